From an optimization exercise on the open Yosys and OpenROAD flow, aimed at small area, a short achievable clock period and few clock cycles per item; shortcuts taken in it are not production practice.
In this exercise RTL edits were held to simulation tests only and were not proved equivalent to the original.
The runs stand in the order in which they began. Some may have run side by side, so a run need not build on the results above it, and the first need not be the original design.
Not every run is shown, and edits may drop behaviour that the tests do not exercise.
The flow treats the clock pin as an ideal source, which a real chip does not have.
No activity file was given, so power comes from the tool's default toggle rates.

==> design/flow/design.v <==
package axil_pkg;
    localparam logic [1:0] RESP_OKAY   = 2'b00;
    localparam logic [1:0] RESP_SLVERR = 2'b10;
    typedef enum logic [1:0] {
        ST_IDLE   = 2'd0,
        ST_GOT_AW = 2'd1,
        ST_GOT_W  = 2'd2,
        ST_RESP   = 2'd3
    } wr_state_e;
endpackage
module axil_regfile_be
#(
    parameter int unsigned          DATA_W   = 32,
    parameter int unsigned          NUM_REGS = 64,
    localparam int unsigned         IDX_W    = $clog2(NUM_REGS),
    localparam int unsigned         STRB_W   = DATA_W / 8
) (
    input  logic                aclk,
    input  logic                aresetn,
    input  logic                we,
    input  logic [IDX_W-1:0]    widx,
    input  logic [DATA_W-1:0]   wdata,
    input  logic [STRB_W-1:0]   wstrb,
    input  logic [IDX_W-1:0]    ridx,
    output logic [DATA_W-1:0]   rdata
);
    logic [NUM_REGS-1:0]        vld;
    logic [DATA_W-1:0]          words [NUM_REGS];
    logic [DATA_W-1:0]          wd_z;
    always_comb begin
        for (int b = 0; b < STRB_W; b++) begin
            wd_z[b*8 +: 8] = wstrb[b] ? wdata[b*8 +: 8] : 8'h00;
        end
    end
    for (genvar i = 0; i < NUM_REGS; i++) begin : g_reg
        logic                   sel;
        logic [DATA_W-1:0]      q;
        assign sel = we && (widx == IDX_W'(i));
        always_ff @(posedge aclk or negedge aresetn) begin
            if (!aresetn) vld[i] <= 1'b0;
            else if (sel) vld[i] <= 1'b1;
        end
        for (genvar b = 0; b < STRB_W; b++) begin : g_byte
            always_ff @(posedge aclk) begin
                if (sel && (wstrb[b] || !vld[i])) q[b*8 +: 8] <= wd_z[b*8 +: 8];
            end
        end
        assign words[i] = q;
    end
    assign rdata = vld[ridx] ? words[ridx] : '0;
endmodule
module axil_write_slave_strb
#(
    parameter int unsigned          DATA_W   = 32,
    parameter int unsigned          ADDR_W   = 32,
    parameter int unsigned          NUM_REGS = 64,
    localparam int unsigned         IDX_W    = $clog2(NUM_REGS),
    localparam int unsigned         STRB_W   = DATA_W / 8
) (
    input  logic                aclk,
    input  logic                aresetn,
    input  logic                awvalid,
    input  logic [ADDR_W-1:0]   awaddr,
    output logic                awready,
    input  logic                wvalid,
    input  logic [DATA_W-1:0]   wdata,
    input  logic [STRB_W-1:0]   wstrb,
    output logic                wready,
    output logic                bvalid,
    output logic [1:0]          bresp,
    input  logic                bready,
    input  logic [IDX_W-1:0]    rd_idx,
    output logic [DATA_W-1:0]   rd_data,
    output logic                wr_pulse,
    output logic [IDX_W-1:0]    wr_idx
);
    localparam int unsigned LSB = $clog2(STRB_W);
    logic                   commit;
    logic                   in_range;
    logic                   reg_we;
    logic                   bresp_err;
    assign commit   = awvalid && wvalid && (!bvalid || bready);
    assign awready  = commit;
    assign wready   = commit;
    assign in_range = (awaddr >> (LSB + IDX_W)) == '0;
    assign reg_we   = commit && in_range;
    assign bresp    = {bresp_err, 1'b0};
    always_ff @(posedge aclk or negedge aresetn) begin
        if (!aresetn) begin
            bvalid   <= 1'b0;
            wr_pulse <= 1'b0;
        end else begin
            if (commit) bvalid <= 1'b1;
            else if (bready) bvalid <= 1'b0;
            wr_pulse <= reg_we && (wstrb != '0);
        end
    end
    always_ff @(posedge aclk) begin
        if (commit) bresp_err <= !in_range;
        wr_idx <= awaddr[LSB +: IDX_W];
    end
    axil_regfile_be #(
        .DATA_W   (DATA_W),
        .NUM_REGS (NUM_REGS)
    ) u_regs (
        .aclk    (aclk),
        .aresetn (aresetn),
        .we      (reg_we),
        .widx    (awaddr[LSB +: IDX_W]),
        .wdata   (wdata),
        .wstrb   (wstrb),
        .ridx    (rd_idx),
        .rdata   (rd_data)
    );
endmodule
==> design/flow/run.sh <==
#!/bin/bash
# synth_recipe.tcl (not shown) runs the flow's synth.tcl, then flattens the netlist and writes it again
# the make line also repeats each setting of config.mk as NAME=value (left out here)
make -C /OpenROAD-flow-scripts/flow DESIGN_CONFIG=/design/flow/config.mk WORK_HOME=/design/flow/orfs CLKGATE_MAP_FILE= SYNTH_SCRIPT=/design/flow/synth_recipe.tcl finish
==> design/flow/config.mk <==
export PLATFORM = sky130hd
export DESIGN_NAME = axil_write_slave_strb
export DESIGN_NICKNAME = axil_write_slave_strb
export VERILOG_FILES = /design/flow/design.v
export SDC_FILE = /design/flow/constraint.sdc
export NUM_CORES = 4
export LEC_CHECK = 0
export CAP_MARGIN = 20
export CORE_MARGIN = 2
export CORE_UTILIZATION = 45
export SLEW_MARGIN = 20
==> design/flow/constraint.sdc <==
create_clock -name core_clock -period 8.0 [get_ports {aclk}]
set_input_delay 1.6000 -clock core_clock [delete_from_list [all_inputs] [get_ports {aclk}]]
set_output_delay 1.6000 -clock core_clock [all_outputs]
set_load 0.01 [all_outputs]
==> reports/metrics.csv, run 1 <==
stage;metric;value;unit
drt;DRT Wirelength;321000;um
finish;layout cell share with drive strength beyond 1;0.1405;
timing;RSZ-0062 raised after global routing;no;
pwr;Max VDD drop;0.2384;mV
clock_tree;htree depth;4;
logic_synthesis;Post-synth top flop;edfxtp_1;
drt;TritonRoute pass-1 iters;6;
logic_synthesis;Synth cell types;46;
timing;Tcrit/Tclk final;0.9093;
logic_synthesis;Synthesized Nets;5944;
logic_synthesis;sequential area share after synthesis;0.7570;
timing;post-route minimum period;7274;ps
clock_tree;Clock Latency Late Sink;890;ps
pwr;Sw Share;0.2234;
setup_path;CP Cell Sequence;clkdlybuf4s50_1, and4bb_4, buf_12, nand3_1, nand4_1, nor4_2, nand4_1, o211a_1, clkdlybuf4s50_1;
pwr;Reg power frac;0.537;
setup_path;family with the most delay on the worst path;simple AND/OR/NAND/NOR gates;
timing;Hold Fails Final Rpt;0;
finish;Area Overhead vs Synth;15.46;%
flow_run;total of max-cap violations;0;
global_route;remaining global-route overflow;0;
finish;Nets;6146;
outcome;outcome;no timing/DRC/antenna violations;
clock_tree;setup repair bufs after CTS;0;
pwr;power share of the clock group;0.422;
timing;Max Clk Rate;0.1375;GHz
clock_tree;CTS buffer count;212;
clock_tree;Max clock buf depth;3;
setup_path;WP data required;6400;ps
global_route;vias in the first global route;55330;
clock_tree;CTS tree;built;
clock_tree;Clk pin slew, worst setup/hold paths;60;ps
drt;wire per inst;36.79;um
timing;clk_skew;44.02;ps
setup_path;Crit. End Element;output port;
drt;drt initial violations;10110;
logic_synthesis;Yosys warnings;3;
setup_path;CP max FO;38;
floorplan;Chip Height;435.1;um
setup_path;CP Class;in -> out;
logic_synthesis;Mapped Area;83620;um2
timing;Slew Viols, Final;0;
place;post-DP HPWL;186300;um
place;Buffers on Ports;119;
floorplan;die width;435.1;um
pwr;Comb pwr share;0.041;
clock_tree;Hold-fix buffers, CTS;0;
timing;normalized max-slew margin;0.1662;
setup_path;startpoint types;input pin;
global_route;All-Layer GR Usage;0.3326;
logic_synthesis;gate count of the mapped netlist;5865;
global_route;largest net degree at the start of global routing;106;
logic_synthesis;Avg Synthesized Cell Area;14.26;um2
timing;Tightest Pin Transition;1251;ps
floorplan;row cnt;158;
clock_tree;Post-CTS Resized;0;
timing;final worst setup slack;725.6;ps
timing;Final setup violation count;0;
logic_synthesis;ys async rst share;0.03112;
timing;setup tns final;0;ps
pwr;Leak Pwr;32.22;nW
pwr;Internal;0.01761;W
floorplan;die area;189300;um2
drt;Final ANT Viol Nets;0;
logic_synthesis;post-synthesis register bit count;2121;
pwr;power per cell area;234.9;nW/um2
logic_synthesis;number of synthesized flops with an enable pin;2049;
place;global placer's final weighted congestion;1.103;
floorplan;num ports;123;
worst_hold_path;Tightest Hold Check Type;reg -> reg;
drt;DRC;0;
clock_tree;root buf cell;clkbuf_16;
setup_path;Critical Path AT;5670;ps
setup_path;r2r setup slk;3910;ps
pwr;Sw Pwr;0.005066;W
setup_path;CP peak stage delay;980;ps
floorplan;Core Area;185000;um2
floorplan;initial core utilization;0.4519;
setup_path;worst path bufs/invs;3;
drt;via/cell ratio;6.748;
global_route;initial antenna violation count;5;
global_route;first-pass GRT wire length;441200;um
drt;Vias;58890;
setup_path;CP max stage cell;nor4_2;
clock_tree;Clock Sinks;2121;
place;post-placement worst setup slack;721.4;ps
finish;Layout Utilization;0.5218;
## layout by cell type, fill, tap and decap left out, types with 46 or more instances in the layout
cell type	count
a21oi_2	104
nand4_1	511
nand3_1	1870
nor4_1	124
edfxtp_1	2049
clkbuf_1	46
dfrtp_1	66
clkdlybuf4s50_1	114
and3b_1	48
clkbuf_16	213
nand2b_1	67
a21oi_1	147
nand2_1	84
buf_12	50
buf_4	324
clkinv_1	52
## logic make-up (layout without fill, tap and decap cells)
family / after synthesis / in the layout / synth area share
AO/OA/AOI/OAI: 368 / 368 / 0.02572
other: 1 / 5 / 0.00004485
flip-flops: 2121 / 2121 / 0.7570
multiplexers: 27 / 27 / 0.005671
AND/OR/NAND/NOR: 2837 / 2837 / 0.1865
buffers and inverters: 511 / 888 / 0.02505
## stage by stage
step	cell area (um2)	std cells	hold WS [ps]	total power, W
after global routing	96540	8722	533.2	0.02318
final	96550	8726	514.5	0.02268
after floorplan	83620	5865	516.5	0.01285
after global placement	89830	8331	476.8	0.01331
after detailed placement	89880	8332	500.6	0.01332
after CTS	96490	8721	493.3	0.02271
## Yosys cell counts, types with 48 or more instances
| master | instances | area [um2] |
|---|---|---|
| nand2_1 | 86 | 322.8 |
| dfrtp_1 | 66 | 1652 |
| a21oi_1 | 256 | 1281 |
| buf_1 | 71 | 266.5 |
| nand4_1 | 511 | 3197 |
| nand3_1 | 1870 | 9359 |
| clkbuf_1 | 312 | 1171 |
| nor4_1 | 127 | 794.5 |
| buf_2 | 111 | 555.5 |
| nand2b_1 | 67 | 419.2 |
| and3b_1 | 48 | 420.4 |
| edfxtp_1 | 2049 | 61530 |
## power by group through the flow
| stage | clock (W) | sequential (W) | combinational (W) |
|---|---|---|---|
| after CTS | 0.00962 | 0.0122 | 0.000912 |
| after global placement | 0 | 0.0124 | 0.000899 |
| after floorplan | 0 | 0.0124 | 0.000437 |
| final | 0.00957 | 0.0122 | 0.000933 |
| after detailed placement | 0 | 0.0124 | 0.000911 |
| after global routing | 0.0100 | 0.0122 | 0.000965 |
## area by class of cell
cell class              instances  area [um2]
flip-flops and latches       2121       63300
repair buffers                492        4601
clock buffers                 265        5585
well taps                    2480        3103
multi-input cells            3233       18900
inverters                       7       26.28
clock inverters               124        1018
diodes                          4       10.01
fillers                     15430       88490
## layer usage
layer  vias up  GRT usage  wire, um
li1      23680          -         -
met5         -          0         0
met1     30050     0.4553    121300
met2      4329     0.4965    142300
met3       828    0.08546     39720
met4         0     0.1612     17750
## state kept, by name (all words and copies together) (netlist names)
signal / cells
bresp_err: 1
bvalid: 1
u_regs.g.q: 2048
u_regs.vld: 64
wr_pulse: 1
wr_idx: 6
## final timing paths
path | startpoint | to | cells past startpoint
worst max-delay path | rd_idx[3] | rd_data[23] | 9
worst min-delay path | bvalid | bvalid | 2
worst max register to register | bvalid | u_regs.g_reg[52].q[25] | 6
worst min register to register | bvalid | bvalid | 2
max in group asynchronous | aresetn | u_regs.vld[35] | 2
min in group asynchronous | aresetn | wr_pulse | 1
## tightest hold or removal path, stage by stage (launching register included)
cell and delay, ps:
dfrtp_1 350, nand2b_1 70, nand2_1 60
Testbench counts, summed over its fixed seeds: cycles 3,208, items 3,200.
==> run 2, diff against run 1 <==
--- a/design/flow/config.mk
+++ b/design/flow/config.mk
@@ -10,2 +10,3 @@
 export CORE_UTILIZATION = 45
+export SETUP_SLACK_MARGIN = 3.0
 export SLEW_MARGIN = 20
==> reports/metrics.csv, run 2 <==
stage;metric;value;unit
drt;Vias;63040;
drt;Final ANT Viol Nets;0;
global_route;largest net degree at the start of global routing;99;
clock_tree;root buf cell;clkbuf_16;
logic_synthesis;post-synthesis register bit count;2121;
finish;fill cell count;14770;
setup_path;startpoint types;input pin;
logic_synthesis;most common cell in the synthesized netlist;edfxtp_1;
clock_tree;Clk pin slew, worst setup/hold paths;60;ps
worst_hold_path;Worst Hold Path EP;bvalid;
outcome;outcome;no timing/DRC/antenna violations;
finish;Area Overhead vs Synth;22.98;%
clock_tree;CTS tree;built;
floorplan;num ports;123;
timing;WHS;514.7;ps
finish;max reg flops;2048;
timing;Final setup violation count;0;
timing;Slew Viols, Final;0;
timing;Tcrit/Tclk final;0.6866;
timing;setup tns final;0;ps
setup_path;WP data required;6400;ps
floorplan;die width;435.1;um
global_route;initial antenna violation count;19;
clock_tree;CTS buffer count;212;
floorplan;die area;189300;um2
worst_hold_path;hold depth;2;
floorplan;initial core utilization;0.4519;
worst_hold_path;Tightest Hold Check Type;reg -> reg;
global_route;first-pass GRT wire length;490000;um
place;Buffers on Ports;119;
flow_run;total of max-cap violations;0;
setup_path;CP max FO;51;
logic_synthesis;Synth cell types;46;
logic_synthesis;Post-synth top flop;edfxtp_1;
logic_synthesis;Synthesized Nets;5944;
setup_path;cells on worst reg2reg path;6;
setup_path;Critical Path AT;3890;ps
setup_path;CP Class;in -> out;
finish;Finished Layout Cells;9012;
floorplan;Core Area;185000;um2
setup_path;Worst R2R Start;bvalid;
place;DP Area;89880;um2
place;global placer's final weighted congestion;1.103;
timing;normalized max-slew margin;0.1261;
setup_path;Crit. End Element;output port;
timing;Max Clk Rate;0.1821;GHz
logic_synthesis;Avg Synthesized Cell Area;14.26;um2
logic_synthesis;Mapped Area;83620;um2
clock_tree;Clock Sinks;2121;
finish;Top reg by flops;u_regs.g.q;
logic_synthesis;area leader, netlist;edfxtp_1;
clock_tree;Max clock buf depth;3;
finish;layout cell share with drive strength beyond 1;0.2026;
drt;DRC;0;
place;Placed Cells;8332;
drt;DRT Wirelength;367800;um
logic_synthesis;ys async rst share;0.03112;
clock_tree;Clock Latency Late Sink;910;ps
finish;Reg area;63300;um2
global_route;remaining global-route overflow;0;
clock_tree;Hold-fix buffers, CTS;0;
drt;TritonRoute pass-1 iters;7;
finish;commonest non-fill, non-tap cells in the layout;edfxtp_1, nand3_1, nand4_1;
timing;RSZ-0062 raised after global routing;yes;
place;post-placement worst setup slack;721.4;ps
global_route;All-Layer GR Usage;0.3765;
finish;final instance area;102800;um2
finish;most common cell after layout, fill and taps aside;edfxtp_1;
logic_synthesis;gate count of the mapped netlist;5865;
pwr;Leak Pwr;35.08;nW
logic_synthesis;sequential area share after synthesis;0.7570;
drt;drt initial violations;12530;
finish;Nets;6429;
logic_synthesis;Synth top cells by count;edfxtp_1, nand3_1, nand4_1, clkbuf_1, a21oi_1;
logic_synthesis;Yosys warnings;3;
pwr;Max VDD drop;0.2469;mV
pwr;power per cell area;224.5;nW/um2
logic_synthesis;Area contributors post-synth;edfxtp_1, nand3_1, nand4_1;
timing;final worst setup slack;2507;ps
clock_tree;htree depth;4;
timing;Hold Fails Final Rpt;0;
floorplan;Chip Height;435.1;um
drt;via/cell ratio;6.995;
place;post-DP HPWL;186300;um
worst_hold_path;HP Start;bvalid;
timing;clk_skew;49.01;ps
global_route;vias in the first global route;58310;
logic_synthesis;number of synthesized flops with an enable pin;2049;
drt;wire per inst;40.81;um
finish;biggest regs;u_regs.g.q (2048), u_regs.vld (64), wr_idx (6);
logic_synthesis;post-synth top area share;0.7358;
timing;post-route minimum period;5493;ps
floorplan;row cnt;158;
timing;Tightest Pin Transition;1311;ps
setup_path;RR Endpoint;u_regs.g_reg[59].q[24];
setup_path;r2r setup slk;3840;ps
finish;Multi-input gate area;20130;um2
==> run 2: cell counts after synthesis <==
Identical to the previous run, type by type.
==> run 2: layer usage <==
layer  vias up  wire (um)  track usage
li1      24340          -            -
met1     31710     127000       0.4881
met2      5653     156400       0.5404
met3      1319      54270       0.1227
met4        18      29950       0.2527
met5         -        125     0.002268
==> run 2: kinds of logic after synthesis <==
| group | count (synthesis) | share of synthesized area |
|---|---|---|
| buf+inv | 511 | 0.02505 |
| other cells | 1 | 0.00004485 |
| compound gates | 368 | 0.02572 |
| mux | 27 | 0.005671 |
| simple gates | 2837 | 0.1865 |
| flops | 2121 | 0.7570 |
==> run 2: final cells by class <==
class / count / area share
inverters: 7 / 0.0002555
flip-flops and latches: 2121 / 0.6156
well taps: 2480 / 0.03017
multi-input cells: 3246 / 0.1958
clock buffers: 265 / 0.05431
diodes: 7 / 0.0001703
clock inverters: 124 / 0.009904
repair buffers: 762 / 0.09387
==> run 2: how the worst max path moves through the flow <==
stage	slack, ps	cells after the start	start	to
2_1_floorplan	3210	10	rd_idx[2]	rd_data[18]
3_3_place_gp	780	9	rd_idx[3]	rd_data[23]
3_5_place_dp	720	9	rd_idx[2]	rd_data[24]
4_1_cts	2540	11	rd_idx[3]	rd_data[23]
5_1_grt	2480	9	rd_idx[1]	rd_data[23]
6_report	2510	9	rd_idx[1]	rd_data[23]
==> run 2: worst max-delay path, stage by stage <==
cell and delay, ps:
buf_16 140, and4b_4 270, buf_12 220, nand3_1 150, nand4_1 170, nor4_4 710, nand4_1 220, o211a_1 170
buf_6 120
==> run 2: through the flow <==
step / util / total power [W]
after CTS: 0.5520 / 0.02300
final: 0.5558 / 0.02308
after detailed placement: 0.4858 / 0.01332
after global placement: 0.4855 / 0.01331
after floorplan: - / 0.01285
after global routing: 0.5557 / 0.02351
==> run 2: timing repair <==
action | CTS | global route
hold endpoints to repair | 0 | 0
gates resized for setup | 531 | 47
setup endpoints to repair | 32 | 32
pin swaps | 171 | 57
setup buffers | 178 | 12
gates cloned | 82 | 11
==> run 2: power breakdown <==
part	internal (W)	leakage, nW	switching, W
Sequential	0.0122	20.0	0.000000710
Combinational	0.000399	11.9	0.000881
Clock	0.00523	3.22	0.00441
Total	0.0178	35.1	0.00529
==> run 3, diff against run 2 <==
--- a/design/flow/design.v
+++ b/design/flow/design.v
@@ -49,3 +49,8 @@
     end
-    assign rdata = vld[ridx] ? words[ridx] : '0;
+    logic [NUM_REGS-1:0]        rsel;
+    always_comb begin
+        for (int i = 0; i < NUM_REGS; i++) rsel[i] = vld[i] && (ridx == IDX_W'(i));
+        rdata = '0;
+        for (int i = 0; i < NUM_REGS; i++) rdata = rdata | (words[i] & {DATA_W{rsel[i]}});
+    end
 endmodule
--- a/design/flow/config.mk
+++ b/design/flow/config.mk
@@ -10,2 +10,4 @@
 export CORE_UTILIZATION = 45
+export CTS_BUF_LIST = sky130_fd_sc_hd__clkbuf_8
+export CTS_CLUSTER_SIZE = 20
 export SETUP_SLACK_MARGIN = 3.0
==> reports/metrics.csv, run 3 <==
stage;metric;value;unit
drt;DRT Wirelength;363200;um
clock_tree;htree depth;5;
setup_path;startpoint types;input pin;
clock_tree;CTS buffer count;348;
timing;RSZ-0062 raised after global routing;yes;
floorplan;Core Area;175900;um2
clock_tree;Hold-fix buffers, CTS;0;
pwr;Max VDD drop;0.1695;mV
drt;drt initial violations;12260;
timing;Tightest Pin Transition;1298;ps
place;Buffers on Ports;119;
drt;via/cell ratio;7.096;
place;post-placement worst setup slack;290.1;ps
logic_synthesis;number of synthesized flops with an enable pin;2049;
setup_path;WP data required;6400;ps
timing;Tcrit/Tclk final;0.7535;
place;global placer's final weighted congestion;0.9781;
floorplan;row cnt;154;
logic_synthesis;post-synth top area share;0.7736;
logic_synthesis;Yosys warnings;3;
timing;setup tns final;0;ps
timing;normalized max-slew margin;0.1318;
setup_path;Crit. End Element;output port;
finish;Layout Utilization;0.5714;
logic_synthesis;Synthesized Nets;4593;
setup_path;Critical Path AT;4430;ps
clock_tree;CTS tree;built;
finish;biggest regs;u_regs.g.q (2048), u_regs.vld (64), wr_idx (6);
logic_synthesis;post-synthesis register bit count;2121;
global_route;All-Layer GR Usage;0.3960;
logic_synthesis;most common cell in the synthesized netlist;edfxtp_1;
clock_tree;Clock Latency Late Sink;1100;ps
floorplan;Chip Height;424.4;um
logic_synthesis;Post-synth top flop;edfxtp_1;
logic_synthesis;area leader, netlist;edfxtp_1;
logic_synthesis;Avg Synthesized Cell Area;17.62;um2
timing;clk_skew;65.88;ps
timing;Slew Viols, Final;0;
setup_path;CP max FO;7;
finish;commonest non-fill, non-tap cells in the layout;edfxtp_1, buf_4, a22o_1;
floorplan;initial core utilization;0.4521;
pwr;power per cell area;211.4;nW/um2
global_route;first-pass GRT wire length;471300;um
floorplan;die width;424.4;um
timing;Max Clk Rate;0.1659;GHz
global_route;initial antenna violation count;21;
finish;max reg flops;2048;
timing;Hold Fails Final Rpt;0;
outcome;outcome;no timing/DRC/antenna violations;
drt;Final ANT Viol Nets;0;
flow_run;total of max-cap violations;0;
clock_tree;root buf cell;clkbuf_8;
floorplan;die area;180100;um2
logic_synthesis;Synth top cells by count;edfxtp_1, a22o_1, a221oi_1, nor2b_1, clkbuf_1;
finish;most common cell after layout, fill and taps aside;edfxtp_1;
timing;WHS;298.2;ps
global_route;remaining global-route overflow;0;
clock_tree;Max clock buf depth;4;
drt;TritonRoute pass-1 iters;19;
floorplan;num ports;123;
clock_tree;Clock Sinks;2121;
logic_synthesis;Mapped Area;79540;um2
finish;Area Overhead vs Synth;26.39;%
drt;wire per inst;45.34;um
finish;Nets;5504;
drt;DRC;0;
timing;Final setup violation count;0;
timing;final worst setup slack;1972;ps
place;post-DP HPWL;203900;um
setup_path;CP Class;in -> out;
drt;Vias;56860;
worst_hold_path;Tightest Hold Check Type;in -> async;
logic_synthesis;sequential area share after synthesis;0.7959;
logic_synthesis;gate count of the mapped netlist;4514;
pwr;Leak Pwr;33.63;nW
finish;Top reg by flops;u_regs.g.q;
finish;fill cell count;13250;
logic_synthesis;Area contributors post-synth;edfxtp_1, a22o_1, a221oi_1;
global_route;vias in the first global route;51740;
timing;post-route minimum period;6028;ps
finish;layout cell share with drive strength beyond 1;0.3240;
logic_synthesis;Synth cell types;47;
clock_tree;Clk pin slew, worst setup/hold paths;60;ps
logic_synthesis;ys async rst share;0.03112;
global_route;largest net degree at the start of global routing;81;
## run 3: cell types whose count changed after synthesis, sizes merged, moves of 67 or more
cell / previous run / this run
a221oi: 0 / 362
a22o: 0 / 384
a21oi: 256 / 14
nand2b: 67 / 0
nand3: 1870 / 53
nor2b: 7 / 263
buf: 192 / 91
nor3: 12 / 259
nand4: 511 / 136
nor4: 132 / 14
a22oi: 11 / 195
## run 3: cell type report
class	instances	area, um2	share of cell area
multi-input combinational	2051	18890	0.1879
clock buffer	359	4941	0.04915
antenna	14	35.03	0.0003485
timing repair buffer	899	9379	0.09330
sequential	2121	63300	0.6297
tap	2340	2928	0.02912
inverter	4	15.01	0.0001494
clock inverter	224	1035	0.01029
## run 3: logic make-up after synthesis
| kind of cell | synth area share |
|---|---|
| AO/OA/AOI/OAI | 0.1171 |
| buffers and inverters | 0.01825 |
| flip-flops | 0.7959 |
| other | 0.00004715 |
| AND/OR/NAND/NOR | 0.06870 |
## run 3: timing repair
action                     in CTS  in global routing
gates resized for setup       580                 94
setup buffers                 283                 61
pin swaps                     185                 98
setup endpoints to repair      32                 63
gates cloned                   30                  3
hold endpoints to repair        0                  0
## run 3: per-layer routing
metal / global-route usage / vias up / share of wire
met3: 0.1745 / 1487 / 0.17
met4: 0.2553 / 18 / 0.081
met2: 0.5551 / 6096 / 0.41
met1: 0.4986 / 28390 / 0.33
li1: - / 20860 / -
met5: 0.009259 / - / 0.0011
## run 3: path summary, 6_finish.rpt
check                      cells past startpoint  slack (ps)      start                     end
max in group asynchronous                      2        6420    aresetn           u_regs.vld[3]
setup / recovery                              11        1970  rd_idx[0]              rd_data[7]
hold reg to reg                                2         570     bvalid                  bvalid
min in group core_clock                        2         570     bvalid                  bvalid
hold / removal                                 1         300    aresetn          u_regs.vld[37]
setup reg to reg                               6        4000     bvalid  u_regs.g_reg[40].q[10]
## run 3: where the power goes
| part | total [W] | internal, W | switching, W |
|---|---|---|---|
| registers | 0.0122 | 0.0122 | 0.000000784 |
| logic | 0.000430 | 0.000111 | 0.000319 |
| clock network | 0.00864 | 0.00428 | 0.00436 |
## run 3: per-stage QoR
step	instances	area [um2]	power (W)
2_1_floorplan	4514	81320	0.01256
3_3_place_gp	7031	87790	0.01275
3_5_place_dp	7035	87940	0.01276
4_1_cts	7931	99310	0.02115
5_1_grt	8002	100500	0.02166
6_report	8012	100500	0.02125
## run 3: critical path, cell delays in order
cell             delay (ps)
buf_12                  120
buf_4                   130
nor4bb_4                510
buf_4                   290
and3_4                  350
buf_4                   280
a22oi_1                 150
nand4_1                 200
nor4_2                   90
nand2_1                 130
clkdlybuf4s50_1         550
Testbench counts for the RTL of run 3, summed over its fixed seeds: cycles 3,208, items 3,200.
==> run 4, diff against run 3 <==
--- a/design/flow/config.mk
+++ b/design/flow/config.mk
@@ -9,6 +9,6 @@
 export CORE_MARGIN = 2
-export CORE_UTILIZATION = 45
+export CORE_UTILIZATION = 65
 export CTS_BUF_LIST = sky130_fd_sc_hd__clkbuf_8
 export CTS_CLUSTER_SIZE = 20
-export SETUP_SLACK_MARGIN = 3.0
+export SETUP_SLACK_MARGIN = 3.5
 export SLEW_MARGIN = 20
==> reports/metrics.csv, run 4 <==
stage;metric;value;unit
timing;WHS;585.2;ps
pwr;Leak Pwr;34.02;nW
setup_path;family with the most delay on the worst path;simple AND/OR/NAND/NOR gates;
floorplan;Chip Height;353.8;um
setup_path;startpoint types;input pin;
setup_path;cells on worst reg2reg path;7;
finish;biggest regs;u_regs.g.q (2048), u_regs.vld (64), wr_idx (6);
logic_synthesis;area leader, netlist;edfxtp_1;
global_route;All-Layer GR Usage;0.5561;
logic_synthesis;Synthesized Nets;4593;
clock_tree;htree depth;5;
pwr;Max VDD drop;0.2283;mV
logic_synthesis;post-synth top area share;0.7736;
setup_path;worst path bufs/invs;5;
flow_run;total of max-cap violations;0;
logic_synthesis;Post-synth top flop;edfxtp_1;
drt;wire per inst;47.83;um
global_route;largest net degree at the start of global routing;74;
floorplan;num ports;123;
drt;via/cell ratio;8.004;
drt;DRT Wirelength;353100;um
logic_synthesis;gate count of the mapped netlist;4514;
setup_path;WP data required;6400;ps
place;Buffers on Ports;119;
drt;Vias;59080;
floorplan;row cnt;128;
floorplan;die width;353.8;um
finish;fill cell count;5917;
setup_path;Critical Path End;rd_data[17];
logic_synthesis;Avg Synthesized Cell Area;17.62;um2
timing;Tcrit/Tclk final;0.7562;
finish;commonest non-fill, non-tap cells in the layout;edfxtp_1, buf_4, a22o_1;
logic_synthesis;Yosys warnings;3;
setup_path;CP Cell Sequence;buf_12, buf_8, and4b_4, and3_4, buf_12, buf_4, a221oi_4, nand4_1, or4_4, buf_6;
setup_path;r2r setup slk;4450;ps
finish;max reg flops;2048;
logic_synthesis;post-synthesis register bit count;2121;
finish;Area Overhead vs Synth;26.36;%
setup_path;most frequent CP cell;buf_12;
timing;Slew Viols, Final;0;
place;global placer's final weighted congestion;1.039;
timing;Hold Fails Final Rpt;0;
logic_synthesis;ys async rst share;0.03112;
drt;drt initial violations;14460;
timing;Max Clk Rate;0.1653;GHz
setup_path;Worst R2R Start;bvalid;
outcome;outcome;no timing/DRC/antenna violations;
place;post-DP HPWL;194700;um
clock_tree;Clock Sinks;2121;
drt;TritonRoute pass-1 iters;19;
clock_tree;Clk pin slew, worst setup/hold paths;60;ps
clock_tree;Clock Latency Late Sink;1080;ps
setup_path;CP startpoint;rd_idx[1];
clock_tree;CTS buffer count;340;
timing;Tightest Pin Transition;1232;ps
timing;RSZ-0062 raised after global routing;yes;
logic_synthesis;most common cell in the synthesized netlist;edfxtp_1;
floorplan;initial core utilization;0.6543;
finish;most common cell after layout, fill and taps aside;edfxtp_1;
logic_synthesis;Mapped Area;79540;um2
logic_synthesis;Area contributors post-synth;edfxtp_1, a22o_1, a221oi_1;
global_route;remaining global-route overflow;0;
global_route;vias in the first global route;53350;
clock_tree;Hold-fix buffers, CTS;0;
clock_tree;root buf cell;clkbuf_8;
setup_path;CP Class;in -> out;
worst_hold_path;Tightest Hold Check Type;reg -> reg;
drt;Final ANT Viol Nets;0;
setup_path;CP max FO;6;
setup_path;CP peak stage delay;730;ps
global_route;initial antenna violation count;23;
floorplan;die area;125200;um2
finish;layout cell share with drive strength beyond 1;0.3281;
setup_path;critical path depth;10;
setup_path;CP max stage cell;or4_4;
timing;normalized max-slew margin;0.1744;
finish;Top reg by flops;u_regs.g.q;
logic_synthesis;number of synthesized flops with an enable pin;2049;
setup_path;RR Endpoint;u_regs.g_reg[8].q[0];
pwr;power per cell area;208.4;nW/um2
logic_synthesis;Synth top cells by count;edfxtp_1, a22o_1, a221oi_1, nor2b_1, clkbuf_1;
global_route;first-pass GRT wire length;457400;um
clock_tree;CTS tree;built;
clock_tree;Max clock buf depth;4;
setup_path;Critical Path AT;4450;ps
timing;clk_skew;61.12;ps
floorplan;Core Area;121600;um2
setup_path;Crit. End Element;output port;
timing;setup tns final;0;ps
timing;Final setup violation count;0;
logic_synthesis;sequential area share after synthesis;0.7959;
timing;post-route minimum period;6050;ps
finish;Nets;5570;
logic_synthesis;Synth cell types;47;
drt;DRC;0;
[run 4: how the worst min path moves through the flow]
stage / depth (start not counted) / endpoint / start
after floorplan: 1 / u_regs.vld[2] / u_regs.vld[2]
after global routing: 2 / bvalid / bvalid
final: 2 / bvalid / bvalid
after global placement: 2 / bvalid / bvalid
after detailed placement: 2 / bvalid / bvalid
after CTS: 2 / bvalid / bvalid
[run 4: routing by layer]
layer	vias up	share of wire	GRT usage
met5	-	0.0018	0.02226
met4	30	0.10	0.4125
met3	2064	0.20	0.3013
met2	7518	0.40	0.7426
met1	28470	0.30	0.6803
li1	21000	-	-
[run 4: through the flow]
stage / area [um2] / power, W / worst slack, ps / utilization / std cells
detailed placement: 86840 / 0.01274 / 646.8 / 0.7144 / 6302
finish: 100500 / 0.02095 / 1950 / 0.8268 / 7382
floorplan: 81360 / 0.01256 / 2888 / - / 4514
CTS: 98720 / 0.02077 / 2245 / 0.8122 / 7253
global placement: 86720 / 0.01273 / 517.7 / 0.7134 / 6300
global route: 100400 / 0.02129 / 2077 / 0.8262 / 7353
[run 4: cells by family after synthesis]
family                 Yosys count  synth area share
flip-flops                    2121            0.7959
buffers and inverters          357           0.01825
AND/OR/NAND/NOR                932           0.06870
other                            1        0.00004715
AO/OA/AOI/OAI                 1103            0.1171
[run 4: report_power, final]
group	total (W)	internal, W	switching, W
sequential	0.0122	0.0122	0.000000713
combinational	0.000429	0.000107	0.000322
clock	0.00834	0.00414	0.00420
total	0.0209	0.0164	0.00452
[run 4: tightest hold or removal path, cell delays in order, from the launching register on]
cell and delay, ps:
dfrtp_1 400, inv_1 60, o21ai_0 80
[run 4: area by class of cell]
| class | instances | area, um2 | area share |
|---|---|---|---|
| diodes | 39 | 97.59 | 0.0009710 |
| repair buffers | 971 | 10380 | 0.1032 |
| well taps | 1625 | 2033 | 0.02023 |
| inverters | 4 | 15.01 | 0.0001494 |
| clock inverters | 216 | 942.2 | 0.009374 |
| flip-flops and latches | 2121 | 63300 | 0.6298 |
| multi-input cells | 2053 | 18880 | 0.1879 |
| clock buffers | 353 | 4858 | 0.04834 |
[run 4: timing repair]
item	CTS	global route
endpoints found under the setup margin	289	245
setup buffers	353	85
pin swaps	203	123
gates resized for setup	621	97
gates cloned	29	4
==> run 5, diff against run 4 <==
--- a/design/flow/design.v
+++ b/design/flow/design.v
@@ -27,4 +27,5 @@
     logic [NUM_REGS-1:0]        vld;
-    logic [DATA_W-1:0]          words [NUM_REGS];
+    logic [NUM_REGS*DATA_W-1:0] words;
     logic [DATA_W-1:0]          wd_z;
+    logic [NUM_REGS-1:0]        rsel;
     always_comb begin
@@ -47,9 +48,72 @@
         end
-        assign words[i] = q;
+        assign words[i*DATA_W +: DATA_W] = q;
     end
-    logic [NUM_REGS-1:0]        rsel;
+    axil_rd_dec #(
+        .NUM_REGS (NUM_REGS)
+    ) u_rd_dec (
+        .ridx (ridx),
+        .vld  (vld),
+        .rsel (rsel)
+    );
+    axil_rd_mux #(
+        .DATA_W   (DATA_W),
+        .NUM_REGS (NUM_REGS)
+    ) u_rd_mux (
+        .rsel  (rsel),
+        .words (words),
+        .rdata (rdata)
+    );
+endmodule
+module axil_rd_dec
+#(
+    parameter int unsigned          NUM_REGS = 64,
+    localparam int unsigned         IDX_W    = $clog2(NUM_REGS)
+) (
+    input  logic [IDX_W-1:0]    ridx,
+    input  logic [NUM_REGS-1:0] vld,
+    output logic [NUM_REGS-1:0] rsel
+);
     always_comb begin
         for (int i = 0; i < NUM_REGS; i++) rsel[i] = vld[i] && (ridx == IDX_W'(i));
+    end
+endmodule
+module axil_rd_mux
+#(
+    parameter int unsigned          DATA_W   = 32,
+    parameter int unsigned          NUM_REGS = 64,
+    parameter int unsigned          GRP      = 8,
+    localparam int unsigned         NGRP     = NUM_REGS / GRP
+) (
+    input  logic [NUM_REGS-1:0]         rsel,
+    input  logic [NUM_REGS*DATA_W-1:0]  words,
+    output logic [DATA_W-1:0]           rdata
+);
+    logic [NGRP*DATA_W-1:0] grp_or;
+    for (genvar g = 0; g < NGRP; g++) begin : g_grp
+        axil_rd_grp #(
+            .DATA_W (DATA_W),
+            .GRP    (GRP)
+        ) u_grp (
+            .rsel  (rsel[g*GRP +: GRP]),
+            .words (words[g*GRP*DATA_W +: GRP*DATA_W]),
+            .o     (grp_or[g*DATA_W +: DATA_W])
+        );
+    end
+    always_comb begin
         rdata = '0;
-        for (int i = 0; i < NUM_REGS; i++) rdata = rdata | (words[i] & {DATA_W{rsel[i]}});
+        for (int g = 0; g < NGRP; g++) rdata = rdata | grp_or[g*DATA_W +: DATA_W];
+    end
+endmodule
+module axil_rd_grp
+#(
+    parameter int unsigned          DATA_W   = 32,
+    parameter int unsigned          GRP      = 8
+) (
+    input  logic [GRP-1:0]              rsel,
+    input  logic [GRP*DATA_W-1:0]       words,
+    output logic [DATA_W-1:0]           o
+);
+    always_comb begin
+        o = '0;
+        for (int i = 0; i < GRP; i++) o = o | (words[i*DATA_W +: DATA_W] & {DATA_W{rsel[i]}});
     end
--- a/design/flow/config.mk
+++ b/design/flow/config.mk
@@ -9,6 +9,9 @@
 export CORE_MARGIN = 2
-export CORE_UTILIZATION = 65
+export CORE_UTILIZATION = 55
 export CTS_BUF_LIST = sky130_fd_sc_hd__clkbuf_8
-export CTS_CLUSTER_SIZE = 20
-export SETUP_SLACK_MARGIN = 3.5
+export CTS_CLUSTER_DIAMETER = 60
+export CTS_CLUSTER_SIZE = 16
+export SETUP_SLACK_MARGIN = 2.5
 export SLEW_MARGIN = 20
+export SYNTH_HIERARCHICAL = 1
+export SYNTH_MINIMUM_KEEP_SIZE = 0
==> reports/metrics.csv, run 5 <==
stage;metric;value;unit
place;Placed Cells;6600;
timing;Max Clk Rate;0.1802;GHz
timing;Tcrit/Tclk final;0.6937;
global_route;vias in the first global route;44450;
drt;TritonRoute pass-1 iters;27;
finish;final instance area;89960;um2
pwr;Comb pwr share;0.021;
flow_run;total of max-cap violations;0;
timing;final worst setup slack;2451;ps
timing;post-route minimum period;5549;ps
drt;DRT Wirelength;240000;um
pwr;power per cell area;201.4;nW/um2
timing;Hold Fails Final Rpt;0;
logic_synthesis;gate count of the mapped netlist;4533;
logic_synthesis;number of synthesized flops with an enable pin;2049;
finish;most common cell after layout, fill and taps aside;edfxtp_1;
setup_path;Critical Path AT;3950;ps
finish;Area Overhead vs Synth;12.98;%
finish;Nets;5040;
pwr;Leak Pwr;28.62;nW
clock_tree;CTS tree;built;
logic_synthesis;Avg Synthesized Cell Area;17.56;um2
global_route;All-Layer GR Usage;0.3221;
place;global placer's final weighted congestion;0.9026;
global_route;first-pass GRT wire length;331300;um
worst_hold_path;hold depth;2;
timing;RSZ-0062 raised after global routing;yes;
setup_path;CP Class;in -> out;
logic_synthesis;sequential area share after synthesis;0.7950;
floorplan;num ports;123;
setup_path;Crit. End Element;output port;
logic_synthesis;area leader, netlist;edfxtp_1;
drt;wire per inst;34.41;um
timing;Slew Viols, Final;0;
logic_synthesis;ys async rst share;0.03112;
clock_tree;Max clock buf depth;3;
timing;WHS;513.9;ps
logic_synthesis;Yosys warnings;11;
finish;max reg flops;2048;
logic_synthesis;Synth cell types;36;
timing;clk_skew;46.47;ps
drt;Final ANT Viol Nets;0;
worst_hold_path;Tightest Hold Check Type;reg -> reg;
place;Buffers on Ports;119;
global_route;initial antenna violation count;11;
timing;Tightest Pin Transition;1199;ps
clock_tree;CTS buffer count;160;
drt;drt initial violations;6298;
logic_synthesis;Synth top cells by count;edfxtp_1, a22oi_1, nand4_1, nor2b_1, nor3_1;
timing;normalized max-slew margin;0.1945;
clock_tree;htree depth;4;
timing;Final setup violation count;0;
logic_synthesis;Area contributors post-synth;edfxtp_1, a22oi_1, dfrtp_1;
floorplan;Chip Height;384.5;um
clock_tree;root buf cell;clkbuf_8;
logic_synthesis;post-synth top area share;0.7728;
setup_path;cells on worst reg2reg path;6;
clock_tree;Clk pin slew, worst setup/hold paths;100;ps
logic_synthesis;post-synthesis register bit count;2121;
pwr;Reg power frac;0.671;
finish;biggest regs;u_regs.g.q (2048), u_regs.vld (64), wr_idx (6);
logic_synthesis;Mapped Area;79620;um2
pwr;power share of the clock group;0.308;
place;post-DP HPWL;146600;um
setup_path;WP data required;6400;ps
pwr;Sw Share;0.2085;
outcome;outcome;no timing/DRC/antenna violations;
clock_tree;Clock Sinks;2121;
finish;layout cell share with drive strength beyond 1;0.2094;
global_route;remaining global-route overflow;0;
drt;DRC;0;
logic_synthesis;most common cell in the synthesized netlist;edfxtp_1;
logic_synthesis;Post-synth top flop;edfxtp_1;
timing;setup tns final;0;ps
logic_synthesis;Synthesized Nets;4612;
floorplan;die width;384.5;um
finish;commonest non-fill, non-tap cells in the layout;edfxtp_1, a22oi_1, buf_4;
global_route;largest net degree at the start of global routing;80;
drt;Vias;46890;
setup_path;CP max FO;10;
floorplan;initial core utilization;0.5542;
clock_tree;Clock Latency Late Sink;960;ps
pwr;Sw Pwr;0.003778;W
pwr;Max VDD drop;0.1655;mV
drt;via/cell ratio;6.724;
floorplan;row cnt;139;
place;DP Area;84270;um2
finish;fill cell count;10420;
pwr;Internal;0.01434;W
floorplan;die area;147800;um2
floorplan;Core Area;143700;um2
setup_path;startpoint types;input pin;
place;post-placement worst setup slack;457.4;ps
finish;Finished Layout Cells;6973;
finish;Top reg by flops;u_regs.g.q;
-- run 5: cell count changes after synthesis, sizes merged, moves of 51 or more --
cell / change
a22oi: +829
a22o: -384
a221oi: -362
clkbuf: -186
buf: +139
nand4: +122
nor4: +59
nand3: -51
-- run 5: worst paths after layout --
kind                                          endpoint  startpoint  slack (ps)
min in group asynchronous                u_regs.vld[4]     aresetn         790
worst max-delay path                       rd_data[31]   rd_idx[1]        2450
worst min-delay path                            bvalid      bvalid         510
max in group asynchronous               u_regs.vld[38]     aresetn        6520
worst max register to register  u_regs.g_reg[21].q[24]      bvalid        4260
worst min register to register                  bvalid      bvalid         510
-- run 5: per-stage QoR --
step | total power [W] | util
floorplan | 0.01255 | -
global placement | 0.01275 | 0.5858
detailed placement | 0.01276 | 0.5866
CTS | 0.01817 | 0.6210
global route | 0.01858 | 0.6259
finish | 0.01812 | 0.6262
-- run 5: kinds of logic after synthesis --
group                  Yosys count  synth area share
buffers and inverters          307           0.02266
other                            1        0.00004710
flip-flops                    2121            0.7950
AND/OR/NAND/NOR               1016           0.07966
AO/OA/AOI/OAI                 1088            0.1026
-- run 5: layout make-up --
class                   count  area (um2)  share of cell area
clock buffers             173        2381             0.02647
multi-input cells        2110       16260              0.1808
flip-flops and latches   2121       63300              0.7037
diodes                     18       45.04           0.0005007
repair buffers            567        5091             0.05660
inverters                   1       3.754          0.00004173
well taps                1903        2381             0.02647
clock inverters            80       489.2            0.005438
-- run 5: repair_timing --
item,in CTS,in global routing
hold buffers,0,0
gates cloned,5,3
gates resized for setup,462,87
setup buffers,76,16
endpoints found under the setup margin,32,32
pin swaps,163,76
-- run 5: per-layer routing --
| metal | vias to the layer above | global-route usage | wire length [um] |
|---|---|---|---|
| li1 | 19560 | - | - |
| met3 | 482 | 0.08330 | 25300 |
| met2 | 2792 | 0.4906 | 110300 |
| met5 | - | 0.002599 | 143 |
| met4 | 18 | 0.1073 | 8512 |
| met1 | 24030 | 0.4566 | 95750 |
-- run 5: critical path, stage by stage --
cell and delay, ps:
buf_12 110, buf_12 140, and4bb_4 290, and3_4 220, buf_16 150, buf_4 190, a22oi_1 300, nand4_1 310
nor4_4 340, nand2_2 120, buf_2 170
-- run 5: power groups by stage --
| stage | registers (W) | clock network (W) | logic (W) |
|---|---|---|---|
| floorplan | 0.0124 | 0 | 0.000136 |
| global placement | 0.0124 | 0 | 0.000341 |
| detailed placement | 0.0124 | 0 | 0.000355 |
| CTS | 0.0122 | 0.00564 | 0.000366 |
| global route | 0.0122 | 0.00603 | 0.000398 |
| finish | 0.0122 | 0.00558 | 0.000382 |
Testbench counts for the RTL of run 5, summed over its fixed seeds: cycles 3,208, items 3,200.
==> run 6, diff against run 5 <==
--- a/design/flow/design.v
+++ b/design/flow/design.v
@@ -101,5 +101,16 @@
     end
-    always_comb begin
-        rdata = '0;
-        for (int g = 0; g < NGRP; g++) rdata = rdata | grp_or[g*DATA_W +: DATA_W];
+    logic [NGRP/2*DATA_W-1:0] pair_n;
+    for (genvar g = 0; g < NGRP / 2; g++) begin : g_pair
+        axil_rd_nor2 #(
+            .DATA_W (DATA_W)
+        ) u_nor2 (
+            .a (grp_or[(2*g)*DATA_W +: DATA_W]),
+            .b (grp_or[(2*g+1)*DATA_W +: DATA_W]),
+            .y (pair_n[g*DATA_W +: DATA_W])
+        );
+    end
+    always_comb begin
+        rdata = '1;
+        for (int g = 0; g < NGRP / 2; g++) rdata = rdata & pair_n[g*DATA_W +: DATA_W];
+        rdata = ~rdata;
     end
@@ -119,2 +130,12 @@
     end
+endmodule
+module axil_rd_nor2
+#(
+    parameter int unsigned          DATA_W   = 32
+) (
+    input  logic [DATA_W-1:0]           a,
+    input  logic [DATA_W-1:0]           b,
+    output logic [DATA_W-1:0]           y
+);
+    assign y = ~(a | b);
 endmodule
==> design/flow/flow/run.sh (new file) <==
#!/bin/bash
# The standard layout, with the port buffers made of buf_4 instead of the flow's default
# choice (a delay buffer). Everything else is the standard flow with config.mk's settings.
set -euo pipefail
bash standard.sh "BUFFER_PORTS_ARGS=-buffer_cell sky130_fd_sc_hd__buf_4" finish > make_finish.log 2>&1
==> design/flow/standard.sh (new file) <==
#!/bin/bash
# synth_recipe.tcl (not shown) runs the flow's synth.tcl, then flattens the netlist and writes it again
# the make line also repeats each setting of config.mk as NAME=value (left out here)
make -C /OpenROAD-flow-scripts/flow DESIGN_CONFIG=/design/flow/config.mk WORK_HOME=/design/flow/orfs CLKGATE_MAP_FILE= SYNTH_SCRIPT=/design/flow/synth_recipe.tcl "${@:-finish}"
removed: design/flow/run.sh
==> reports/metrics.csv, run 6 <==
stage;metric;value;unit
finish;most common cell after layout, fill and taps aside;edfxtp_1;
clock_tree;Clk pin slew, worst setup/hold paths;100;ps
timing;normalized max-slew margin;0.2237;
logic_synthesis;Synth cell types;36;
setup_path;startpoint types;input pin;
global_route;vias in the first global route;43670;
clock_tree;CTS buffer count;157;
pwr;Leak Pwr;27.56;nW
floorplan;Chip Height;384.9;um
logic_synthesis;combinational family with the most area after synthesis;compound AO/OA/AOI/OAI gates;
timing;RSZ-0062 raised after global routing;yes;
logic_synthesis;simple-gate share of the synthesized area;0.08151;
clock_tree;htree depth;4;
global_route;All-Layer GR Usage;0.3101;
setup_path;Critical Path AT;3990;ps
place;global placer's final weighted congestion;0.8625;
logic_synthesis;adder-cell share of the synthesized area;0;
place;Buffers on Ports;119;
finish;Nets;4942;
place;post-DP HPWL;142600;um
timing;Final setup violation count;0;
clock_tree;Clock Latency Late Sink;950;ps
outcome;outcome;no timing/DRC/antenna violations;
logic_synthesis;number of synthesized flops with an enable pin;2049;
floorplan;initial core utilization;0.5547;
logic_synthesis;mux contribution to synthesized area;0;
logic_synthesis;Mapped Area;79780;um2
logic_synthesis;area leader, netlist;edfxtp_1;
setup_path;CP max FO;17;
finish;layout cell share with drive strength beyond 1;0.1770;
clock_tree;CTS tree;built;
clock_tree;root buf cell;clkbuf_8;
timing;Slew Viols, Final;0;
drt;DRT Wirelength;230200;um
logic_synthesis;post-synthesis compound-gate area fraction;0.1024;
clock_tree;Hold-fix buffers, CTS;0;
drt;via/cell ratio;6.652;
setup_path;WP data required;6400;ps
finish;fill cell count;10650;
timing;setup tns final;0;ps
logic_synthesis;Synthesized Nets;4676;
finish;biggest regs;u_regs.g.q (2048), u_regs.vld (64), wr_idx (6);
timing;Tcrit/Tclk final;0.6986;
timing;Hold Fails Final Rpt;0;
setup_path;Crit. End Element;output port;
drt;TritonRoute pass-1 iters;6;
logic_synthesis;gate count of the mapped netlist;4597;
floorplan;Core Area;143800;um2
setup_path;r2r setup slk;4560;ps
timing;Tightest Pin Transition;1156;ps
drt;Final ANT Viol Nets;0;
floorplan;die width;384.9;um
global_route;first-pass GRT wire length;319800;um
logic_synthesis;post-synthesis register bit count;2121;
logic_synthesis;Area contributors post-synth;edfxtp_1, a22oi_1, nand4_1;
pwr;power per cell area;207.7;nW/um2
logic_synthesis;Post-synth top flop;edfxtp_1;
logic_synthesis;ys async rst share;0.03112;
timing;clk_skew;47.62;ps
clock_tree;Clock Sinks;2121;
logic_synthesis;post-synth top area share;0.7712;
pwr;Max VDD drop;0.1287;mV
finish;Finished Layout Cells;6866;
logic_synthesis;most common cell in the synthesized netlist;edfxtp_1;
clock_tree;Max clock buf depth;3;
place;Placed Cells;6584;
timing;WHS;470.0;ps
drt;Vias;45680;
logic_synthesis;Synth top cells by count;edfxtp_1, a22oi_1, nand4_1, nor2b_1, nor3_1;
timing;Max Clk Rate;0.1789;GHz
drt;drt initial violations;5262;
flow_run;total of max-cap violations;0;
global_route;largest net degree at the start of global routing;81;
worst_hold_path;Tightest Hold Check Type;in -> async;
logic_synthesis;Avg Synthesized Cell Area;17.35;um2
logic_synthesis;Yosys warnings;11;
logic_synthesis;sequential area share after synthesis;0.7935;
drt;wire per inst;33.53;um
floorplan;num ports;123;
floorplan;row cnt;139;
finish;Top reg by flops;u_regs.g.q;
logic_synthesis;post-synthesis xor/xnor area fraction;0;
global_route;initial antenna violation count;22;
setup_path;CP Class;in -> out;
finish;max reg flops;2048;
timing;post-route minimum period;5589;ps
global_route;remaining global-route overflow;0;
finish;Area Overhead vs Synth;9.582;%
floorplan;die area;148100;um2
drt;DRC;0;
finish;commonest non-fill, non-tap cells in the layout;edfxtp_1, a22oi_1, buf_4;
## run 6: routing by layer
layer	track usage	part of all wire	wire, um
met2	0.4831	0.47	107300
met1	0.4240	0.40	91110
met4	0.08464	0.025	5781
met5	0.008447	0.0013	308
met3	0.09884	0.11	25700
## run 6: where the power goes
group	switching [W]	leakage [nW]	internal (W)	total, W
registers	0.000000711	20.0	0.0122	0.0122
logic	0.000297	5.94	0.0000561	0.000354
clock network	0.00338	1.64	0.00227	0.00565
## run 6: kinds of logic (layout without fill, tap and decap cells)
family	count (synthesis)	in the layout
flops	2121	2121
buf+inv	307	659
simple gates	1080	1081
compound gates	1088	1088
other cells	1	14
## run 6: worst max-delay path, cell delays in order
cell     delay, ps
buf_4          190
nor4b_4        610
and3_4         490
buf_4          330
a22oi_1        140
nand4_1        180
nor2_1         110
nand4_1        180
buf_4          160
## run 6: area by class of cell
| class | count | area (um2) | share of cell area |
|---|---|---|---|
| flip-flops and latches | 2121 | 63300 | 0.7241 |
| multi-input cells | 2170 | 15670 | 0.1793 |
| repair buffers | 412 | 3102 | 0.03548 |
| well taps | 1903 | 2381 | 0.02724 |
| clock buffers | 169 | 2326 | 0.02661 |
| clock inverters | 77 | 604.3 | 0.006913 |
| diodes | 13 | 32.53 | 0.0003721 |
| inverters | 1 | 3.754 | 0.00004294 |
## run 6: path summary, 6_finish.rpt
path / endpoint / depth (start not counted) / startpoint
setup / recovery: rd_data[2] / 9 / rd_idx[1]
hold / removal: u_regs.vld[11] / 1 / aresetn
setup reg to reg: u_regs.g_reg[11].q[19] / 7 / bvalid
hold reg to reg: bvalid / 2 / bvalid
max in group asynchronous: u_regs.vld[55] / 2 / aresetn
min in group core_clock: bvalid / 2 / bvalid
## run 6: per-stage QoR
step	utilization	instance area (um2)	setup WS (ps)	total power, W
floorplan	-	79780	3557	0.01255
global placement	0.5792	83310	1664	0.01273
detailed placement	0.5804	83480	1591	0.01275
CTS	0.6045	86940	2483	0.01822
global route	0.6076	87400	2466	0.01864
finish	0.6078	87420	2411	0.01816
## run 6: what timing repair did
item / in CTS / in global routing
resized for setup: 167 / 28
endpoints found under the setup margin: 32 / 30
setup buffers: 4 / 16
hold endpoints to repair: 0 / 0
gates cloned: 1 / 0
pin swaps: 12 / 21
Testbench counts for the RTL of run 6, summed over its fixed seeds: cycles 3,208, items 3,200.
==> run 7, diff against run 6 <==
==> design/flow/flow/run.sh (replaced) <==
#!/bin/bash
# The standard layout with two changes: the port buffers are buf_4 instead of the flow's
# default choice (a delay buffer), and after clock tree synthesis a second round of setup
# repair runs (flow/post_cts.tcl, through ORFS's POST_CTS_TCL hook). Everything else is
# the standard flow with config.mk's settings. make's output goes to make_finish.log; each
# ORFS step keeps its own log under orfs/logs/.
set -euo pipefail
bash standard.sh \
    "BUFFER_PORTS_ARGS=-buffer_cell sky130_fd_sc_hd__buf_4" \
    "POST_CTS_TCL=$PWD/flow/post_cts.tcl" \
    finish > make_finish.log 2>&1
==> design/flow/flow/post_cts.tcl (new file) <==
# Extra setup repair after CTS: a second round of repair_timing, which finds moves
# the first round (run by cts.tcl) stops short of.
log_cmd estimate_parasitics -placement
log_cmd repair_timing -setup -setup_margin 3.2 -repair_tns 100 -verbose
log_cmd repair_timing -setup -setup_margin 3.2 -repair_tns 100 -sequence "sizeup,swap,buffer,clone,split" -verbose
set result [catch { detailed_placement } msg]
if { $result != 0 } {
  error "Detailed placement failed after the extra repair: $msg"
}
check_placement -verbose
log_cmd estimate_parasitics -placement
report_worst_slack -max
--- a/design/flow/config.mk
+++ b/design/flow/config.mk
@@ -13,3 +13,3 @@
 export CTS_CLUSTER_SIZE = 16
-export SETUP_SLACK_MARGIN = 2.5
+export SETUP_SLACK_MARGIN = 2.0
 export SLEW_MARGIN = 20
==> reports/metrics.csv, run 7 <==
stage;metric;value;unit
pwr;Comb pwr share;0.021;
finish;Layout Utilization;0.6258;
outcome;outcome;no timing/DRC/antenna violations;
timing;RSZ-0062 raised after global routing;no;
flow_run;total of max-cap violations;0;
place;Buffers on Ports;119;
global_route;initial antenna violation count;17;
pwr;Total Power;0.01820;W
logic_synthesis;number of synthesized flops with an enable pin;2049;
logic_synthesis;post-synthesis register bit count;2121;
logic_synthesis;Area contributors post-synth;edfxtp_1, a22oi_1, nand4_1;
setup_path;family with the most delay on the worst path;simple AND/OR/NAND/NOR gates;
pwr;Sw Pwr;0.003700;W
timing;post-route minimum period;5297;ps
setup_path;CP peak stage delay;310;ps
drt;wire per inst;34.25;um
global_route;All-Layer GR Usage;0.3228;
pwr;Sw Share;0.2033;
logic_synthesis;Yosys warnings;11;
logic_synthesis;area leader, netlist;edfxtp_1;
global_route;largest net degree at the start of global routing;81;
floorplan;Chip Height;384.9;um
floorplan;Core Area;143800;um2
pwr;power share of the clock group;0.311;
finish;final instance area;90010;um2
clock_tree;CTS tree;built;
finish;Top reg by flops;u_regs.g.q;
floorplan;initial core utilization;0.5547;
setup_path;Critical Path End;rd_data[18];
timing;Tcrit/Tclk final;0.6622;
place;post-placement worst setup slack;1591;ps
setup_path;CP max FO;8;
drt;DRT Wirelength;239200;um
finish;most common cell after layout, fill and taps aside;edfxtp_1;
floorplan;num ports;123;
place;DP Area;83480;um2
logic_synthesis;Avg Synthesized Cell Area;17.35;um2
setup_path;WP data required;6400;ps
setup_path;r2r setup slk;4530;ps
setup_path;Critical Path AT;3700;ps
logic_synthesis;post-synth top area share;0.7712;
logic_synthesis;Synth top cells by count;edfxtp_1, a22oi_1, nand4_1, nor2b_1, nor3_1;
finish;layout cell share with drive strength beyond 1;0.2243;
clock_tree;Clock Sinks;2121;
global_route;vias in the first global route;45120;
drt;via/cell ratio;6.674;
timing;Max Clk Rate;0.1888;GHz
timing;Hold Fails Final Rpt;0;
logic_synthesis;Post-synth top flop;edfxtp_1;
pwr;Internal;0.01450;W
floorplan;row cnt;139;
logic_synthesis;Synth cell types;36;
setup_path;critical path depth;11;
global_route;first-pass GRT wire length;332000;um
drt;TritonRoute pass-1 iters;6;
setup_path;CP Class;in -> out;
setup_path;Worst R2R Start;bvalid;
timing;normalized max-slew margin;0.2424;
logic_synthesis;most common cell in the synthesized netlist;edfxtp_1;
drt;drt initial violations;5764;
pwr;Max VDD drop;0.1286;mV
pwr;power per cell area;202.2;nW/um2
setup_path;startpoint types;input pin;
setup_path;CP startpoint;rd_idx[3];
logic_synthesis;ys async rst share;0.03112;
pwr;Reg power frac;0.668;
logic_synthesis;Mapped Area;79780;um2
setup_path;cells on worst reg2reg path;7;
drt;Final ANT Viol Nets;0;
finish;Area Overhead vs Synth;12.82;%
logic_synthesis;Synthesized Nets;4676;
finish;biggest regs;u_regs.g.q (2048), u_regs.vld (64), wr_idx (6);
timing;setup tns final;0;ps
timing;clk_skew;43.71;ps
clock_tree;Clock Latency Late Sink;950;ps
logic_synthesis;gate count of the mapped netlist;4597;
setup_path;CP Cell Sequence;buf_12, nor4b_4, buf_4, and3_4, buf_12, buf_8, a22oi_2, nand4_1, nor2_4, nand4_1, buf_4;
timing;Final setup violation count;0;
setup_path;CP max stage cell;nor2_4;
logic_synthesis;sequential area share after synthesis;0.7935;
worst_hold_path;Tightest Hold Check Type;in -> async;
setup_path;Crit. End Element;output port;
floorplan;die width;384.9;um
timing;final worst setup slack;2703;ps
pwr;Leak Pwr;28.52;nW
place;global placer's final weighted congestion;0.8625;
timing;Tightest Pin Transition;1128;ps
finish;Nets;5057;
timing;Slew Viols, Final;0;
drt;Vias;46620;
global_route;remaining global-route overflow;0;
floorplan;die area;148100;um2
place;post-DP HPWL;142600;um
setup_path;worst path bufs/invs;5;
setup_path;RR Endpoint;u_regs.g_reg[11].q[22];
clock_tree;Clk pin slew, worst setup/hold paths;100;ps
finish;commonest non-fill, non-tap cells in the layout;edfxtp_1, a22oi_1, buf_4;
finish;max reg flops;2048;
drt;DRC;0;
[run 7: cell counts after synthesis]
No cell type changed its count.
[run 7: layer usage]
layer  routed length, um  global-route usage
met5                 310            0.009097
met1               92720              0.4374
met4                8114              0.1073
met3               27340             0.09796
met2              110700              0.5019
[run 7: kinds of logic after synthesis]
| kind of cell | after synthesis | share of synthesized area |
|---|---|---|
| compound gates | 1088 | 0.1024 |
| buf+inv | 307 | 0.02262 |
| flops | 2121 | 0.7935 |
| other cells | 1 | 0.00004700 |
| simple gates | 1080 | 0.08151 |
[run 7: per-stage QoR]
stage	std cells	hold WS [ps]
global placement	6573	498.5
global route	6969	425.4
detailed placement	6584	501.8
floorplan	4597	493.0
finish	6985	468.8
[run 7: power by group through the flow]
stage               sequential, W  combinational, W  clock, W
finish                     0.0122          0.000379   0.00566
global placement           0.0124          0.000322         0
detailed placement         0.0124          0.000338         0
floorplan                  0.0124          0.000136         0
global route               0.0122          0.000395   0.00612
[run 7: worst register-to-register path, stage by stage (launching register included)]
cell and delay [ps]:
dfrtp_1 400, nand2b_1 90, nand3_1 140, nor3_1 490, or3b_4 680, buf_4 460
nor3_1 640, buf_4 270
[run 7: final cells by class]
type | count | area, um2
fillers | 10340 | 53820
diodes | 17 | 42.54
flip-flops and latches | 2121 | 63300
clock buffers | 169 | 2326
inverters | 1 | 3.754
repair buffers | 515 | 4733
well taps | 1903 | 2381
multi-input cells | 2182 | 16620
clock inverters | 77 | 604.3
[run 7: worst min-delay path by stage]
stage                          end  slack, ps
finish              u_regs.vld[11]        470
global route        u_regs.vld[11]        430
detailed placement          bvalid        500
global placement            bvalid        500
floorplan            u_regs.vld[0]        490
==> run 8, diff against run 7 <==
--- a/design/flow/design.v
+++ b/design/flow/design.v
@@ -35,9 +35,20 @@
     end
+    logic [NUM_REGS-1:0]        wsel;
+    logic [NUM_REGS*STRB_W-1:0] ben;
+    axil_wr_en #(
+        .NUM_REGS (NUM_REGS),
+        .STRB_W   (STRB_W)
+    ) u_wr_en (
+        .we    (we),
+        .widx  (widx),
+        .wstrb (wstrb),
+        .vld   (vld),
+        .wsel  (wsel),
+        .ben   (ben)
+    );
     for (genvar i = 0; i < NUM_REGS; i++) begin : g_reg
-        logic                   sel;
         logic [DATA_W-1:0]      q;
-        assign sel = we && (widx == IDX_W'(i));
         always_ff @(posedge aclk or negedge aresetn) begin
             if (!aresetn) vld[i] <= 1'b0;
-            else if (sel) vld[i] <= 1'b1;
+            else if (wsel[i]) vld[i] <= 1'b1;
         end
@@ -45,3 +56,3 @@
             always_ff @(posedge aclk) begin
-                if (sel && (wstrb[b] || !vld[i])) q[b*8 +: 8] <= wd_z[b*8 +: 8];
+                if (ben[i*STRB_W + b]) q[b*8 +: 8] <= wd_z[b*8 +: 8];
             end
@@ -140,2 +151,65 @@
     assign y = ~(a | b);
+endmodule
+module axil_wr_en
+#(
+    parameter int unsigned          NUM_REGS = 64,
+    parameter int unsigned          STRB_W   = 4,
+    localparam int unsigned         IDX_W    = $clog2(NUM_REGS)
+) (
+    input  logic                        we,
+    input  logic [IDX_W-1:0]            widx,
+    input  logic [STRB_W-1:0]           wstrb,
+    input  logic [NUM_REGS-1:0]         vld,
+    output logic [NUM_REGS-1:0]         wsel,
+    output logic [NUM_REGS*STRB_W-1:0]  ben
+);
+    logic [NUM_REGS-1:0] wsel_n;
+    axil_wr_dec #(
+        .NUM_REGS (NUM_REGS)
+    ) u_wr_dec (
+        .we     (we),
+        .widx   (widx),
+        .wsel_n (wsel_n)
+    );
+    axil_wr_ben #(
+        .NUM_REGS (NUM_REGS),
+        .STRB_W   (STRB_W)
+    ) u_wr_ben (
+        .wsel_n (wsel_n),
+        .wstrb  (wstrb),
+        .vld    (vld),
+        .ben    (ben)
+    );
+    assign wsel = ~wsel_n;
+endmodule
+module axil_wr_dec
+#(
+    parameter int unsigned          NUM_REGS = 64,
+    localparam int unsigned         IDX_W    = $clog2(NUM_REGS)
+) (
+    input  logic                        we,
+    input  logic [IDX_W-1:0]            widx,
+    output logic [NUM_REGS-1:0]         wsel_n
+);
+    always_comb begin
+        for (int i = 0; i < NUM_REGS; i++) wsel_n[i] = !(we && (widx == IDX_W'(i)));
+    end
+endmodule
+module axil_wr_ben
+#(
+    parameter int unsigned          NUM_REGS = 64,
+    parameter int unsigned          STRB_W   = 4
+) (
+    input  logic [NUM_REGS-1:0]         wsel_n,
+    input  logic [STRB_W-1:0]           wstrb,
+    input  logic [NUM_REGS-1:0]         vld,
+    output logic [NUM_REGS*STRB_W-1:0]  ben
+);
+    always_comb begin
+        for (int i = 0; i < NUM_REGS; i++) begin
+            for (int b = 0; b < STRB_W; b++) begin
+                ben[i*STRB_W + b] = !(wsel_n[i] || (!wstrb[b] && vld[i]));
+            end
+        end
+    end
 endmodule
==> reports/metrics.csv, run 8 <==
stage;metric;value;unit
outcome;outcome;no timing/DRC/antenna violations;
place;post-DP HPWL;131700;um
timing;Hold Fails Final Rpt;0;
finish;most common cell after layout, fill and taps aside;edfxtp_1;
finish;max reg flops;2048;
setup_path;Crit. End Element;output port;
finish;Top reg by flops;u_regs.g.q;
place;post-placement worst setup slack;1741;ps
finish;fill cell count;10300;
timing;final worst setup slack;2655;ps
logic_synthesis;gate count of the mapped netlist;4405;
global_route;largest net degree at the start of global routing;65;
floorplan;die area;145500;um2
setup_path;family with the most delay on the worst path;simple AND/OR/NAND/NOR gates;
setup_path;CP Class;in -> out;
setup_path;CP max stage cell;nand4_1;
setup_path;cells on worst reg2reg path;6;
worst_hold_path;HP Start;bvalid;
drt;Vias;42080;
logic_synthesis;Synth top cells by count;edfxtp_1, a22oi_1, nand4_1, a21oi_1, buf_2;
timing;RSZ-0062 raised after global routing;no;
logic_synthesis;ys async rst share;0.03112;
clock_tree;CTS tree;built;
logic_synthesis;area leader, netlist;edfxtp_1;
setup_path;RR Endpoint;u_regs.g_reg[26].q[4];
drt;via/cell ratio;6.305;
place;DP Area;81140;um2
finish;Area Overhead vs Synth;11.17;%
logic_synthesis;Mapped Area;78370;um2
drt;wire per inst;29.30;um
logic_synthesis;Area contributors post-synth;edfxtp_1, a22oi_1, nand4_1;
timing;Slew Viols, Final;0;
floorplan;row cnt;138;
global_route;remaining global-route overflow;0;
logic_synthesis;most common cell in the synthesized netlist;edfxtp_1;
logic_synthesis;Yosys warnings;13;
pwr;Max VDD drop;0.1420;mV
clock_tree;Clock Sinks;2121;
logic_synthesis;Post-synth top flop;edfxtp_1;
finish;commonest non-fill, non-tap cells in the layout;edfxtp_1, a22oi_1, nand4_1;
finish;final instance area;87130;um2
timing;clk_skew;26.85;ps
floorplan;Core Area;141400;um2
setup_path;worst path bufs/invs;4;
timing;normalized max-slew margin;0.1928;
setup_path;WP data required;6400;ps
logic_synthesis;sequential area share after synthesis;0.8077;
logic_synthesis;Synthesized Nets;4484;
timing;Final setup violation count;0;
setup_path;Worst R2R Start;bvalid;
logic_synthesis;Synth cell types;33;
setup_path;Critical Path AT;3740;ps
logic_synthesis;Avg Synthesized Cell Area;17.79;um2
pwr;Total Power;0.01781;W
drt;drt initial violations;3929;
finish;Nets;4776;
worst_hold_path;Tightest Hold Check Type;reg -> reg;
timing;setup tns final;0;ps
setup_path;r2r setup slk;4450;ps
place;Buffers on Ports;119;
clock_tree;Clock Latency Late Sink;890;ps
logic_synthesis;post-synthesis register bit count;2121;
setup_path;CP Cell Sequence;buf_12, nor2b_4, buf_8, and3_4, buf_8, a22oi_1, nand4_1, nor2_4, nand4_1, buf_4;
global_route;All-Layer GR Usage;0.2659;
timing;Max Clk Rate;0.1871;GHz
timing;Tcrit/Tclk final;0.6681;
drt;DRT Wirelength;195500;um
global_route;vias in the first global route;42050;
drt;TritonRoute pass-1 iters;6;
global_route;initial antenna violation count;5;
logic_synthesis;post-synth top area share;0.7851;
clock_tree;Clk pin slew, worst setup/hold paths;90;ps
drt;Final ANT Viol Nets;0;
setup_path;startpoint types;input pin;
pwr;power per cell area;204.4;nW/um2
timing;Tightest Pin Transition;1211;ps
timing;post-route minimum period;5345;ps
floorplan;die width;381.5;um
flow_run;total of max-cap violations;0;
worst_hold_path;Worst Hold Path EP;bvalid;
finish;biggest regs;u_regs.g.q (2048), u_regs.vld (64), wr_idx (6);
global_route;first-pass GRT wire length;280700;um
floorplan;initial core utilization;0.5542;
pwr;Leak Pwr;28.67;nW
logic_synthesis;number of synthesized flops with an enable pin;2049;
setup_path;CP peak stage delay;320;ps
floorplan;Chip Height;381.5;um
worst_hold_path;hold depth;2;
finish;layout cell share with drive strength beyond 1;0.1893;
floorplan;num ports;123;
setup_path;CP max FO;7;
place;global placer's final weighted congestion;1.050;
drt;DRC;0;
[run 8: changes by cell type after synthesis, moves of 32 or more]
cell	change
a21oi_1	+256
nor2b_1	-256
nor3_1	-224
clkbuf_1	-71
inv_1	+64
nand2_1	+64
o21bai_1	-64
or2_1	+64
nor3_2	-32
[run 8: per-stage QoR]
| step | cells | hold slack [ps] | util |
|---|---|---|---|
| 6_report | 6674 | 521.5 | 0.6161 |
| 5_1_grt | 6672 | 477.3 | 0.6161 |
| 3_5_place_dp | 6325 | 500.4 | 0.5738 |
| 3_3_place_gp | 6317 | 492.2 | 0.5731 |
| 2_1_floorplan | 4405 | 514.0 | - |
[run 8: worst min-delay path, cell delays in order, from the launching register on]
cell	delay, ps
dfrtp_1	360
nand2b_1	70
nand2_1	60
[run 8: where the power goes]
part           internal (W)  switching, W
logic             0.0000688      0.000256
clock network       0.00198       0.00335
registers            0.0122    0.00000112
[run 8: cell type report]
type	instances	area (um2)	share of cell area
inverters	69	259.0	0.002973
multi-input cells	1980	14770	0.1695
diodes	3	7.507	0.00008616
flip-flops and latches	2121	63300	0.7265
clock buffers	164	2257	0.02591
repair buffers	368	3734	0.04285
well taps	1890	2365	0.02714
clock inverters	79	437.9	0.005026
[run 8: worst max path at each step]
stage                         start     endpoint  slack, ps  cells after the start
final                     rd_idx[4]  rd_data[19]       2660                     10
after global routing      rd_idx[4]  rd_data[17]       2610                     10
after floorplan           rd_idx[5]  rd_data[10]       3560                      8
after global placement    rd_idx[0]  rd_data[21]       1790                      9
after detailed placement  rd_idx[1]  rd_data[21]       1740                      9
[run 8: logic make-up after synthesis]
kind of cell,after synthesis,share of synthesized area
buffers and inverters,307,0.02490
AOI/OAI and AO/OA,1280,0.1144
other,1,0.00004785
DFF,2121,0.8077
and+or+nand+nor,696,0.05294
[run 8: per-layer routing]
| metal | GRT usage | part of all wire | vias up |
|---|---|---|---|
| li1 | - | - | 18720 |
| met1 | 0.3476 | 0.40 | 21740 |
| met2 | 0.4550 | 0.51 | 1342 |
| met3 | 0.05341 | 0.065 | 264 |
| met4 | 0.07553 | 0.025 | 7 |
| met5 | 0 | 0.00097 | - |
Testbench counts for the RTL of run 8, summed over its fixed seeds: cycles 3,208, items 3,200.
==> run 9, diff against run 8 <==
--- a/design/flow/flow/run.sh
+++ b/design/flow/flow/run.sh
@@ -1,3 +1,3 @@
 #!/bin/bash
-# The standard layout with two changes: the port buffers are buf_4 instead of the flow's
+# The standard layout with two changes: the port buffers are buf_1 (the flow sizes up the ones on critical paths) instead of the flow's
 # default choice (a delay buffer), and after clock tree synthesis a second round of setup
@@ -8,3 +8,3 @@
 bash standard.sh \
-    "BUFFER_PORTS_ARGS=-buffer_cell sky130_fd_sc_hd__buf_4" \
+    "BUFFER_PORTS_ARGS=-buffer_cell sky130_fd_sc_hd__buf_1" \
     "POST_CTS_TCL=$PWD/flow/post_cts.tcl" \
==> reports/metrics.csv, run 9 <==
stage;metric;value;unit
outcome;outcome;no timing/DRC/antenna violations;
place;post-placement worst setup slack;1286;ps
place;global placer's final weighted congestion;1.003;
logic_synthesis;Mapped Area;78370;um2
logic_synthesis;area leader, netlist;edfxtp_1;
timing;post-route minimum period;5446;ps
timing;Max Clk Rate;0.1836;GHz
logic_synthesis;sequential area share after synthesis;0.8077;
logic_synthesis;Post-synth top flop;edfxtp_1;
setup_path;startpoint types;input pin;
setup_path;Critical Path AT;3850;ps
logic_synthesis;gate count of the mapped netlist;4405;
logic_synthesis;Avg Synthesized Cell Area;17.79;um2
logic_synthesis;post-synthesis register bit count;2121;
logic_synthesis;ys async rst share;0.03112;
floorplan;num ports;123;
floorplan;die width;381.5;um
flow_run;total of max-cap violations;0;
floorplan;Chip Height;381.5;um
finish;Top reg by flops;u_regs.g.q;
timing;Slew Viols, Final;0;
timing;Hold Fails Final Rpt;0;
drt;DRC;0;
logic_synthesis;Synthesized Nets;4484;
setup_path;WP data required;6400;ps
finish;Nets;4704;
logic_synthesis;Yosys warnings;13;
timing;Tcrit/Tclk final;0.6807;
floorplan;die area;145500;um2
drt;DRT Wirelength;187000;um
place;post-DP HPWL;131600;um
floorplan;row cnt;138;
clock_tree;Clock Latency Late Sink;890;ps
drt;drt initial violations;3739;
pwr;Total Power;0.01771;W
logic_synthesis;most common cell in the synthesized netlist;edfxtp_1;
drt;Final ANT Viol Nets;0;
timing;clk_skew;25.48;ps
timing;setup tns final;0;ps
global_route;All-Layer GR Usage;0.2550;
worst_hold_path;Tightest Hold Check Type;reg -> reg;
timing;RSZ-0062 raised after global routing;no;
logic_synthesis;number of synthesized flops with an enable pin;2049;
setup_path;CP Class;in -> out;
finish;layout cell share with drive strength beyond 1;0.1372;
clock_tree;CTS tree;built;
finish;biggest regs;u_regs.g.q (2048), u_regs.vld (64), wr_idx (6);
drt;wire per inst;28.36;um
timing;normalized max-slew margin;0.2122;
logic_synthesis;Synth cell types;33;
global_route;first-pass GRT wire length;271900;um
pwr;Max VDD drop;0.1840;mV
floorplan;Core Area;141400;um2
finish;most common cell after layout, fill and taps aside;edfxtp_1;
logic_synthesis;Synth top cells by count;edfxtp_1, a22oi_1, nand4_1, a21oi_1, buf_2;
finish;Area Overhead vs Synth;8.464;%
logic_synthesis;post-synth top area share;0.7851;
global_route;vias in the first global route;40570;
global_route;largest net degree at the start of global routing;65;
timing;final worst setup slack;2554;ps
clock_tree;Clk pin slew, worst setup/hold paths;90;ps
drt;via/cell ratio;6.248;
clock_tree;Clock Sinks;2121;
global_route;remaining global-route overflow;0;
finish;max reg flops;2048;
drt;TritonRoute pass-1 iters;5;
pwr;power per cell area;208.3;nW/um2
global_route;initial antenna violation count;8;
finish;commonest non-fill, non-tap cells in the layout;edfxtp_1, a22oi_1, nand4_1;
timing;Final setup violation count;0;
pwr;Leak Pwr;27.58;nW
floorplan;initial core utilization;0.5542;
setup_path;Crit. End Element;output port;
place;Buffers on Ports;119;
setup_path;CP max FO;18;
logic_synthesis;Area contributors post-synth;edfxtp_1, a22oi_1, nand4_1;
drt;Vias;41210;
timing;Tightest Pin Transition;1182;ps
run 9: cell counts after synthesis:
No cell type changed its count.
run 9: where the power goes:
group | internal [W] | switching (W) | total [W]
clock | 0.00194 | 0.00332 | 0.00526
sequential | 0.0122 | 0.000000687 | 0.0122
combinational | 0.0000462 | 0.000252 | 0.000298
total | 0.0141 | 0.00357 | 0.0177
run 9: area by class of cell:
class | count | area [um2]
Antenna cell | 4 | 10.01
Clock buffer | 168 | 2312
Clock inverter | 67 | 330.3
Fill cell | 10580 | 56410
Inverter | 69 | 260.3
Multi-Input combinational cell | 1980 | 14210
Sequential cell | 2121 | 63300
Tap cell | 1890 | 2365
Timing Repair Buffer | 296 | 2221
run 9: layer usage:
layer | wire, um | share of wire | vias up | GRT usage
met2 | 94430 | 0.50 | 1206 | 0.4315
met1 | 77300 | 0.41 | 21210 | 0.3432
met3 | 11720 | 0.063 | 202 | 0.05244
met5 | 27 | 0.00014 | - | 0
li1 | - | - | 18590 | -
met4 | 3567 | 0.019 | 4 | 0.05731
run 9: through the flow:
| stage | hold WS (ps) | instances | util | area, um2 |
|---|---|---|---|---|
| floorplan | 514.0 | 4405 | - | 78370 |
| global placement | 495.1 | 6301 | 0.5691 | 80470 |
| detailed placement | 499.0 | 6304 | 0.5696 | 80550 |
| global route | 566.7 | 6592 | 0.6011 | 85000 |
| finish | 517.9 | 6595 | 0.6011 | 85010 |
run 9: worst paths after layout:
kind	start	end	slack (ps)	cells past startpoint
worst min register to register	bvalid	bvalid	520	2
worst min-delay path	bvalid	bvalid	520	2
worst max-delay path	rd_idx[4]	rd_data[18]	2550	11
worst max register to register	bvalid	u_regs.g_reg[24].q[23]	4400	6
min in group asynchronous	aresetn	u_regs.vld[49]	620	1
max in group asynchronous	aresetn	u_regs.vld[21]	6330	2
run 9: cell families (layout without fill, tap and decap cells):
group,count (synthesis),count (layout),synth area share
buffers and inverters,307,600,0.02490
and+or+nand+nor,696,699,0.05294
DFF,2121,2121,0.8077
AOI/OAI and AO/OA,1280,1280,0.1144
other,1,5,0.00004785
run 9: worst max-delay path: stages:
cell	delay (ps)
buf_1	80
buf_6	150
nor2b_4	140
buf_12	160
and3_4	210
buf_12	150
a22oi_1	170
nand4_1	250
nor2_4	280
nand4_1	340
buf_2	260
==> run 10, diff against run 9 <==
--- a/design/flow/config.mk
+++ b/design/flow/config.mk
@@ -9,3 +9,3 @@
 export CORE_MARGIN = 2
-export CORE_UTILIZATION = 55
+export CORE_UTILIZATION = 60
 export CTS_BUF_LIST = sky130_fd_sc_hd__clkbuf_8
==> reports/metrics.csv, run 10 <==
stage;metric;value;unit
setup_path;r2r setup slk;4390;ps
timing;Tcrit/Tclk final;0.6679;
global_route;All-Layer GR Usage;0.2860;
finish;fill cell count;8863;
finish;final instance area;86090;um2
setup_path;CP max stage cell;nand4_1;
setup_path;CP peak stage delay;320;ps
logic_synthesis;post-synthesis register bit count;2121;
setup_path;CP max FO;8;
finish;Reg area;63300;um2
place;post-placement worst setup slack;1314;ps
global_route;largest net degree at the start of global routing;65;
floorplan;num ports;123;
finish;most common cell after layout, fill and taps aside;edfxtp_1;
place;DP Area;80370;um2
pwr;power per cell area;207.6;nW/um2
logic_synthesis;Synth top cells by count;edfxtp_1, a22oi_1, nand4_1, a21oi_1, buf_2;
logic_synthesis;Yosys warnings;13;
drt;Final ANT Viol Nets;0;
pwr;Max VDD drop;0.1832;mV
logic_synthesis;Mapped Area;78370;um2
place;global placer's final weighted congestion;1.005;
logic_synthesis;Post-synth top flop;edfxtp_1;
logic_synthesis;ys async rst share;0.03112;
clock_tree;CTS tree;built;
outcome;outcome;no timing/DRC/antenna violations;
timing;final worst setup slack;2657;ps
drt;DRT Wirelength;190500;um
logic_synthesis;Synthesized Nets;4484;
place;Buffers on Ports;119;
global_route;initial antenna violation count;7;
worst_hold_path;hold depth;2;
drt;wire per inst;29.37;um
timing;setup tns final;0;ps
finish;layout cell share with drive strength beyond 1;0.1585;
timing;clk_skew;25.90;ps
timing;Slew Viols, Final;0;
logic_synthesis;gate count of the mapped netlist;4405;
floorplan;die width;365.4;um
logic_synthesis;area leader, netlist;edfxtp_1;
logic_synthesis;Synth cell types;33;
drt;drt initial violations;4219;
floorplan;initial core utilization;0.6045;
setup_path;CP Class;in -> out;
clock_tree;Clk pin slew, worst setup/hold paths;90;ps
setup_path;CP Cell Sequence;buf_12, nor4b_4, buf_6, buf_6, and3_4, buf_12, a22oi_2, nand4_1, nor2_4, nand4_1, buf_2;
drt;Vias;41600;
worst_hold_path;Worst Hold Path EP;bvalid;
finish;Nets;4748;
setup_path;Worst R2R Start;bvalid;
place;post-DP HPWL;130100;um
setup_path;Critical Path AT;3740;ps
pwr;Leak Pwr;28.13;nW
finish;max reg flops;2048;
clock_tree;Clock Sinks;2121;
logic_synthesis;sequential area share after synthesis;0.8077;
drt;TritonRoute pass-1 iters;8;
timing;post-route minimum period;5343;ps
finish;biggest regs;u_regs.g.q (2048), u_regs.vld (64), wr_idx (6);
finish;Top reg by flops;u_regs.g.q;
timing;WHS;517.9;ps
drt;DRC;0;
timing;Tightest Pin Transition;1210;ps
setup_path;WP data required;6400;ps
floorplan;die area;133500;um2
finish;commonest non-fill, non-tap cells in the layout;edfxtp_1, a22oi_1, nand4_1;
logic_synthesis;Avg Synthesized Cell Area;17.79;um2
floorplan;Chip Height;365.4;um
drt;via/cell ratio;6.414;
pwr;Total Power;0.01788;W
timing;Final setup violation count;0;
clock_tree;Clock Latency Late Sink;920;ps
global_route;vias in the first global route;41380;
finish;Area Overhead vs Synth;9.849;%
timing;normalized max-slew margin;0.1930;
timing;RSZ-0062 raised after global routing;no;
floorplan;row cnt;132;
logic_synthesis;Area contributors post-synth;edfxtp_1, a22oi_1, nand4_1;
global_route;remaining global-route overflow;0;
worst_hold_path;HP Start;bvalid;
logic_synthesis;post-synth top area share;0.7851;
worst_hold_path;Tightest Hold Check Type;reg -> reg;
setup_path;RR Endpoint;u_regs.g_reg[24].q[23];
setup_path;cells on worst reg2reg path;6;
setup_path;Crit. End Element;output port;
setup_path;startpoint types;input pin;
timing;Max Clk Rate;0.1872;GHz
finish;Multi-input gate area;14550;um2
logic_synthesis;most common cell in the synthesized netlist;edfxtp_1;
floorplan;Core Area;129600;um2
global_route;first-pass GRT wire length;274200;um
timing;Hold Fails Final Rpt;0;
logic_synthesis;number of synthesized flops with an enable pin;2049;
flow_run;total of max-cap violations;0;
run 10: cell counts after synthesis:
Identical to the previous run, type by type.
run 10: kinds of logic after synthesis:
kind of cell           Yosys count  synth area share
flip-flops                    2121            0.8077
AO/OA/AOI/OAI                 1280            0.1144
AND/OR/NAND/NOR                696           0.05294
buffers and inverters          307           0.02490
other                            1        0.00004785
run 10: power breakdown:
group | internal, W | switching [W]
registers | 0.0122 | 0.00000172
logic | 0.0000548 | 0.000252
clock network | 0.00210 | 0.00331
run 10: area by class of cell:
cell class,count,share of cell area
sequential,2121,0.7353
multi-input combinational,1983,0.1690
timing repair buffer,337,0.03533
clock buffer,168,0.02686
tap,1742,0.02532
clock inverter,61,0.005072
inverter,69,0.003037
antenna,5,0.0001453
run 10: per-layer routing:
layer | global-route usage | up-vias | share of wire | wire length, um
met3 | 0.05215 | 246 | 0.059 | 11140
met5 | 0 | - | 0 | 0
met1 | 0.3818 | 21440 | 0.41 | 77620
met4 | 0.07641 | 0 | 0.023 | 4472
li1 | - | 18670 | - | -
met2 | 0.4883 | 1248 | 0.51 | 97240
run 10: through the flow:
stage | instances | util
global placement | 6150 | 0.6191
floorplan | 4405 | -
finish | 6486 | 0.6640
detailed placement | 6157 | 0.6199
global route | 6482 | 0.6640
run 10: worst max-delay path by stage:
stage                         start           to  slack (ps)
after global placement    rd_idx[2]  rd_data[21]        1310
after detailed placement  rd_idx[2]  rd_data[21]        1310
after global routing      rd_idx[1]  rd_data[15]        2610
after floorplan           rd_idx[5]  rd_data[10]        3560
final                     rd_idx[1]  rd_data[11]        2660
run 10: critical path: cells and delay by family:
family / cells / cell delay [ps]
and+or+nand+nor: 5 / 1160
buffers and inverters: 5 / 820
AOI/OAI and AO/OA: 1 / 140
==> run 11, diff against run 10 <==
--- a/design/flow/config.mk
+++ b/design/flow/config.mk
@@ -9,3 +9,3 @@
 export CORE_MARGIN = 2
-export CORE_UTILIZATION = 60
+export CORE_UTILIZATION = 55
 export CTS_BUF_LIST = sky130_fd_sc_hd__clkbuf_8
@@ -13,3 +13,3 @@
 export CTS_CLUSTER_SIZE = 16
-export SETUP_SLACK_MARGIN = 2.0
+export SETUP_SLACK_MARGIN = 2.5
 export SLEW_MARGIN = 20
==> reports/metrics.csv, run 11 <==
stage;metric;value;unit
outcome;outcome;no timing/DRC/antenna violations;
floorplan;die width;381.5;um
timing;Hold Fails Final Rpt;0;
place;post-DP HPWL;131600;um
logic_synthesis;gate count of the mapped netlist;4405;
drt;DRC;0;
drt;Final ANT Viol Nets;0;
timing;WHS;519.6;ps
flow_run;total of max-cap violations;0;
pwr;power share of the clock group;0.297;
pwr;Sw Share;0.2019;
place;Buffers on Ports;119;
floorplan;row cnt;138;
finish;max reg flops;2048;
logic_synthesis;post-synthesis register bit count;2121;
pwr;Internal;0.01415;W
pwr;Leak Pwr;28.13;nW
setup_path;startpoint types;input pin;
drt;DRT Wirelength;191700;um
logic_synthesis;Mapped Area;78370;um2
floorplan;Core Area;141400;um2
global_route;vias in the first global route;41090;
pwr;Max VDD drop;0.1779;mV
finish;Nets;4762;
setup_path;Crit. End Element;output port;
finish;Top reg by flops;u_regs.g.q;
logic_synthesis;ys async rst share;0.03112;
finish;most common cell after layout, fill and taps aside;edfxtp_1;
worst_hold_path;Tightest Hold Check Type;reg -> reg;
pwr;power per cell area;204.9;nW/um2
logic_synthesis;sequential area share after synthesis;0.8077;
clock_tree;Clock Sinks;2121;
global_route;first-pass GRT wire length;277800;um
logic_synthesis;Synthesized Nets;4484;
setup_path;Critical Path AT;3760;ps
logic_synthesis;Yosys warnings;13;
finish;layout cell share with drive strength beyond 1;0.1656;
timing;Final setup violation count;0;
finish;commonest non-fill, non-tap cells in the layout;edfxtp_1, a22oi_1, nand4_1;
logic_synthesis;post-synth top area share;0.7851;
drt;Vias;41620;
setup_path;WP data required;6400;ps
clock_tree;Clk pin slew, worst setup/hold paths;90;ps
pwr;Sw Pwr;0.003580;W
worst_hold_path;hold depth;2;
global_route;initial antenna violation count;9;
timing;Tcrit/Tclk final;0.6697;
logic_synthesis;Area contributors post-synth;edfxtp_1, a22oi_1, nand4_1;
clock_tree;CTS tree;built;
logic_synthesis;Synth top cells by count;edfxtp_1, a22oi_1, nand4_1, a21oi_1, buf_2;
setup_path;CP Class;in -> out;
finish;biggest regs;u_regs.g.q (2048), u_regs.vld (64), wr_idx (6);
logic_synthesis;area leader, netlist;edfxtp_1;
timing;post-route minimum period;5358;ps
logic_synthesis;Avg Synthesized Cell Area;17.79;um2
setup_path;cells on worst reg2reg path;6;
floorplan;die area;145500;um2
logic_synthesis;most common cell in the synthesized netlist;edfxtp_1;
finish;Area Overhead vs Synth;10.40;%
pwr;Comb pwr share;0.018;
setup_path;CP max FO;16;
drt;via/cell ratio;6.255;
timing;Slew Viols, Final;0;
floorplan;initial core utilization;0.5542;
pwr;Reg power frac;0.686;
drt;wire per inst;28.81;um
clock_tree;Clock Latency Late Sink;900;ps
global_route;All-Layer GR Usage;0.2618;
timing;normalized max-slew margin;0.2081;
drt;drt initial violations;3833;
global_route;remaining global-route overflow;0;
timing;Tightest Pin Transition;1188;ps
timing;setup tns final;0;ps
logic_synthesis;Synth cell types;33;
logic_synthesis;number of synthesized flops with an enable pin;2049;
timing;Max Clk Rate;0.1866;GHz
drt;TritonRoute pass-1 iters;6;
place;global placer's final weighted congestion;1.003;
floorplan;num ports;123;
logic_synthesis;Post-synth top flop;edfxtp_1;
timing;clk_skew;30.48;ps
global_route;largest net degree at the start of global routing;65;
floorplan;Chip Height;381.5;um
timing;RSZ-0062 raised after global routing;no;
-- run 11: layout make-up --
type	instances	area [um2]
sequential	2121	63300
tap	1890	2365
antenna	5	12.51
clock buffer	168	2312
timing repair buffer	346	3233
clock inverter	67	330.3
multi-input combinational	1988	14710
fill	10420	54890
inverter	69	260.3
-- run 11: cells by family after synthesis --
family                 count (synthesis)  synth area share
other                                  1        0.00004785
flip-flops                          2121            0.8077
AND/OR/NAND/NOR                      696           0.05294
buffers and inverters                307           0.02490
AO/OA/AOI/OAI                       1280            0.1144
-- run 11: routing by layer --
metal,wire (um),up-vias,track usage
li1,-,18720,-
met4,3938,10,0.06000
met3,13040,239,0.05783
met2,97200,1295,0.4448
met5,351,-,0.01224
met1,77200,21360,0.3461
-- run 11: path summary, 6_finish.rpt --
check / startpoint / end / slack, ps
max in group asynchronous: aresetn / u_regs.vld[21] / 6310
worst min register to register: bvalid / bvalid / 520
worst max register to register: bvalid / u_regs.g_reg[24].q[23] / 4380
min in group asynchronous: aresetn / u_regs.vld[49] / 610
worst min-delay path: bvalid / bvalid / 520
worst max-delay path: rd_idx[3] / rd_data[11] / 2640
-- run 11: through the flow --
step	util	std cells	worst slack (ps)	total power (W)	area, um2
global placement	0.5691	6301	1342	0.01267	80470
finish	0.6119	6654	2642	0.01773	86530
floorplan	-	4405	3557	0.01255	78370
global route	0.6118	6650	2594	0.01827	86520
detailed placement	0.5696	6304	1286	0.01268	80550
-- run 11: power by group through the flow --
stage	registers, W	logic (W)	clock network, W
detailed placement	0.0124	0.000272	0
finish	0.0122	0.000313	0.00526
floorplan	0.0124	0.000136	0
global placement	0.0124	0.000255	0
global route	0.0122	0.000337	0.00578
-- run 11: critical path, cell delays in order --
cell	delay, ps
buf_12	130
and4bb_4	330
and3_4	230
buf_8	160
a22oi_1	160
nand4_1	240
nor2_4	270
nand4_1	350
buf_1	240
==> run 12, diff against run 11 <==
==> design/flow/flow/post_cts.tcl (replaced) <==
# Runs after clock tree synthesis (ORFS's POST_CTS_TCL hook, before 4_1_cts.odb is written).
# 1. A second round of setup repair, which finds moves the first round (run by cts.tcl)
#    stops short of.
# 2. Area recovery: combinational cells (not buffers or inverters) are down-sized where
#    every path through them keeps a slack of at least the design's worst slack plus
#    0.1 ns, the worst slack does not drop, and the cell's output slew stays small.
log_cmd estimate_parasitics -placement
log_cmd repair_timing -setup -setup_margin 3.2 -repair_tns 100 -verbose
log_cmd repair_timing -setup -setup_margin 3.2 -repair_tns 100 -sequence "sizeup,swap,buffer,clone,split" -verbose
log_cmd estimate_parasitics -placement
report_worst_slack -max
report_design_area

proc ds_family {master} {
  if {![regexp {^(.*)_([0-9]+)$} $master -> base sz]} { return {} }
  set out {}
  foreach lc [get_lib_cells -quiet */${base}_*] {
    set n [get_name $lc]
    if {[regexp "^${base}_(\[0-9\]+)\$" $n -> s]} { lappend out [list $s $lc] }
  }
  return [lsort -integer -index 0 $out]
}
proc ds_cell_slack {c} {
  set worst 1.0
  foreach p [get_pins -of_objects $c] {
    set s [get_property $p slack_max]
    if {$s != "INF" && $s ne "" && $s < $worst} { set worst $s }
  }
  return $worst
}
proc ds_out_slew {c} {
  set w 0.0
  foreach p [get_pins -of_objects $c] {
    if {[get_property $p direction] != "output"} { continue }
    set s [get_property $p slew_max]
    if {$s > $w} { set w $s }
  }
  return $w
}
proc downsize {guard} {
  set wns0 [sta::worst_slack_cmd max]
  set n 0
  foreach c [get_cells *] {
    if {[catch {set lc [lindex [get_lib_cells -of_objects $c] 0]; set m [get_name $lc]}]} { continue }
    if {[regexp {df|dl|buf|inv|tap|fill|decap|diode|conb} $m]} { continue }
    if {![regexp {_([0-9]+)$} $m -> cur]} { continue }
    if {$cur <= 1} { continue }
    if {[ds_cell_slack $c] < $wns0 + $guard} { continue }
    set sl0 [ds_out_slew $c]
    foreach alt [ds_family $m] {
      lassign $alt s alc
      if {$s >= $cur} { break }
      replace_cell $c $alc
      estimate_parasitics -placement
      if {[sta::worst_slack_cmd max] >= $wns0 && [ds_cell_slack $c] >= $wns0 + $guard && [ds_out_slew $c] <= max(0.4, $sl0)} {
        incr n
        break
      }
      replace_cell $c $lc
    }
  }
  estimate_parasitics -placement
  puts "downsize: $n cells down-sized"
}
downsize 0.1
report_worst_slack -max
report_design_area

set result [catch { detailed_placement } msg]
if { $result != 0 } {
  error "Detailed placement failed after the extra repair: $msg"
}
check_placement -verbose
log_cmd estimate_parasitics -placement
report_worst_slack -max
--- a/design/flow/config.mk
+++ b/design/flow/config.mk
@@ -9,3 +9,3 @@
 export CORE_MARGIN = 2
-export CORE_UTILIZATION = 55
+export CORE_UTILIZATION = 60
 export CTS_BUF_LIST = sky130_fd_sc_hd__clkbuf_8
@@ -13,3 +13,3 @@
 export CTS_CLUSTER_SIZE = 16
-export SETUP_SLACK_MARGIN = 2.5
+export SETUP_SLACK_MARGIN = 2.0
 export SLEW_MARGIN = 20
==> reports/metrics.csv, run 12 <==
stage;metric;value;unit
outcome;outcome;no timing/DRC/antenna violations;
logic_synthesis;ys async rst share;0.03112;
finish;biggest regs;u_regs.g.q (2048), u_regs.vld (64), wr_idx (6);
finish;Multi-input gate area;13770;um2
finish;Area Overhead vs Synth;8.852;%
finish;fill cell count;8941;
drt;Vias;41670;
timing;Final setup violation count;0;
pwr;Internal;0.01431;W
floorplan;num ports;123;
logic_synthesis;Mapped Area;78370;um2
floorplan;Core Area;129600;um2
drt;drt initial violations;4343;
global_route;remaining global-route overflow;0;
worst_hold_path;HP Start;bvalid;
global_route;vias in the first global route;41290;
logic_synthesis;area leader, netlist;edfxtp_1;
setup_path;startpoint types;input pin;
timing;normalized max-slew margin;0.1915;
drt;DRC;0;
setup_path;cells on worst reg2reg path;6;
logic_synthesis;Area contributors post-synth;edfxtp_1, a22oi_1, nand4_1;
setup_path;Critical Path AT;3770;ps
logic_synthesis;Synth cell types;33;
setup_path;Crit. End Element;output port;
floorplan;die width;365.4;um
finish;Nets;4748;
pwr;Max VDD drop;0.1843;mV
finish;most common cell after layout, fill and taps aside;edfxtp_1;
pwr;power per cell area;209.5;nW/um2
setup_path;most frequent CP cell;buf_6;
setup_path;worst path bufs/invs;6;
logic_synthesis;sequential area share after synthesis;0.8077;
logic_synthesis;most common cell in the synthesized netlist;edfxtp_1;
floorplan;initial core utilization;0.6045;
worst_hold_path;Worst Hold Path EP;bvalid;
global_route;largest net degree at the start of global routing;65;
logic_synthesis;gate count of the mapped netlist;4405;
clock_tree;Clk pin slew, worst setup/hold paths;90;ps
finish;layout cell share with drive strength beyond 1;0.1304;
timing;Tcrit/Tclk final;0.6712;
logic_synthesis;Synth top cells by count;edfxtp_1, a22oi_1, nand4_1, a21oi_1, buf_2;
logic_synthesis;post-synthesis register bit count;2121;
place;Buffers on Ports;119;
drt;wire per inst;29.35;um
clock_tree;Clock Sinks;2121;
setup_path;r2r setup slk;4440;ps
clock_tree;Clock Latency Late Sink;920;ps
setup_path;CP Class;in -> out;
timing;RSZ-0062 raised after global routing;no;
timing;final worst setup slack;2631;ps
pwr;Leak Pwr;28.02;nW
logic_synthesis;Post-synth top flop;edfxtp_1;
drt;DRT Wirelength;190300;um
setup_path;RR Endpoint;u_regs.g_reg[24].q[23];
pwr;Sw Share;0.1994;
floorplan;row cnt;132;
global_route;All-Layer GR Usage;0.2852;
logic_synthesis;post-synth top area share;0.7851;
worst_hold_path;hold depth;2;
pwr;Comb pwr share;0.017;
setup_path;CP Cell Sequence;buf_12, nor4b_4, buf_6, buf_6, and3_4, buf_12, buf_6, a22oi_1, nand4_1, nor2_1, nand4_1, clkbuf_2;
logic_synthesis;Avg Synthesized Cell Area;17.79;um2
logic_synthesis;Yosys warnings;13;
setup_path;CP max FO;8;
global_route;initial antenna violation count;10;
clock_tree;CTS tree;built;
finish;Top reg by flops;u_regs.g.q;
place;global placer's final weighted congestion;1.005;
drt;Final ANT Viol Nets;0;
flow_run;total of max-cap violations;0;
finish;max reg flops;2048;
timing;post-route minimum period;5369;ps
finish;Reg area;63300;um2
setup_path;CP peak stage delay;410;ps
pwr;Reg power frac;0.680;
setup_path;family with the most delay on the worst path;simple AND/OR/NAND/NOR gates;
setup_path;Worst R2R Start;bvalid;
setup_path;CP max stage cell;nor2_1;
finish;Layout Utilization;0.6580;
worst_hold_path;Tightest Hold Check Type;reg -> reg;
timing;Tightest Pin Transition;1213;ps
pwr;Sw Pwr;0.003563;W
place;post-DP HPWL;130100;um
timing;Max Clk Rate;0.1862;GHz
drt;via/cell ratio;6.425;
setup_path;WP data required;6400;ps
drt;TritonRoute pass-1 iters;7;
timing;setup tns final;0;ps
floorplan;die area;133500;um2
logic_synthesis;Synthesized Nets;4484;
timing;clk_skew;27.69;ps
pwr;power share of the clock group;0.303;
finish;commonest non-fill, non-tap cells in the layout;edfxtp_1, a22oi_1, nand4_1;
place;post-placement worst setup slack;1314;ps
logic_synthesis;number of synthesized flops with an enable pin;2049;
floorplan;Chip Height;365.4;um
timing;Slew Viols, Final;0;
timing;Hold Fails Final Rpt;0;
global_route;first-pass GRT wire length;273200;um
-- run 12: cell counts after synthesis --
No cell type changed its count.
-- run 12: cells by family after synthesis --
family,Yosys count,share of synthesized area
other cells,1,0.00004785
buf+inv,307,0.02490
simple gates,696,0.05294
flops,2121,0.8077
compound gates,1280,0.1144
-- run 12: per-stage QoR --
step,hold WS (ps),total power (W),instance area [um2],cells
floorplan,514.0,0.01255,78370,4405
global placement,483.5,0.01266,80270,6150
detailed placement,496.8,0.01268,80370,6157
global route,491.1,0.01839,85300,6482
finish,518.2,0.01787,85310,6485
-- run 12: worst max-delay path by stage --
stage / cells past startpoint / end / slack (ps) / from
finish: 12 / rd_data[4] / 2630 / rd_idx[1]
global route: 11 / rd_data[11] / 2580 / rd_idx[3]
detailed placement: 9 / rd_data[21] / 1310 / rd_idx[2]
global placement: 9 / rd_data[21] / 1310 / rd_idx[2]
floorplan: 8 / rd_data[10] / 3560 / rd_idx[5]
-- run 12: final cells by class --
class | instances | share of cell area
antenna | 4 | 0.0001173
clock buffer | 168 | 0.02710
clock inverter | 61 | 0.005119
inverter | 69 | 0.003065
multi-input combinational | 1983 | 0.1614
sequential | 2121 | 0.7420
tap | 1742 | 0.02555
timing repair buffer | 337 | 0.03565
-- run 12: worst reg2reg max path: stages, from the launching register on --
cell	delay [ps]
dfrtp_1	390
nand2b_1	90
nand3_1	120
nor3_1	330
and3b_1	910
nand2_1	400
a21oi_1	940
-- run 12: power by group through the flow --
stage | combinational [W] | sequential (W) | clock, W
floorplan | 0.000136 | 0.0124 | 0
global placement | 0.000252 | 0.0124 | 0
detailed placement | 0.000267 | 0.0124 | 0
global route | 0.000327 | 0.0122 | 0.00590
finish | 0.000304 | 0.0122 | 0.00541
-- run 12: routing by layer --
layer / vias up / part of all wire / global-route usage
met5: - / 0.00078 / 0
li1: 18660 / - / -
met2: 1306 / 0.51 / 0.4853
met3: 251 / 0.063 / 0.05230
met4: 2 / 0.024 / 0.07835
met1: 21450 / 0.40 / 0.3812
==> run 13, diff against run 12 <==
--- a/design/flow/flow/post_cts.tcl
+++ b/design/flow/flow/post_cts.tcl
@@ -5,3 +5,3 @@
 #    every path through them keeps a slack of at least the design's worst slack plus
-#    0.1 ns, the worst slack does not drop, and the cell's output slew stays small.
+#    0.05 ns, the worst slack does not drop, and the cell's output slew stays small.
 log_cmd estimate_parasitics -placement
@@ -64,3 +64,3 @@
 }
-downsize 0.1
+downsize 0.05
 report_worst_slack -max
==> reports/metrics.csv, run 13 <==
stage;metric;value;unit
logic_synthesis;Post-synth top flop;edfxtp_1;
timing;RSZ-0062 raised after global routing;no;
timing;clk_skew;27.69;ps
drt;DRC;0;
timing;post-route minimum period;5369;ps
logic_synthesis;Synth cell types;33;
global_route;largest net degree at the start of global routing;65;
floorplan;die width;365.4;um
finish;commonest non-fill, non-tap cells in the layout;edfxtp_1, a22oi_1, nand4_1;
logic_synthesis;sequential area share after synthesis;0.8077;
setup_path;CP Class;in -> out;
logic_synthesis;post-synthesis register bit count;2121;
drt;wire per inst;29.35;um
global_route;remaining global-route overflow;0;
clock_tree;Clk pin slew, worst setup/hold paths;90;ps
logic_synthesis;Yosys warnings;13;
drt;Vias;41670;
global_route;All-Layer GR Usage;0.2852;
timing;Tightest Pin Transition;1213;ps
drt;via/cell ratio;6.425;
finish;final instance area;85310;um2
finish;fill cell count;8941;
logic_synthesis;Synthesized Nets;4484;
finish;Area Overhead vs Synth;8.852;%
pwr;Sw Share;0.1994;
finish;most common cell after layout, fill and taps aside;edfxtp_1;
drt;DRT Wirelength;190300;um
flow_run;total of max-cap violations;0;
worst_hold_path;Tightest Hold Check Type;reg -> reg;
floorplan;die area;133500;um2
floorplan;initial core utilization;0.6045;
outcome;outcome;no timing/DRC/antenna violations;
setup_path;startpoint types;input pin;
clock_tree;CTS tree;built;
timing;Final setup violation count;0;
timing;Max Clk Rate;0.1862;GHz
place;Buffers on Ports;119;
global_route;vias in the first global route;41290;
setup_path;cells on worst reg2reg path;6;
setup_path;Worst R2R Start;bvalid;
floorplan;Core Area;129600;um2
global_route;initial antenna violation count;10;
logic_synthesis;area leader, netlist;edfxtp_1;
timing;normalized max-slew margin;0.1915;
logic_synthesis;gate count of the mapped netlist;4405;
finish;Multi-input gate area;13770;um2
worst_hold_path;HP Start;bvalid;
logic_synthesis;ys async rst share;0.03112;
pwr;Comb pwr share;0.017;
logic_synthesis;Avg Synthesized Cell Area;17.79;um2
floorplan;row cnt;132;
pwr;Leak Pwr;28.02;nW
floorplan;num ports;123;
place;DP Area;80370;um2
worst_hold_path;hold depth;2;
worst_hold_path;Worst Hold Path EP;bvalid;
logic_synthesis;Mapped Area;78370;um2
finish;max reg flops;2048;
setup_path;WP data required;6400;ps
clock_tree;Clock Latency Late Sink;920;ps
logic_synthesis;number of synthesized flops with an enable pin;2049;
pwr;power share of the clock group;0.303;
logic_synthesis;most common cell in the synthesized netlist;edfxtp_1;
setup_path;Crit. End Element;output port;
setup_path;Critical Path AT;3770;ps
drt;Final ANT Viol Nets;0;
drt;TritonRoute pass-1 iters;7;
finish;Nets;4748;
place;global placer's final weighted congestion;1.005;
timing;Hold Fails Final Rpt;0;
pwr;power per cell area;209.5;nW/um2
logic_synthesis;post-synth top area share;0.7851;
finish;layout cell share with drive strength beyond 1;0.1304;
timing;Tcrit/Tclk final;0.6712;
logic_synthesis;Synth top cells by count;edfxtp_1, a22oi_1, nand4_1, a21oi_1, buf_2;
pwr;Sw Pwr;0.003563;W
floorplan;Chip Height;365.4;um
logic_synthesis;Area contributors post-synth;edfxtp_1, a22oi_1, nand4_1;
pwr;Internal;0.01431;W
finish;Reg area;63300;um2
setup_path;RR Endpoint;u_regs.g_reg[24].q[23];
global_route;first-pass GRT wire length;273200;um
timing;setup tns final;0;ps
setup_path;CP max FO;8;
finish;Top reg by flops;u_regs.g.q;
pwr;Reg power frac;0.680;
timing;Slew Viols, Final;0;
drt;drt initial violations;4343;
clock_tree;Clock Sinks;2121;
finish;biggest regs;u_regs.g.q (2048), u_regs.vld (64), wr_idx (6);
place;post-DP HPWL;130100;um
setup_path;r2r setup slk;4440;ps
pwr;Max VDD drop;0.1843;mV
## run 13: cell counts in the layout (fill, tap and decap cells not counted)
No cell type changed its count.
## run 13: cell type report
type	instances	share of cell area
timing repair buffer	337	0.03565
tap	1742	0.02555
multi-input combinational	1983	0.1614
clock inverter	61	0.005119
antenna	4	0.0001173
sequential	2121	0.7420
clock buffer	168	0.02710
inverter	69	0.003065
## run 13: critical path: stages
cell and delay (ps):
buf_12 120, nor4b_4 130, buf_6 150, buf_6 130
and3_4 210, buf_12 160, buf_6 110, a22oi_1 200
nand4_1 220, nor2_1 410, nand4_1 140, clkbuf_2 160
## run 13: through the flow
step	total power, W	std cells	worst slack (ps)	hold slack [ps]	utilization
global placement	0.01266	6150	1314	483.5	0.6191
global route	0.01839	6482	2581	491.1	0.6580
floorplan	0.01255	4405	3557	514.0	-
detailed placement	0.01268	6157	1314	496.8	0.6199
finish	0.01787	6485	2631	518.2	0.6580
## run 13: cell families (layout without fill, tap and decap cells)
family,count (synthesis),after routing,synth area share
simple gates,696,702,0.05294
flops,2121,2121,0.8077
other cells,1,5,0.00004785
compound gates,1280,1280,0.1144
buf+inv,307,635,0.02490
## run 13: worst max-delay path by stage
| stage | end | slack [ps] | cells after the start | startpoint |
|---|---|---|---|---|
| after floorplan | rd_data[10] | 3560 | 8 | rd_idx[5] |
| after global placement | rd_data[21] | 1310 | 9 | rd_idx[2] |
| after detailed placement | rd_data[21] | 1310 | 9 | rd_idx[2] |
| after global routing | rd_data[11] | 2580 | 11 | rd_idx[3] |
| final | rd_data[4] | 2630 | 12 | rd_idx[1] |
## run 13: power by group through the flow
stage / Clock, W / Sequential [W] / Combinational [W]
finish: 0.00541 / 0.0122 / 0.000304
global route: 0.00590 / 0.0122 / 0.000327
detailed placement: 0 / 0.0124 / 0.000267
global placement: 0 / 0.0124 / 0.000252
floorplan: 0 / 0.0124 / 0.000136
## run 13: routing by layer
layer	global-route usage	up-vias	wire length [um]
met5	0	-	149
met4	0.07835	2	4536
met3	0.05230	251	11920
met2	0.4853	1306	96990
met1	0.3812	21450	76710
li1	-	18660	-

separate check: timing with driven ports:
The flow's constraints put no driver on any port. The routed layouts listed below were extracted and timed again, unchanged, in two steps.
Step 1 sets driving cells, clkbuf_16 on the clock port and buf_2 on the other inputs (assumed; they add their load-dependent delay and slew).
Step 2, shift: input delay + t, output delay - t, t = (earliest + latest rising clock arrival at the registers) / 2. This alone moves slack from input paths to output paths.
a / b / c = ideal ports / drivers / drivers and shift; a / b = the first two.
run | t, ns | slack for setup (ns) | worst setup path after step 2
run 1 | 0.967 | 0.726 / 0.664 / 0.664 | input to output
run 2 | 0.979 | 2.507 / 2.224 / 2.147 | input to register
run 3 | 1.158 | 1.972 / 1.863 / 1.863 | input to output
run 4 | 1.127 | 1.950 / 1.774 / 1.774 | input to output
run 5 | 1.022 | 2.451 / 2.305 / 1.706 | input to register
run 6 | 1.000 | 2.411 / 2.255 / 2.255 | input to output
run 7 | 1.006 | 2.703 / 2.436 / 2.436 | input to output
run 8 | 0.970 | 2.655 / 2.525 / 2.525 | input to output
run 9 | 0.964 | 2.554 / 2.505 / 2.505 | input to output
run 10 | 0.984 | 2.657 / 2.521 / 2.521 | input to output
run 11 | 0.961 | 2.642 / 2.532 / 2.532 | input to output
run 12 | 0.982 | 2.631 / 2.485 / 2.485 | input to output
run 13 | 0.982 | 2.631 / 2.485 / 2.485 | input to output
After both steps setup and hold are still met in every run listed. The setup slack of run 5, which loses most, moves by -0.146 ns with the drivers and by -0.745 ns with both steps.
